Source: an optimization exercise on an open RTL-to-GDS flow (aim: small area). Production flows keep margins and buffers that such runs may drop.
Where RTL was checked, it was by simulation tests only, not by an equivalence proof against the original.
Runs are listed by start time; runs that overlapped did not see each other's results, and the first one shown may already differ from the original design.
Not every run is shown, and edits may drop behaviour that the tests do not exercise.
No functional check of the RTL was part of runs 3 and 8.
Power and IR drop assume default switching activity. The flow treats the clock pin as an ideal source, which a real chip does not have.

--- flow/run.sh ---
#!/bin/bash
# synth_recipe.tcl (not shown) runs the flow's synth.tcl, then flattens the netlist and writes it again
# the make line also repeats each setting of config.mk as NAME=value (left out here)
make -C /OpenROAD-flow-scripts/flow DESIGN_CONFIG=/design/flow/config.mk WORK_HOME=/design/flow/orfs CLKGATE_MAP_FILE= SYNTH_SCRIPT=/design/flow/synth_recipe.tcl finish
--- flow/config.mk ---
export PLATFORM = sky130hd
export DESIGN_NAME = gobang_move_arbiter
export DESIGN_NICKNAME = gobang_move_arbiter
export VERILOG_FILES = /design/flow/design.v
export SDC_FILE = /design/flow/constraint.sdc
export NUM_CORES = 4
export LEC_CHECK = 0
export CAP_MARGIN = 20
export CORE_MARGIN = 2
export CORE_UTILIZATION = 40
export SLEW_MARGIN = 20
--- flow/constraint.sdc ---
create_clock -name core_clock -period 8.0 [get_ports {clk}]
set_input_delay 1.6000 -clock core_clock [delete_from_list [all_inputs] [get_ports {clk}]]
set_output_delay 1.6000 -clock core_clock [all_outputs]
set_load 0.01 [all_outputs]
--- flow/design.v ---
`timescale 1ns/1ps
module gobang_move_arbiter #(
  parameter int HIST_DEPTH = 225,
  parameter int CNT_W      = 8
) (
  input  logic             clk,
  input  logic             rst,
  input  logic             new_game,
  input  logic             p_req,
  input  logic [3:0]       p_i,
  input  logic [3:0]       p_j,
  input  logic             a_req,
  input  logic [3:0]       a_i,
  input  logic [3:0]       a_j,
  input  logic             undo_req,
  input  logic             crt_color,
  input  logic             cell_occupied,
  output logic [3:0]       look_i,
  output logic [3:0]       look_j,
  output logic             data_clr,
  output logic             data_write,
  output logic             data_erase,
  output logic [3:0]       write_i,
  output logic [3:0]       write_j,
  output logic             write_color,
  output logic             p_grant,
  output logic             a_grant,
  output logic             reject,
  output logic             undo_done,
  output logic             busy,
  output logic [CNT_W-1:0] move_count,
  output logic             last_valid,
  output logic [3:0]       last_i,
  output logic [3:0]       last_j
);
  typedef enum logic [2:0] {IDLE, CHECK, WRITE, CLEAR, UNDO} state_e;
  localparam logic ID_PLAYER = 1'b0;
  localparam logic ID_AI     = 1'b1;
  state_e           state, state_nxt;
  logic             pending_clr;
  logic             last_served;
  logic [3:0]       lat_i, lat_j;
  logic             lat_id, lat_color;
  logic [7:0]       stack [HIST_DEPTH];
  logic             stack_empty;
  logic [3:0]       top_i, top_j;
  logic             illegal;
  logic             pick_ai;
  assign stack_empty = (move_count == '0);
  assign {top_i, top_j} = stack_empty ? 8'h00 : stack[move_count - 1'b1];
  assign last_valid  = ~stack_empty;
  assign last_i      = top_i;
  assign last_j      = top_j;
  assign busy        = (state != IDLE);
  assign pick_ai = a_req & (~p_req | (last_served == ID_PLAYER));
  assign illegal = cell_occupied | (lat_i > 4'd14) | (lat_j > 4'd14) |
                   (move_count == CNT_W'(HIST_DEPTH));
  always_comb begin
    state_nxt   = state;
    look_i      = '0;
    look_j      = '0;
    data_clr    = 1'b0;
    data_write  = 1'b0;
    data_erase  = 1'b0;
    write_i     = '0;
    write_j     = '0;
    write_color = 1'b0;
    p_grant     = 1'b0;
    a_grant     = 1'b0;
    reject      = 1'b0;
    undo_done   = 1'b0;
    unique case (state)
      IDLE: begin
        if (pending_clr)         state_nxt = CLEAR;
        else if (undo_req)       state_nxt = UNDO;
        else if (p_req || a_req) state_nxt = CHECK;
      end
      CHECK: begin
        look_i    = lat_i;
        look_j    = lat_j;
        reject    = illegal;
        state_nxt = illegal ? IDLE : WRITE;
      end
      WRITE: begin
        data_write  = 1'b1;
        write_i     = lat_i;
        write_j     = lat_j;
        write_color = lat_color;
        p_grant     = (lat_id == ID_PLAYER);
        a_grant     = (lat_id == ID_AI);
        state_nxt   = IDLE;
      end
      CLEAR: begin
        data_clr  = 1'b1;
        state_nxt = IDLE;
      end
      UNDO: begin
        if (stack_empty) begin
          reject = 1'b1;
        end else begin
          data_erase = 1'b1;
          write_i    = top_i;
          write_j    = top_j;
          undo_done  = 1'b1;
        end
        state_nxt = IDLE;
      end
      default: state_nxt = IDLE;
    endcase
  end
  always_ff @(posedge clk or negedge rst) begin
    if (!rst) begin
      state       <= IDLE;
      pending_clr <= 1'b0;
      last_served <= ID_AI;
      move_count  <= '0;
      lat_i       <= '0;
      lat_j       <= '0;
      lat_id      <= ID_PLAYER;
      lat_color   <= 1'b0;
    end else begin
      state <= state_nxt;
      if (new_game)
        pending_clr <= 1'b1;
      else if (state == IDLE && state_nxt == CLEAR)
        pending_clr <= 1'b0;
      if (state == IDLE && state_nxt == CHECK) begin
        lat_i     <= pick_ai ? a_i : p_i;
        lat_j     <= pick_ai ? a_j : p_j;
        lat_id    <= pick_ai ? ID_AI : ID_PLAYER;
        lat_color <= crt_color;
      end
      unique case (state)
        WRITE: begin
          move_count  <= move_count + 1'b1;
          last_served <= lat_id;
        end
        CLEAR: move_count <= '0;
        UNDO:  if (!stack_empty) move_count <= move_count - 1'b1;
        default: ;
      endcase
    end
  end
  always_ff @(posedge clk) begin
    if (state == WRITE)
      stack[move_count] <= {lat_i, lat_j};
  end
endmodule
==> run_results.csv, run 1 <==
group,metric,value,unit
logic_synthesis,async_flop_share,1.26,%
global_route,grt_pass1_wl,265000,µm
cts,cts_setup_buffers,0,
layout,regArea,54700,µm²
layout,drive_above_1_share,20.8,%
placement,portBuffers,65,
worst_hold_path,min-delay-start,"lat_color",
floorplan,die_x,429,µm
worst_setup_path,cp-end-kind,"output pin",
logic_synthesis,synthCells,3674,
logic_synthesis,synthXorXnorAreaFrac,0.111,%
detailed_routing,route.detailed.drc,0,
sta,fmax,0.127,GHz
job,cap_violations,0,
floorplan,core-area,179000,µm²
cts,cts_hold_buf,0,
worst_setup_path,crit_arrival,6.24,ns
floorplan,ioPinCount,66,
sta,finalClockSkew,0.0365,ns
logic_synthesis,synth_comb_area_leader,"multiplexers",
logic_synthesis,ys_seq_area_share,75.7,%
logic_synthesis,ys_ff_latch,1823,
sta,finalMaxSlewViolations,0,
detailed_routing,dr.pass1.iters,5,
floorplan,die_h,429,µm
sta,rsz0062_at_grt,"false",
worst_setup_path,reg2reg_from,"state[2]",
layout,nNetsFinal,3804,
worst_hold_path,holdPathStages,1,
sta,setup_viol,0,
worst_setup_path,r2r_setup_slack,3.83,ns
cts,clk_latency,0.83,ns
logic_synthesis,synth_enable_flop_cells,1800,
layout,multi_input_area,16300,µm²
sta,setup_tns,0,ns
layout,syn_to_final_growth,12.6,%
placement,dp.final_hpwl,110000,µm
logic_synthesis,netlist_area,72200,µm²
cts,ctsRootBufferMaster,"clkbuf_16",
global_route,grt_antenna_before_repair,2,
worst_setup_path,path_cells,"inv_1 -> ha_4 -> buf_4 -> buf_4 -> mux4_2 -> mux2i_1 -> mux2i_1 -> o221ai_1 -> and4_1 -> o31ai_1 -> clkdlybuf4s50_1",
floorplan,start_util,40.3,%
cts,cts.path.max_buffers,3,
logic_synthesis,yosys.area_share.simple,5.23,%
worst_setup_path,r2r_cells,7,
sta,layout_min_cycle_time,7.84,ns
worst_setup_path,rr_endpoint,"stack[84][3]",
worst_hold_path,holdPathEnd,"lat_color",
cts,h-tree-depth,4,
status,status,"no timing/DRC/antenna violations",
sta,hold_viol,0,
logic_synthesis,synth_fa_ha_area_share,0.0693,%
logic_synthesis,synth_cell_types,72,
detailed_routing,vias_per_cell,5.81,
cts,cts_tree,"built",
cts,path_clk_slew,0.06,ns
logic_synthesis,synthMuxAreaShare,14.8,%
logic_synthesis,synth-compound-area-share,2.26,%
global_route,track_usage,19.9,%
worst_setup_path,slowest_delay,0.89,ns
detailed_routing,totalWireLength,185000,µm
cts,cts-resized-gates,0,
worst_hold_path,holdCritPathClass,"reg -> reg",
logic_synthesis,synth_nets,3702,
detailed_routing,drt-initial-drc-count,4335,
layout,fillers,15000,
detailed_routing,vias,36500,
sta,worstMarginPinSlew,1.16,ns
cts,cts_inserted_buffers,187,
detailed_routing,routedWlPerCell,29.5,µm
worst_setup_path,worstSetupPathType,"reg -> out",
worst_setup_path,crit_path_start_kind,"flip-flop",
worst_setup_path,path_delay_family,"buffers and inverters",
global_route,grt_pass1_vias,35900,
worst_setup_path,cp_slowest_cell,"o31ai_1",
global_route,grt_max_degree,195,
worst_setup_path,crit_buf_inv,4,
global_route,grt.overflow.total,0,
sta,finalCritPeriodShare,98.1,%
logic_synthesis,synthFlopType,"edfxtp_1",
logic_synthesis,ys_warn_count,1,
worst_setup_path,cp_data_required_time,6.40,ns
detailed_routing,antenna_left,0,
floorplan,rows,155,
logic_synthesis,avgSynthCellArea,19.7,µm²
placement,gp_congestion,0.863,
cts,cts_num_sinks,1823,
sta,relSlewSlack,22.7,%
worst_setup_path,worstPathMaxFanout,34,
floorplan,die_area,184000,µm²
==> cell families (layout without fill, tap and decap cells) <==
group	count (synthesis)	in the layout
compound gates	231	231
fa+ha+maj	4	4
flops	1823	1823
xor+xnor	7	7
mux	520	520
simple gates	835	835
other cells	0	2
buf+inv	254	504
==> cells in the mapped netlist (all sizes together) (10+ instances only) <==
library cell / instances / share of area, %
mux4: 434 / 14
nand2: 329 / 1.7
nor2: 249 / 1.3
nor4: 16 / 0.16
a311oi: 23 / 0.28
buf: 137 / 1.3
a31oi: 18 / 0.16
o21ai: 30 / 0.22
clkbuf: 99 / 0.52
nand4: 53 / 0.46
dfrtp: 22 / 0.76
nand3: 87 / 0.60
and3: 27 / 0.23
and2: 25 / 0.22
o311ai: 14 / 0.17
a21oi: 52 / 0.37
edfxtp: 1800 / 75
inv: 16 / 0.083
o22ai: 19 / 0.17
and4b: 14 / 0.19
a32oi: 10 / 0.12
mux2: 17 / 0.27
mux2i: 69 / 0.96
==> per-stage QoR <==
step           std cells  worst slack (ns)  util, %  hold WS [ns]  cell area, µm²
2_1_floorplan       3674              2.73        -         0.472           72200
3_3_place_gp        5942              1.02     42.1         0.482           75400
3_5_place_dp        5942             0.970     42.2         0.488           75500
4_1_cts             6279            0.0577     45.4         0.502           81300
5_1_grt             6279            0.0256     45.4         0.519           81300
6_report            6281             0.156     45.4         0.498           81300
==> registers in the layout (all words and copies together), names as in the netlist, 3 cells and up <==
register,cells
stack,1800
lat_j,4
lat_i,4
move_count,8
state,3
==> how the worst max path moves through the flow <==
| stage | cells after the start | endpoint | slack [ns] | startpoint |
|---|---|---|---|---|
| final | 11 | write_j[2] | 0.16 | move_count[1] |
| after global routing | 11 | write_i[3] | 0.03 | move_count[0] |
| after CTS | 11 | write_j[2] | 0.06 | move_count[1] |
| after detailed placement | 11 | write_j[2] | 0.97 | move_count[1] |
| after global placement | 11 | write_j[2] | 1.02 | move_count[1] |
| after floorplan | 4 | reject | 2.73 | lat_j[3] |
==> worst register-to-register path, cell delays in order (launching register included) <==
cell      delay (ns)
dfrtp_1         0.42
nand2b_1        0.34
nand2b_1        0.32
clkinv_1        0.09
buf_4           0.38
nand3_1         0.98
buf_4           0.56
nor2_1          0.70
==> layer usage <==
layer	up-vias	global-route usage [%]	part of all wire (%)
met4	0	6.40	2.9
li1	15200	-	-
met3	243	3.29	7.2
met1	19500	28.8	42
met5	-	0	0
met2	1516	30.9	47
==> area by class of cell <==
class / count / area share [%]
clock inverter: 103 / 1.21
clock buffer: 234 / 6.00
timing repair buffer: 149 / 1.81
antenna: 2 / 0.00615
multi-input combinational: 1597 / 20.1
sequential: 1823 / 67.2
inverter: 18 / 0.0831
tap: 2355 / 3.62
==> placed cells by master (no fill, tap or decap), drive strengths merged, types with 7 or more instances in the layout <==
master,n
a21oi,52
dfrtp,22
nand3,87
a31oi,18
clkdlybuf4s50,65
a22o,9
buf,84
nor2,249
bufinv,11
o21ai,30
and4,9
mux2i,69
and2,25
a41o,7
and4b,14
clkbuf,234
inv,26
edfxtp,1800
a311oi,23
a211oi,9
nor4,16
a32oi,10
o311ai,14
a22oi,8
mux2,17
a2111oi,8
mux4,434
nand4,53
nor2b,7
nand2,329
and3,27
clkinv,81
nor3,7
o22ai,19
Power of run 1 is not shown: the default activity estimate is doubtful for this run.
==> inputs of run 2 (changes only) <==
--- a/flow/design.v
+++ b/flow/design.v
@@ -37,4 +37,5 @@
   localparam logic ID_PLAYER = 1'b0;
   localparam logic ID_AI     = 1'b1;
+  localparam int   NPOS      = HIST_DEPTH + 1;
   state_e           state, state_nxt;
   logic             pending_clr;
@@ -42,15 +43,23 @@
   logic [3:0]       lat_i, lat_j;
   logic             lat_id, lat_color;
-  logic [7:0]       stack [HIST_DEPTH];
+  logic [7:0]       sreg [NPOS];
+  logic             ofs;
+  logic             dn;
+  logic             push, pop;
   logic             stack_empty;
+  logic [7:0]       top;
   logic [3:0]       top_i, top_j;
   logic             illegal;
   logic             pick_ai;
   assign stack_empty = (move_count == '0);
-  assign {top_i, top_j} = stack_empty ? 8'h00 : stack[move_count - 1'b1];
+  assign top         = ofs ? ~sreg[1] : sreg[0];
+  assign {top_i, top_j} = stack_empty ? 8'h00 : top;
   assign last_valid  = ~stack_empty;
   assign last_i      = top_i;
   assign last_j      = top_j;
   assign busy        = (state != IDLE);
+  assign push = (state == WRITE);
+  assign pop  = (state == UNDO) & ~stack_empty;
+  assign dn   = push | (~pop & ~ofs);
   assign pick_ai = a_req & (~p_req | (last_served == ID_PLAYER));
   assign illegal = cell_occupied | (lat_i > 4'd14) | (lat_j > 4'd14) |
@@ -119,6 +128,9 @@
       lat_id      <= ID_PLAYER;
       lat_color   <= 1'b0;
+      ofs         <= 1'b0;
     end else begin
       state <= state_nxt;
+      if (!(push | pop))
+        ofs <= ~ofs;
       if (new_game)
         pending_clr <= 1'b1;
@@ -143,6 +155,8 @@
   end
   always_ff @(posedge clk) begin
-    if (state == WRITE)
-      stack[move_count] <= {lat_i, lat_j};
+    sreg[0] <= ~(dn ? ~{lat_i, lat_j} : sreg[1]);
+    for (int k = 1; k < NPOS - 1; k++)
+      sreg[k] <= ~(dn ? sreg[k-1] : sreg[k+1]);
+    sreg[NPOS-1] <= ~sreg[NPOS-2];
   end
 endmodule
==> run_results.csv, run 2 <==
group,metric,value,unit
sta,hold_viol,0,
global_route,grt_pass1_wl,133000,µm
cts,path_clk_slew,0.06,ns
layout,largest_reg_flops,1808,
sta,finalWorstSetupSlack,3.01,ns
power,power_density,381,nW/µm²
cts,h-tree-depth,4,
cts,ctsRootBufferMaster,"clkbuf_16",
layout,top_regs,"sreg x1808, move_count x8",
global_route,grt_pass1_vias,29000,
worst_setup_path,crit_arrival,3.39,ns
worst_setup_path,reg2reg_from,"move_count[1]",
layout,final_cell_area,65500,µm²
logic_synthesis,ys_warn_count,2,
detailed_routing,vias,28100,
sta,layout_min_cycle_time,4.99,ns
cts,cts_setup_buffers,0,
logic_synthesis,avgSynthCellArea,14.4,µm²
placement,place_area,59300,µm²
placement,dp_cells,5804,
layout,drive_above_1_share,7.79,%
cts,cts_num_sinks,1832,
floorplan,start_util,40.2,%
logic_synthesis,synth_enable_flop_cells,0,
floorplan,ioPinCount,66,
job,cap_violations,0,
logic_synthesis,yosys-top-cells-count,"dfxtp_1, mux2i_1, buf_6",
logic_synthesis,ys_ff_latch,1832,
worst_setup_path,rr_endpoint,"sreg[224][2]",
logic_synthesis,ys_top_cells_by_area,"dfxtp_1, mux2i_1, buf_6",
logic_synthesis,synthFlopType,"dfxtp_1",
sta,worstMarginPinSlew,1.17,ns
cts,cts_inserted_buffers,185,
logic_synthesis,synth_cell_types,48,
cts,cts_tree,"built",
sta,fmax,0.200,GHz
sta,finalCritPeriodShare,62.4,%
worst_setup_path,r2r_setup_slack,3.94,ns
logic_synthesis,synthCells,4015,
floorplan,die_area,147000,µm²
layout,syn_to_final_growth,13.4,%
floorplan,die_h,384,µm
worst_setup_path,worstSetupPathType,"reg -> out",
sta,finalClockSkew,0.0200,ns
placement,dp.final_hpwl,44100,µm
global_route,grt.overflow.total,0,
logic_synthesis,netlist.area_leader.share,62.7,%
detailed_routing,dr.pass1.iters,4,
cts,cts_hold_buf,0,
worst_hold_path,holdCritPathClass,"reg -> reg",
cts,cts.path.max_buffers,3,
floorplan,core-area,143000,µm²
detailed_routing,totalWireLength,74900,µm
logic_synthesis,synth_nets,4046,
floorplan,die_x,384,µm
cts,cts-resized-gates,0,
global_route,track_usage,10.3,%
placement,dp_slack,3.38,ns
sta,setup_tns,0,ns
placement,gp_congestion,0.725,
worst_setup_path,worstPathMaxFanout,9,
sta,setup_viol,0,
worst_setup_path,r2r_cells,7,
sta,rsz0062_at_grt,"false",
global_route,grt_max_degree,162,
detailed_routing,antenna_left,0,
worst_setup_path,crit_path_start_kind,"flip-flop",
cts,clk_latency,0.77,ns
logic_synthesis,netlist_area,57700,µm²
power,vdd_drop_max,0.000407,V
logic_synthesis,async_flop_share,1.31,%
detailed_routing,route.detailed.drc,0,
layout,largest_register,"sreg",
detailed_routing,vias_per_cell,4.57,
worst_hold_path,holdPathEnd,"sreg[225][2]",
detailed_routing,drt-initial-drc-count,834,
detailed_routing,routedWlPerCell,12.2,µm
status,status,"no timing/DRC/antenna violations",
worst_setup_path,cp_data_required_time,6.40,ns
logic_synthesis,synth_top_area_cell,"dfxtp_1",
logic_synthesis,ys_seq_area_share,63.7,%
layout,final_cell_mix,"mux2i_1, dfxtp_1, clkbuf_16",
worst_setup_path,cp-end-kind,"output pin",
placement,portBuffers,65,
worst_hold_path,min-delay-start,"sreg[224][2]",
power,p_leak,0.0321,µW
sta,relSlewSlack,21.9,%
layout,antenna_cells,0,
sta,finalMaxSlewViolations,0,
global_route,grt_antenna_before_repair,0,
floorplan,rows,139,
layout,final_cells,6139,
layout,nNetsFinal,4120,
worst_hold_path,holdPathStages,1,
-- run 2: final cells by class --
cell class,count,area (µm²)
sequential,1832,36800
clock buffer,273,5430
tap,1903,2380
multi-input combinational,1951,19000
inverter,23,86.3
clock inverter,61,738
timing repair buffer,96,996
fill,12900,78000
-- run 2: power by group --
| group | switching (µW) | internal [µW] | total [µW] |
|---|---|---|---|
| combinational | 3200 | 3110 | 6320 |
| clock | 3400 | 5150 | 8550 |
| sequential | 362 | 9750 | 10100 |
| total | 6960 | 18000 | 25000 |
-- run 2: per-stage QoR --
step	power, µW	util [%]	hold WS (ns)
detailed placement	16700	41.3	0.359
CTS	25400	45.6	0.375
global route	26200	45.6	0.379
finish	25000	45.6	0.371
floorplan	16300	-	0.352
global placement	16600	41.3	0.356
-- run 2: worst max-delay path, stage by stage (launching register included) --
cell	delay [ns]
dfrtp_1	0.43
or4_1	0.61
nor2_1	0.68
inv_1	0.15
o21ai_0	0.20
clkdlybuf4s50_1	0.57
-- run 2: layer usage --
metal / GRT usage (%) / up-vias / part of all wire [%]
met5: 0 / - / 0
met4: 4.36 / 0 / 3.0
met3: 2.74 / 176 / 4.2
met2: 16.1 / 284 / 43
met1: 13.4 / 13300 / 50
li1: - / 14300 / -
-- run 2: worst max-delay path by stage --
stage | startpoint | end | slack (ns) | cells after the start
6_report | move_count[1] | reject | 3.01 | 5
3_5_place_dp | cell_occupied | reject | 3.38 | 6
2_1_floorplan | cell_occupied | reject | 4.34 | 4
3_3_place_gp | cell_occupied | reject | 3.33 | 6
5_1_grt | move_count[1] | reject | 2.80 | 5
4_1_cts | move_count[1] | reject | 2.91 | 5
-- run 2: logic make-up (layout without fill, tap and decap cells) --
kind of cell	after synthesis	in the layout	synth area share (%)
AOI/OAI and AO/OA	56	56	0.646
xor gates and xnor gates	4	4	0.0607
adders and majority gates	7	7	0.165
buffers and inverters	232	453	3.30
DFF	1832	1832	63.7
muxes	1811	1811	31.4
and+or+nand+nor	73	73	0.668
==> inputs of run 3 (changes only) <==
--- a/flow/design.v
+++ b/flow/design.v
@@ -45,6 +45,7 @@
   logic [7:0]       sreg [NPOS];
   logic             ofs;
-  logic             dn;
+  logic             sh_dn, sh_up;
   logic             push, pop;
+  logic             push_nxt, pop_nxt, ofs_nxt, dn_nxt;
   logic             stack_empty;
   logic [7:0]       top;
@@ -61,5 +62,8 @@
   assign push = (state == WRITE);
   assign pop  = (state == UNDO) & ~stack_empty;
-  assign dn   = push | (~pop & ~ofs);
+  assign push_nxt = (state_nxt == WRITE);
+  assign pop_nxt  = (state_nxt == UNDO) & ~stack_empty;
+  assign ofs_nxt  = (push | pop) ? ofs : ~ofs;
+  assign dn_nxt   = push_nxt | (~pop_nxt & ~ofs_nxt);
   assign pick_ai = a_req & (~p_req | (last_served == ID_PLAYER));
   assign illegal = cell_occupied | (lat_i > 4'd14) | (lat_j > 4'd14) |
@@ -129,8 +133,11 @@
       lat_color   <= 1'b0;
       ofs         <= 1'b0;
+      sh_dn       <= 1'b1;
+      sh_up       <= 1'b0;
     end else begin
+      sh_dn <= dn_nxt;
+      sh_up <= ~dn_nxt;
       state <= state_nxt;
-      if (!(push | pop))
-        ofs <= ~ofs;
+      ofs <= ofs_nxt;
       if (new_game)
         pending_clr <= 1'b1;
@@ -155,7 +162,7 @@
   end
   always_ff @(posedge clk) begin
-    sreg[0] <= ~(dn ? ~{lat_i, lat_j} : sreg[1]);
+    sreg[0] <= ~(({8{sh_dn}} & ~{lat_i, lat_j}) | ({8{sh_up}} & sreg[1]));
     for (int k = 1; k < NPOS - 1; k++)
-      sreg[k] <= ~(dn ? sreg[k-1] : sreg[k+1]);
+      sreg[k] <= ~(({8{sh_dn}} & sreg[k-1]) | ({8{sh_up}} & sreg[k+1]));
     sreg[NPOS-1] <= ~sreg[NPOS-2];
   end
--- a/flow/config.mk
+++ b/flow/config.mk
@@ -8,4 +8,8 @@
 export CAP_MARGIN = 20
 export CORE_MARGIN = 2
-export CORE_UTILIZATION = 40
+export CORE_UTILIZATION = 65
+export CTS_BUF_LIST = sky130_fd_sc_hd__clkbuf_8
+export CTS_CLUSTER_DIAMETER = 60
+export CTS_CLUSTER_SIZE = 20
+export PLACE_DENSITY = 0.75
 export SLEW_MARGIN = 20
==> run_results.csv, run 3 <==
group,metric,value,unit
layout,layout_commonest_cell,"dfxtp_1",
floorplan,rows,104,
cts,h-tree-depth,3,
worst_hold_path,holdPathStages,1,
global_route,use_met2,31.2,%
cts,clk_latency,0.73,ns
global_route,grt_pass1_vias,30000,
sta,setup_tns,0,ns
logic_synthesis,yosysMostFrequentCell,"dfxtp_1",
layout,drive_above_1_share,4.48,%
floorplan,die_area,83900,µm²
worst_setup_path,cp_data_required_time,6.40,ns
logic_synthesis,ys_top_cells_by_area,"dfxtp_1, a22oi_1, clkbuf_1",
sta,setup_viol,0,
logic_synthesis,synthCells,4213,
global_route,grt_max_degree,282,
logic_synthesis,synth_enable_flop_cells,0,
detailed_routing,antenna_left,0,
logic_synthesis,yosys-top-cells-count,"dfxtp_1, a22oi_1, clkbuf_1",
detailed_routing,totalWireLength,79700,µm
logic_synthesis,synth_top_area_cell,"dfxtp_1",
logic_synthesis,synth_cell_types,47,
cts,cts_hold_buf,0,
global_route,grt.met1_usage,24.9,%
logic_synthesis,ys_seq_area_share,69.5,%
floorplan,core-area,80700,µm²
logic_synthesis,synthFlopType,"dfxtp_1",
worst_setup_path,crit_path_start_kind,"flip-flop",
worst_setup_path,crit_arrival,3.50,ns
layout,syn_to_final_growth,4.99,%
global_route,grt_pass1_wl,135000,µm
placement,dp_cells,4952,
worst_hold_path,holdCritPathClass,"reg -> reg",
layout,nNetsFinal,4032,
cts,cts_setup_buffers,0,
global_route,grt_antenna_before_repair,1,
worst_setup_path,r2r_setup_slack,4.94,ns
cts,cts-resized-gates,0,
global_route,grt_use_met3,2.54,%
sta,whs,0.390,ns
worst_hold_path,min-delay-start,"sreg[224][5]",
sta,finalClockSkew,0.0203,ns
layout,top_regs,"sreg x1808, move_count x8",
detailed_routing,routedWlPerCell,15.6,µm
floorplan,start_util,65.7,%
detailed_routing,vias,31500,
floorplan,die_h,290,µm
sta,finalWorstSetupSlack,2.90,ns
sta,finalCritPeriodShare,63.8,%
job,cap_violations,0,
sta,layout_min_cycle_time,5.10,ns
logic_synthesis,synth_nets,4244,
layout,largest_register,"sreg",
logic_synthesis,netlist.area_leader.share,68.3,%
floorplan,die_x,290,µm
cts,cts_tree,"built",
placement,dp.final_hpwl,44600,µm
logic_synthesis,netlist_area,53000,µm²
sta,hold_viol,0,
status,status,"no timing/DRC/antenna violations",
worst_hold_path,holdPathEnd,"sreg[225][5]",
floorplan,ioPinCount,66,
cts,cts_inserted_buffers,107,
layout,largest_reg_flops,1808,
cts,ctsRootBufferMaster,"clkbuf_8",
layout,final_cells,5099,
placement,gp_congestion,0.750,
sta,relSlewSlack,21.8,%
worst_setup_path,r2r_cells,3,
detailed_routing,dr.pass1.iters,6,
cts,cts.path.max_buffers,3,
global_route,grt_busiest_layer,"met2",
logic_synthesis,ys_warn_count,2,
worst_setup_path,worstPathMaxFanout,12,
layout,final_cell_mix,"dfxtp_1, a22oi_1, clkbuf_8",
sta,finalMaxSlewViolations,0,
logic_synthesis,avgSynthCellArea,12.6,µm²
worst_setup_path,cp-end-kind,"output pin",
sta,rsz0062_at_grt,"false",
detailed_routing,route.detailed.drc,0,
global_route,track_usage,18.3,%
global_route,grt.overflow.total,0,
cts,cts_num_sinks,1834,
logic_synthesis,async_flop_share,1.42,%
sta,fmax,0.196,GHz
sta,worstMarginPinSlew,1.17,ns
worst_setup_path,worstSetupPathType,"reg -> out",
worst_setup_path,rr_endpoint,"sreg[126][7]",
logic_synthesis,ys_ff_latch,1834,
detailed_routing,vias_per_cell,6.18,
detailed_routing,drt-initial-drc-count,2673,
placement,dp_slack,3.44,ns
cts,path_clk_slew,0.11,ns
worst_setup_path,reg2reg_from,"sh_dn",
placement,portBuffers,65,
[run 3: cells by family after synthesis]
logic type,after synthesis,synth area share [%]
compound gates,1851,26.2
xor+xnor,5,0.0968
fa+ha+maj,7,0.179
buf+inv,434,3.13
flops,1834,69.5
mux,14,0.276
simple gates,68,0.663
[run 3: per-stage QoR]
step	util (%)	instance area (µm²)
global route	69.0	55700
finish	69.0	55700
CTS	69.0	55700
global placement	66.6	53800
floorplan	-	53000
detailed placement	66.6	53800
[run 3: worst max-delay path, cell delays in order (launching register included)]
cell,delay (ns)
dfrtp_1,0.44
or4_1,0.60
or2_1,0.47
and2_1,0.46
a22o_1,0.31
clkdlybuf4s50_1,0.50
[run 3: layer usage]
layer	part of all wire, %	wire length (µm)
met3	2.7	2190
met2	46	36600
met5	0	0
met4	1.6	1250
met1	50	39600
[run 3: worst max path at each step]
stage	from	end	slack [ns]
after floorplan	cell_occupied	reject	4.35
after global placement	cell_occupied	reject	3.41
after detailed placement	cell_occupied	reject	3.44
after CTS	move_count[1]	write_i[0]	2.83
after global routing	move_count[1]	write_i[0]	2.80
final	move_count[1]	write_i[0]	2.90
[run 3: area by class of cell]
type / count / area [µm²]
timing repair buffer: 89 / 981
fill: 6030 / 25000
tap: 1060 / 1330
clock inverter: 31 / 314
multi-input combinational: 1945 / 14500
antenna: 1 / 2.50
sequential: 1834 / 36900
inverter: 24 / 90.1
clock buffer: 115 / 1580
Power of run 3 is not shown: the default activity estimate is doubtful for this run.
==> inputs of run 4 (changes only) <==
--- a/flow/design.v
+++ b/flow/design.v
@@ -162,7 +162,7 @@
   end
   always_ff @(posedge clk) begin
-    sreg[0] <= ~(({8{sh_dn}} & ~{lat_i, lat_j}) | ({8{sh_up}} & sreg[1]));
+    sreg[0] <= ~((~{lat_i, lat_j} | {8{sh_up}}) & (sreg[1] | {8{sh_dn}}));
     for (int k = 1; k < NPOS - 1; k++)
-      sreg[k] <= ~(({8{sh_dn}} & sreg[k-1]) | ({8{sh_up}} & sreg[k+1]));
+      sreg[k] <= ~((sreg[k-1] | {8{sh_up}}) & (sreg[k+1] | {8{sh_dn}}));
     sreg[NPOS-1] <= ~sreg[NPOS-2];
   end
--- a/flow/config.mk
+++ b/flow/config.mk
@@ -8,8 +8,8 @@
 export CAP_MARGIN = 20
 export CORE_MARGIN = 2
-export CORE_UTILIZATION = 65
-export CTS_BUF_LIST = sky130_fd_sc_hd__clkbuf_8
+export CORE_UTILIZATION = 70
+export CTS_BUF_LIST = sky130_fd_sc_hd__clkbuf_16
 export CTS_CLUSTER_DIAMETER = 60
-export CTS_CLUSTER_SIZE = 20
-export PLACE_DENSITY = 0.75
+export CTS_CLUSTER_SIZE = 32
+export PLACE_DENSITY = 0.8
 export SLEW_MARGIN = 20
==> run_results.csv, run 4 <==
group,metric,value,unit
status,status,"no timing/DRC/antenna violations",
floorplan,die_area,74700,µm²
layout,nNetsFinal,4001,
worst_setup_path,cp_data_required_time,6.40,ns
worst_setup_path,slowest_delay,0.60,ns
logic_synthesis,synth_nets,4244,
detailed_routing,dr.pass1.iters,5,
placement,gp_congestion,0.768,
logic_synthesis,yosys-top-cells-count,"dfxtp_1, o22ai_1, clkbuf_1",
detailed_routing,vias_per_cell,6.17,
placement,dp.final_hpwl,42300,µm
cts,h-tree-depth,3,
sta,finalMaxSlewViolations,0,
sta,layout_min_cycle_time,4.76,ns
logic_synthesis,synthFlopType,"dfxtp_1",
cts,ctsRootBufferMaster,"clkbuf_16",
logic_synthesis,ys_seq_area_share,72.6,%
sta,setup_tns,0,ns
detailed_routing,routedWlPerCell,15.8,µm
detailed_routing,vias,30600,
worst_hold_path,holdCritPathClass,"reg -> reg",
logic_synthesis,async_flop_share,1.42,%
layout,antenna_cells,0,
global_route,grt_pass1_vias,28500,
sta,setup_viol,0,
sta,hold_viol,0,
cts,clk_latency,0.64,ns
detailed_routing,antenna_left,0,
worst_setup_path,crit_path_start_kind,"flip-flop",
worst_setup_path,crit_arrival,3.16,ns
layout,syn_to_final_growth,6.41,%
floorplan,core-area,71600,µm²
cts,cts_setup_buffers,0,
logic_synthesis,netlist.area_leader.share,71.3,%
cts,cts.path.max_buffers,3,
detailed_routing,totalWireLength,78700,µm
logic_synthesis,netlist_area,50800,µm²
logic_synthesis,synth_cell_types,46,
cts,cts_num_sinks,1834,
worst_setup_path,worstSetupPathType,"reg -> out",
sta,finalCritPeriodShare,59.5,%
sta,worstMarginPinSlew,1.19,ns
cts,cts_inserted_buffers,78,
worst_hold_path,min-delay-start,"sreg[224][5]",
sta,fmax,0.210,GHz
floorplan,rows,98,
job,cap_violations,0,
cts,cts_tree,"built",
detailed_routing,drt-initial-drc-count,2020,
sta,rsz0062_at_grt,"false",
layout,final_cell_mix,"dfxtp_1, o22ai_1, clkbuf_16",
logic_synthesis,ys_top_cells_by_area,"dfxtp_1, o22ai_1, clkbuf_1",
logic_synthesis,ys_warn_count,2,
sta,relSlewSlack,20.9,%
logic_synthesis,yosys.area_share.simple,0.693,%
placement,portBuffers,65,
logic_synthesis,synthCells,4213,
layout,drive_above_1_share,3.96,%
logic_synthesis,synthXorXnorAreaFrac,0.101,%
worst_setup_path,path_cells,"or4_1 -> or2_1 -> and2_1 -> a22o_1 -> clkdlybuf4s50_1",
logic_synthesis,synthMuxAreaShare,0.288,%
layout,largest_reg_flops,1808,
floorplan,start_util,70.9,%
worst_setup_path,startpoint,"move_count[1]",
detailed_routing,route.detailed.drc,0,
logic_synthesis,synth_top_area_cell,"dfxtp_1",
cts,cts_hold_buf,0,
global_route,grt_max_degree,287,
layout,postLayoutCoreUtil,75.4,%
layout,layout_commonest_cell,"dfxtp_1",
worst_setup_path,cp_slowest_cell,"or4_1",
global_route,grt_pass1_wl,135000,µm
cts,cts-resized-gates,0,
worst_setup_path,cp-end-kind,"output pin",
floorplan,die_h,273,µm
worst_setup_path,worstPathMaxFanout,12,
logic_synthesis,synth_comb_area_leader,"compound AO/OA/AOI/OAI gates",
floorplan,die_x,273,µm
cts,path_clk_slew,0.11,ns
logic_synthesis,synth_enable_flop_cells,0,
logic_synthesis,synth_fa_ha_area_share,0.187,%
floorplan,ioPinCount,66,
worst_setup_path,reg2reg_from,"sh_dn",
global_route,track_usage,20.5,%
sta,finalClockSkew,0.0227,ns
logic_synthesis,avgSynthCellArea,12.1,µm²
logic_synthesis,ys_ff_latch,1834,
layout,top_regs,"sreg x1808, move_count x8",
layout,largest_register,"sreg",
logic_synthesis,yosysMostFrequentCell,"dfxtp_1",
global_route,grt_antenna_before_repair,0,
logic_synthesis,synth-compound-area-share,22.9,%
global_route,grt.overflow.total,0,
==> run 4: logic make-up (layout without fill, tap and decap cells) <==
| kind of cell | after synthesis | count (layout) |
|---|---|---|
| buf+inv | 434 | 239 |
| compound gates | 1851 | 1851 |
| xor+xnor | 5 | 5 |
| mux | 14 | 14 |
| flops | 1834 | 1834 |
| simple gates | 68 | 68 |
| fa+ha+maj | 7 | 7 |
==> run 4: layout make-up <==
class                      count  area, µm²
clock inverter                47        602
fill                        4660      17600
clock buffer                  81       2030
sequential                  1834      36900
tap                          950       1190
timing repair buffer          87        998
multi-input combinational   1945      12300
inverter                      24       90.1
==> run 4: path summary, 6_finish.rpt <==
path | slack [ns] | cells past startpoint | end
setup / recovery | 3.24 | 5 | write_j[2]
hold / removal | 0.38 | 1 | sreg[225][5]
setup reg to reg | 4.58 | 4 | sreg[104][1]
hold reg to reg | 0.38 | 1 | sreg[225][5]
max in group asynchronous | 6.37 | 2 | last_served
min in group asynchronous | 1.31 | 2 | move_count[3]
==> run 4: routing by layer <==
metal  GRT usage, %  routed length [µm]
met1           30.9               39700
met2           31.8               36000
met3           2.69                1550
met4           4.60                1390
met5              0                   0
==> run 4: worst max-delay path, delay by kind of cell, from the launching register on <==
kind / cells / cell delay, ns
compound gates: 1 / 0.26
flops: 1 / 0.43
buf+inv: 1 / 0.49
simple gates: 3 / 1.36
==> run 4: per-stage QoR <==
stage               area, µm²  hold WS [ns]  worst slack [ns]  cells
finish                  54000         0.385              3.24   4968
detailed placement      51400         0.364              3.42   4839
global placement        51400         0.361              3.38   4839
global route            54000         0.402              3.11   4968
floorplan               50800         0.353              4.35   4213
CTS                     54000         0.388              3.21   4967
Power of run 4 is not shown: the default activity estimate is doubtful for this run.
==> inputs of run 5 (changes only) <==
--- a/flow/config.mk
+++ b/flow/config.mk
@@ -10,6 +10,6 @@
 export CORE_UTILIZATION = 70
 export CTS_BUF_LIST = sky130_fd_sc_hd__clkbuf_16
-export CTS_CLUSTER_DIAMETER = 60
-export CTS_CLUSTER_SIZE = 32
+export CTS_CLUSTER_DIAMETER = 80
+export CTS_CLUSTER_SIZE = 36
 export PLACE_DENSITY = 0.8
 export SLEW_MARGIN = 20
==> run_results.csv, run 5 <==
group,metric,value,unit
worst_setup_path,crit_buf_inv,1,
cts,cts_inserted_buffers,57,
cts,cts.path.max_buffers,3,
logic_synthesis,synth_top_area_cell,"dfxtp_1",
sta,setup_viol,0,
placement,dp.final_hpwl,42300,µm
global_route,grt_pass1_wl,132000,µm
layout,largest_register,"sreg",
global_route,grt_busiest_layer,"met2",
global_route,grt_pass1_vias,28800,
floorplan,die_x,273,µm
sta,hold_viol,0,
worst_setup_path,worstPathMaxFanout,12,
layout,final_cell_area,52900,µm²
floorplan,start_util,70.9,%
placement,place_area,51400,µm²
cts,cts_num_sinks,1834,
worst_hold_path,holdCritPathClass,"reg -> reg",
global_route,track_usage,19.9,%
detailed_routing,routedWlPerCell,15.6,µm
layout,syn_to_final_growth,4.20,%
worst_setup_path,crit_arrival,3.22,ns
detailed_routing,vias_per_cell,6.20,
layout,postLayoutCoreUtil,73.9,%
layout,largest_reg_flops,1808,
logic_synthesis,yosys-top-cells-count,"dfxtp_1, o22ai_1, clkbuf_1",
worst_setup_path,cp-end-kind,"output pin",
layout,final_cells,4905,
global_route,grt_antenna_before_repair,0,
sta,finalCritPeriodShare,60.3,%
cts,path_clk_slew,0.12,ns
sta,finalClockSkew,0.0336,ns
detailed_routing,drt-initial-drc-count,2064,
sta,relSlewSlack,26.1,%
logic_synthesis,yosysMostFrequentCell,"dfxtp_1",
sta,fmax,0.207,GHz
job,cap_violations,0,
layout,final_cell_mix,"dfxtp_1, o22ai_1, clkdlybuf4s50_1",
floorplan,die_area,74700,µm²
cts,cts_hold_buf,0,
floorplan,core-area,71600,µm²
sta,layout_min_cycle_time,4.82,ns
logic_synthesis,async_flop_share,1.42,%
placement,dp_cells,4839,
sta,worstMarginPinSlew,1.11,ns
floorplan,rows,98,
layout,drive_above_1_share,2.45,%
global_route,grt_max_degree,287,
worst_setup_path,r2r_cells,4,
logic_synthesis,netlist.area_leader.share,71.3,%
global_route,grt.overflow.total,0,
worst_setup_path,slowest_delay,0.60,ns
cts,clk_latency,0.66,ns
layout,layout_commonest_cell,"dfxtp_1",
detailed_routing,route.detailed.drc,0,
cts,h-tree-depth,2,
worst_setup_path,worstSetupPathType,"reg -> out",
logic_synthesis,avgSynthCellArea,12.1,µm²
logic_synthesis,ys_warn_count,2,
detailed_routing,totalWireLength,76700,µm
worst_setup_path,cp_num_cells,5,
global_route,grt.met1_usage,28.2,%
layout,fillers,4849,
worst_setup_path,cp_slowest_cell,"or4_1",
detailed_routing,antenna_left,0,
logic_synthesis,ys_top_cells_by_area,"dfxtp_1, o22ai_1, clkbuf_1",
cts,cts_tree,"built",
logic_synthesis,synthFlopType,"dfxtp_1",
placement,portBuffers,65,
status,status,"no timing/DRC/antenna violations",
detailed_routing,dr.pass1.iters,5,
cts,cts_setup_buffers,0,
worst_setup_path,crit_path_start_kind,"flip-flop",
layout,nNetsFinal,3981,
sta,rsz0062_at_grt,"false",
cts,cts-resized-gates,0,
global_route,grt_use_met3,2.21,%
logic_synthesis,synth_cell_types,46,
logic_synthesis,ys_seq_area_share,72.6,%
placement,gp_congestion,0.768,
layout,top_regs,"sreg x1808, move_count x8",
global_route,use_met2,33.4,%
floorplan,ioPinCount,66,
sta,setup_tns,0,ns
logic_synthesis,synth_nets,4244,
worst_setup_path,path_delay_family,"simple AND/OR/NAND/NOR gates",
layout,regArea,36900,µm²
sta,finalMaxSlewViolations,0,
worst_setup_path,path_cells,"or4_1 -> or2_1 -> and2_1 -> a22o_1 -> clkdlybuf4s50_1",
worst_hold_path,holdPathStages,1,
worst_setup_path,cp_data_required_time,6.40,ns
logic_synthesis,synth_enable_flop_cells,0,
logic_synthesis,synthCells,4213,
layout,antenna_cells,0,
floorplan,die_h,273,µm
logic_synthesis,ys_ff_latch,1834,
layout,multi_input_area,12300,µm²
detailed_routing,vias,30400,
logic_synthesis,netlist_area,50800,µm²
cts,ctsRootBufferMaster,"clkbuf_16",
run 5: cell counts after synthesis:
No cell type changed its count.
run 5: worst register-to-register path: cells and delay by family (launching register included):
kind / cells / cell delay (ns)
buffers and inverters: 3 / 1.67
AOI/OAI and AO/OA: 1 / 0.30
DFF: 1 / 1.25
run 5: path summary, 6_finish.rpt:
kind | from | to | slack [ns]
setup / recovery | move_count[1] | write_j[2] | 3.18
min in group asynchronous | rst | move_count[7] | 1.28
hold / removal | sreg[224][7] | sreg[225][7] | 0.39
max in group asynchronous | rst | sh_dn | 6.41
setup reg to reg | sh_dn | sreg[148][1] | 4.65
hold reg to reg | sreg[224][7] | sreg[225][7] | 0.39
run 5: logic make-up (layout without fill, tap and decap cells):
logic type / after synthesis / in the layout / share of synthesized area (%)
AO/OA/AOI/OAI: 1851 / 1851 / 22.9
XOR/XNOR: 5 / 5 / 0.101
adder cells (fa/ha/maj): 7 / 7 / 0.187
buffers and inverters: 434 / 176 / 3.27
flip-flops: 1834 / 1834 / 72.6
multiplexers: 14 / 14 / 0.288
AND/OR/NAND/NOR: 68 / 68 / 0.693
run 5: cell type report:
cell class,count,area share (%)
sequential,1834,69.7
multi-input combinational,1945,23.2
clock buffer,57,2.70
tap,950,2.25
timing repair buffer,88,1.94
inverter,24,0.170
clock inverter,7,0.104
run 5: metal layers:
layer / vias up / wire length [µm]
met4: 0 / 1110
met1: 14500 / 39100
met5: - / 0
li1: 15700 / -
met3: 78 / 1410
met2: 153 / 35000
run 5: stage by stage:
step / setup slack [ns] / hold WS [ns]
global route: 3.05 / 0.401
global placement: 3.38 / 0.361
detailed placement: 3.42 / 0.364
floorplan: 4.35 / 0.353
CTS: 3.14 / 0.393
finish: 3.18 / 0.390
Power of run 5 is not shown: the default activity estimate is doubtful for this run.
==> inputs of run 6 (changes only) <==
--- a/flow/config.mk
+++ b/flow/config.mk
@@ -9,7 +9,7 @@
 export CORE_MARGIN = 2
 export CORE_UTILIZATION = 70
-export CTS_BUF_LIST = sky130_fd_sc_hd__clkbuf_16
+export CTS_BUF_LIST = sky130_fd_sc_hd__clkbuf_8 sky130_fd_sc_hd__clkbuf_16
 export CTS_CLUSTER_DIAMETER = 80
-export CTS_CLUSTER_SIZE = 36
+export CTS_CLUSTER_SIZE = 30
 export PLACE_DENSITY = 0.8
 export SLEW_MARGIN = 20
==> run_results.csv, run 6 <==
group,metric,value,unit
cts,cts-resized-gates,0,
sta,worstMarginPinSlew,1.15,ns
cts,cts_hold_buf,0,
sta,fmax,0.210,GHz
job,cap_violations,0,
worst_setup_path,cp_data_required_time,6.40,ns
layout,largest_reg_flops,1808,
worst_hold_path,holdCritPathClass,"reg -> reg",
detailed_routing,totalWireLength,78300,µm
floorplan,die_x,273,µm
layout,final_cell_mix,"dfxtp_1, o22ai_1, clkbuf_16",
worst_hold_path,holdPathStages,1,
global_route,track_usage,20.4,%
global_route,grt_max_degree,287,
layout,fillers,4762,
detailed_routing,route.detailed.drc,0,
global_route,grt_antenna_before_repair,0,
logic_synthesis,netlist.area_leader.share,71.3,%
detailed_routing,drt-initial-drc-count,2263,
worst_hold_path,min-delay-start,"sreg[224][1]",
logic_synthesis,netlist_area,50800,µm²
cts,cts_setup_buffers,0,
sta,rsz0062_at_grt,"false",
sta,setup_viol,0,
cts,clk_latency,0.63,ns
worst_setup_path,crit_arrival,3.17,ns
worst_setup_path,crit_buf_inv,1,
logic_synthesis,synth_cell_types,46,
floorplan,ioPinCount,66,
layout,drive_above_1_share,2.99,%
logic_synthesis,avgSynthCellArea,12.1,µm²
worst_setup_path,cp_num_cells,5,
floorplan,die_h,273,µm
worst_setup_path,worstSetupPathType,"reg -> out",
global_route,grt_pass1_wl,134000,µm
layout,nNetsFinal,3995,
sta,hold_viol,0,
logic_synthesis,ys_warn_count,2,
sta,layout_min_cycle_time,4.77,ns
worst_setup_path,crit_path_start_kind,"flip-flop",
detailed_routing,dr.pass1.iters,5,
worst_hold_path,holdPathEnd,"sreg[225][1]",
sta,relSlewSlack,23.1,%
cts,cts_tree,"built",
floorplan,start_util,70.9,%
logic_synthesis,ys_ff_latch,1834,
logic_synthesis,yosysMostFrequentCell,"dfxtp_1",
cts,ctsRootBufferMaster,"clkbuf_16",
logic_synthesis,yosys-top-cells-count,"dfxtp_1, o22ai_1, clkbuf_1",
detailed_routing,vias_per_cell,6.18,
floorplan,core-area,71600,µm²
layout,top_regs,"sreg x1808, move_count x8",
cts,cts_inserted_buffers,71,
worst_setup_path,path_cells,"or4_1 -> or2_1 -> and2_1 -> a22o_1 -> clkdlybuf4s50_1",
logic_synthesis,synth_nets,4244,
sta,finalCritPeriodShare,59.7,%
floorplan,die_area,74700,µm²
worst_setup_path,slowest_delay,0.60,ns
logic_synthesis,async_flop_share,1.42,%
layout,antenna_cells,0,
worst_setup_path,cp_slowest_cell,"or4_1",
layout,syn_to_final_growth,5.17,%
detailed_routing,antenna_left,0,
detailed_routing,routedWlPerCell,15.9,µm
logic_synthesis,ys_top_cells_by_area,"dfxtp_1, o22ai_1, clkbuf_1",
global_route,grt_pass1_vias,28500,
sta,setup_tns,0,ns
layout,layout_commonest_cell,"dfxtp_1",
worst_setup_path,r2r_setup_slack,4.63,ns
status,status,"no timing/DRC/antenna violations",
placement,gp_congestion,0.768,
detailed_routing,vias,30500,
worst_setup_path,worstPathMaxFanout,12,
sta,finalClockSkew,0.0178,ns
placement,portBuffers,65,
floorplan,rows,98,
cts,cts.path.max_buffers,3,
placement,dp.final_hpwl,42300,µm
global_route,grt.overflow.total,0,
worst_setup_path,r2r_cells,4,
layout,largest_register,"sreg",
cts,path_clk_slew,0.11,ns
logic_synthesis,ys_seq_area_share,72.6,%
sta,finalMaxSlewViolations,0,
worst_setup_path,rr_endpoint,"sreg[116][1]",
logic_synthesis,synth_top_area_cell,"dfxtp_1",
cts,h-tree-depth,3,
worst_setup_path,path_delay_family,"simple AND/OR/NAND/NOR gates",
logic_synthesis,synth_enable_flop_cells,0,
worst_setup_path,reg2reg_from,"sh_dn",
cts,cts_num_sinks,1834,
worst_setup_path,cp-end-kind,"output pin",
logic_synthesis,synthCells,4213,
logic_synthesis,synthFlopType,"dfxtp_1",
[run 6: cell counts after synthesis]
Identical to the previous run, type by type.
[run 6: per-layer routing]
metal | wire length [µm] | vias up | global-route usage, %
met1 | 39800 | 14400 | 30.5
met3 | 1580 | 95 | 2.78
li1 | - | 15700 | -
met2 | 35700 | 191 | 31.8
met4 | 1220 | 0 | 4.31
met5 | 0 | - | 0
[run 6: per-stage QoR]
stage / hold slack [ns] / utilization (%) / setup WS, ns / instances / instance area [µm²]
4_1_cts: 0.393 / 74.5 / 3.19 / 4923 / 53300
5_1_grt: 0.402 / 74.6 / 3.07 / 4925 / 53400
6_report: 0.390 / 74.6 / 3.23 / 4925 / 53400
2_1_floorplan: 0.353 / - / 4.35 / 4213 / 50800
3_3_place_gp: 0.361 / 71.7 / 3.38 / 4839 / 51400
3_5_place_dp: 0.364 / 71.7 / 3.42 / 4839 / 51400
[run 6: final cells by class]
| type | instances | area, µm² | share of cell area (%) |
|---|---|---|---|
| clock buffers | 75 | 1880 | 3.52 |
| well taps | 950 | 1190 | 2.23 |
| flip-flops and latches | 1834 | 36900 | 69.0 |
| repair buffers | 88 | 1030 | 1.92 |
| inverters | 24 | 90.1 | 0.169 |
| clock inverters | 9 | 93.8 | 0.176 |
| multi-input cells | 1945 | 12300 | 23.0 |
[run 6: how the worst max path moves through the flow]
stage,endpoint,start
final,write_j[2],move_count[1]
after global routing,write_j[2],move_count[1]
after CTS,write_j[2],move_count[1]
after detailed placement,reject,cell_occupied
after global placement,reject,cell_occupied
after floorplan,reject,cell_occupied
[run 6: cells by family after synthesis]
family | count (synthesis) | share of synthesized area (%)
AO/OA/AOI/OAI | 1851 | 22.9
XOR/XNOR | 5 | 0.101
adder cells (fa/ha/maj) | 7 | 0.187
buffers and inverters | 434 | 3.27
flip-flops | 1834 | 72.6
multiplexers | 14 | 0.288
AND/OR/NAND/NOR | 68 | 0.693
[run 6: worst reg2reg max path, cell delays in order, from the launching register on]
cell	delay, ns
dfstp_4	1.26
buf_4	0.71
buf_12	0.53
buf_16	0.48
o22ai_1	0.26
Power of run 6 is not shown: the default activity estimate is doubtful for this run.
==> inputs of run 7 (changes only) <==
==> flow/flow/run.sh (new file) <==
#!/bin/bash
# Standard layout, with the port buffers made from the smallest buffer cell.
set -euo pipefail
bash standard.sh BUFFER_PORTS_ARGS="-buffer_cell sky130_fd_sc_hd__buf_1" finish > standard_flow.log 2>&1
==> flow/standard.sh (new file) <==
#!/bin/bash
# synth_recipe.tcl (not shown) runs the flow's synth.tcl, then flattens the netlist and writes it again
# the make line also repeats each setting of config.mk as NAME=value (left out here)
make -C /OpenROAD-flow-scripts/flow DESIGN_CONFIG=/design/flow/config.mk WORK_HOME=/design/flow/orfs CLKGATE_MAP_FILE= SYNTH_SCRIPT=/design/flow/synth_recipe.tcl "${@:-finish}"
--- a/flow/config.mk
+++ b/flow/config.mk
@@ -9,7 +9,7 @@
 export CORE_MARGIN = 2
 export CORE_UTILIZATION = 70
-export CTS_BUF_LIST = sky130_fd_sc_hd__clkbuf_8 sky130_fd_sc_hd__clkbuf_16
+export CTS_BUF_LIST = sky130_fd_sc_hd__clkbuf_16
 export CTS_CLUSTER_DIAMETER = 80
-export CTS_CLUSTER_SIZE = 30
+export CTS_CLUSTER_SIZE = 36
 export PLACE_DENSITY = 0.8
 export SLEW_MARGIN = 20
removed: flow/run.sh
==> run_results.csv, run 7 <==
group,metric,value,unit
status,status,"no timing/DRC/antenna violations",
floorplan,die_x,273,µm
logic_synthesis,ys_ff_latch,1834,
global_route,grt.overflow.total,0,
cts,cts.path.max_buffers,3,
layout,drive_above_1_share,2.65,%
sta,finalCritPeriodShare,54.7,%
global_route,track_usage,19.4,%
logic_synthesis,synth_enable_flop_cells,0,
logic_synthesis,netlist.area_leader.share,71.3,%
cts,cts_setup_buffers,0,
floorplan,rows,98,
logic_synthesis,avgSynthCellArea,12.1,µm²
logic_synthesis,yosysMostFrequentCell,"dfxtp_1",
detailed_routing,dr.pass1.iters,7,
sta,rsz0062_at_grt,"false",
floorplan,start_util,70.9,%
sta,finalMaxSlewViolations,0,
cts,cts-resized-gates,0,
global_route,grt_max_degree,278,
logic_synthesis,ys_seq_area_share,72.6,%
logic_synthesis,ys_warn_count,2,
logic_synthesis,synth_top_area_cell,"dfxtp_1",
cts,clk_latency,0.67,ns
sta,setup_tns,0,ns
cts,ctsRootBufferMaster,"clkbuf_16",
worst_hold_path,holdCritPathClass,"reg -> reg",
sta,fmax,0.229,GHz
job,cap_violations,0,
logic_synthesis,synth_nets,4244,
cts,path_clk_slew,0.12,ns
detailed_routing,antenna_left,0,
worst_setup_path,worstPathMaxFanout,12,
layout,final_cell_mix,"dfxtp_1, o22ai_1, buf_1",
worst_setup_path,cp_num_cells,5,
cts,h-tree-depth,2,
detailed_routing,vias_per_cell,6.17,
floorplan,die_area,74700,µm²
worst_setup_path,r2r_cells,3,
worst_setup_path,crit_arrival,2.77,ns
logic_synthesis,synthCells,4213,
layout,largest_register,"sreg",
worst_setup_path,r2r_setup_slack,5.06,ns
placement,portBuffers,65,
detailed_routing,route.detailed.drc,0,
layout,nNetsFinal,3985,
logic_synthesis,synthFlopType,"dfxtp_1",
detailed_routing,totalWireLength,75100,µm
cts,cts_inserted_buffers,57,
worst_setup_path,cp-end-kind,"output pin",
detailed_routing,drt-initial-drc-count,2032,
logic_synthesis,async_flop_share,1.42,%
layout,antenna_cells,0,
logic_synthesis,yosys-top-cells-count,"dfxtp_1, o22ai_1, clkbuf_1",
global_route,grt_pass1_vias,29000,
worst_setup_path,cp_data_required_time,6.40,ns
layout,layout_commonest_cell,"dfxtp_1",
logic_synthesis,netlist_area,50800,µm²
cts,cts_num_sinks,1834,
placement,dp.final_hpwl,41800,µm
floorplan,core-area,71600,µm²
worst_setup_path,worstSetupPathType,"reg -> out",
layout,largest_reg_flops,1808,
floorplan,ioPinCount,66,
sta,hold_viol,0,
worst_hold_path,holdPathStages,1,
detailed_routing,vias,30300,
worst_setup_path,path_cells,"or4_1 -> or2_1 -> and2_1 -> a22o_1 -> buf_1",
worst_setup_path,slowest_delay,0.60,ns
worst_setup_path,crit_buf_inv,1,
layout,top_regs,"sreg x1808, move_count x8",
worst_setup_path,cp_slowest_cell,"or4_1",
sta,layout_min_cycle_time,4.37,ns
sta,setup_viol,0,
placement,gp_congestion,0.788,
global_route,grt_pass1_wl,129000,µm
cts,cts_tree,"built",
worst_setup_path,path_delay_family,"simple AND/OR/NAND/NOR gates",
logic_synthesis,ys_top_cells_by_area,"dfxtp_1, o22ai_1, clkbuf_1",
sta,finalClockSkew,0.0328,ns
sta,worstMarginPinSlew,1.16,ns
worst_setup_path,crit_path_start_kind,"flip-flop",
global_route,grt_antenna_before_repair,0,
logic_synthesis,synth_cell_types,46,
cts,cts_hold_buf,0,
detailed_routing,routedWlPerCell,15.3,µm
floorplan,die_h,273,µm
layout,syn_to_final_growth,3.42,%
sta,relSlewSlack,22.4,%
run 7: area by class of cell:
class                           count  area, µm²
Clock buffer                       59       1480
Clock inverter                      8       68.8
Fill cell                        4991      19100
Inverter                           24       90.1
Multi-Input combinational cell   1945      12300
Sequential cell                  1834      36900
Tap cell                          950       1190
Timing Repair Buffer               92        563
run 7: cell families after synthesis:
family	count (synthesis)	share of synthesized area, %
AOI/OAI and AO/OA	1851	22.9
adders and majority gates	7	0.187
xor gates and xnor gates	5	0.101
DFF	1834	72.6
buffers and inverters	434	3.27
and+or+nand+nor	68	0.693
muxes	14	0.288
run 7: path summary, 6_finish.rpt:
| path | startpoint | to |
|---|---|---|
| min | sreg[224][5] | sreg[225][5] |
| max reg2reg | sh_dn | sreg[105][1] |
| max in group asynchronous | rst | last_served |
| max | move_count[1] | write_j[2] |
| min in group asynchronous | rst | move_count[3] |
| min reg2reg | sreg[224][5] | sreg[225][5] |
run 7: routing by layer:
| metal | share of wire [%] | track usage, % | up-vias |
|---|---|---|---|
| li1 | - | - | 15700 |
| met1 | 51 | 26.8 | 14400 |
| met2 | 46 | 33.3 | 165 |
| met3 | 1.8 | 2.17 | 84 |
| met4 | 1.5 | 4.34 | 0 |
| met5 | 0 | 0 | - |
run 7: per-stage QoR:
step                setup slack, ns  hold slack, ns  instances  utilization (%)  cell area (µm²)
floorplan                      4.35           0.353       4213                -            50800
global placement               4.11           0.359       4845             71.2            51000
detailed placement             4.11           0.362       4845             71.2            51000
CTS                            3.58           0.393       4912             73.3            52500
global route                   3.47           0.410       4912             73.3            52500
finish                         3.63           0.391       4912             73.3            52500
Power of run 7 is not shown: the default activity estimate is doubtful for this run.
==> inputs of run 8 (changes only) <==
==> flow/design.v (replaced) <==
`timescale 1ns/1ps
module gobang_move_arbiter #(
  parameter int HIST_DEPTH = 225,
  parameter int CNT_W      = 8
) (
  input  logic             clk,
  input  logic             rst,
  input  logic             new_game,
  input  logic             p_req,
  input  logic [3:0]       p_i,
  input  logic [3:0]       p_j,
  input  logic             a_req,
  input  logic [3:0]       a_i,
  input  logic [3:0]       a_j,
  input  logic             undo_req,
  input  logic             crt_color,
  input  logic             cell_occupied,
  output logic [3:0]       look_i,
  output logic [3:0]       look_j,
  output logic             data_clr,
  output logic             data_write,
  output logic             data_erase,
  output logic [3:0]       write_i,
  output logic [3:0]       write_j,
  output logic             write_color,
  output logic             p_grant,
  output logic             a_grant,
  output logic             reject,
  output logic             undo_done,
  output logic             busy,
  output logic [CNT_W-1:0] move_count,
  output logic             last_valid,
  output logic [3:0]       last_i,
  output logic [3:0]       last_j
);
  localparam logic ID_PLAYER = 1'b0;
  localparam logic ID_AI     = 1'b1;
  localparam int   NPOS      = HIST_DEPTH + 1;
  logic             st_chk, st_wr, st_clr, st_undo;
  logic             idle, go_clr, go_undo, go_chk;
  logic             pending_clr;
  logic             last_served;
  logic [3:0]       lat_i, lat_j;
  logic             lat_id, lat_color;
  logic [7:0]       sreg [NPOS];
  logic             ofs, sh_dn, sh_up;
  logic             push, pop;
  logic             push_nxt, pop_nxt, ofs_nxt, dn_nxt;
  logic             stack_empty;
  logic [7:0]       top;
  logic             illegal;
  logic             pick_ai;
  assign idle    = ~(st_chk | st_wr | st_clr | st_undo);
  assign go_clr  = idle & pending_clr;
  assign go_undo = idle & ~pending_clr & undo_req;
  assign go_chk  = idle & ~pending_clr & ~undo_req & (p_req | a_req);
  assign stack_empty = (move_count == '0);
  assign top         = ofs ? sreg[1] : ~sreg[0];
  assign {last_i, last_j} = stack_empty ? 8'h00 : top;
  assign last_valid  = ~stack_empty;
  assign busy        = ~idle;
  assign pick_ai = a_req & (~p_req | (last_served == ID_PLAYER));
  assign illegal = cell_occupied | (lat_i > 4'd14) | (lat_j > 4'd14) |
                   (move_count == CNT_W'(HIST_DEPTH));
  assign push = st_wr;
  assign pop  = st_undo & ~stack_empty;
  assign look_i      = st_chk ? lat_i : 4'd0;
  assign look_j      = st_chk ? lat_j : 4'd0;
  assign data_clr    = st_clr;
  assign data_write  = st_wr;
  assign data_erase  = pop;
  assign undo_done   = pop;
  assign write_i     = st_wr ? lat_i : (st_undo ? last_i : 4'd0);
  assign write_j     = st_wr ? lat_j : (st_undo ? last_j : 4'd0);
  assign write_color = st_wr & lat_color;
  assign p_grant     = st_wr & (lat_id == ID_PLAYER);
  assign a_grant     = st_wr & (lat_id == ID_AI);
  assign reject      = (st_chk & illegal) | (st_undo & stack_empty);
  assign push_nxt = st_chk & ~illegal;
  assign pop_nxt  = go_undo & ~stack_empty;
  assign ofs_nxt  = (push | pop) ? ofs : ~ofs;
  assign dn_nxt   = push_nxt | (~pop_nxt & ~ofs_nxt);
  always_ff @(posedge clk or negedge rst) begin
    if (!rst) begin
      st_chk      <= 1'b0;
      st_wr       <= 1'b0;
      st_clr      <= 1'b0;
      st_undo     <= 1'b0;
      pending_clr <= 1'b0;
      last_served <= ID_AI;
      move_count  <= '0;
      ofs         <= 1'b0;
      sh_dn       <= 1'b1;
      sh_up       <= 1'b0;
    end else begin
      st_chk  <= go_chk;
      st_wr   <= push_nxt;
      st_clr  <= go_clr;
      st_undo <= go_undo;
      ofs     <= ofs_nxt;
      sh_dn   <= dn_nxt;
      sh_up   <= ~dn_nxt;
      if (new_game)
        pending_clr <= 1'b1;
      else if (go_clr)
        pending_clr <= 1'b0;
      if (st_wr) begin
        move_count  <= move_count + 1'b1;
        last_served <= lat_id;
      end else if (st_clr) begin
        move_count  <= '0;
      end else if (pop) begin
        move_count  <= move_count - 1'b1;
      end
    end
  end
  always_ff @(posedge clk) begin
    if (idle) begin
      lat_i     <= pick_ai ? a_i : p_i;
      lat_j     <= pick_ai ? a_j : p_j;
      lat_id    <= pick_ai ? ID_AI : ID_PLAYER;
      lat_color <= crt_color;
    end
  end
  always_ff @(posedge clk) begin
    sreg[0] <= ~(({lat_i, lat_j} | {8{sh_up}}) & (sreg[1] | {8{sh_dn}}));
    for (int k = 1; k < NPOS - 1; k++)
      sreg[k] <= ~((sreg[k-1] | {8{sh_up}}) & (sreg[k+1] | {8{sh_dn}}));
    sreg[NPOS-1] <= ~sreg[NPOS-2];
  end
endmodule
==> run_results.csv, run 8 <==
group,metric,value,unit
cts,h-tree-depth,2,
status,status,"no timing/DRC/antenna violations",
cts,cts_inserted_buffers,57,
sta,relSlewSlack,16.6,%
worst_setup_path,crit_path_start_kind,"flip-flop",
sta,worstMarginPinSlew,1.25,ns
sta,finalClockSkew,0.0159,ns
layout,largest_reg_flops,1808,
logic_synthesis,yosysMostFrequentCell,"dfxtp_1",
worst_setup_path,cp-end-kind,"output pin",
placement,gp_congestion,0.778,
sta,setup_viol,0,
global_route,track_usage,19.4,%
cts,cts_tree,"built",
worst_setup_path,path_cells,"inv_1 -> ha_1 -> or3b_2 -> nor2_8 -> inv_6 -> nand2_8 -> o31ai_1 -> buf_1",
global_route,grt_pass1_vias,29100,
detailed_routing,routedWlPerCell,15.4,µm
floorplan,start_util,70.9,%
cts,cts_setup_buffers,0,
cts,clk_latency,0.66,ns
worst_setup_path,cp_num_cells,8,
floorplan,die_area,74700,µm²
layout,nNetsFinal,3966,
layout,top_regs,"sreg x1808, move_count x8",
job,cap_violations,0,
detailed_routing,drt-initial-drc-count,2003,
logic_synthesis,avgSynthCellArea,12.1,µm²
placement,dp.final_hpwl,41400,µm
global_route,grt.overflow.total,0,
layout,layout_commonest_cell,"dfxtp_1",
worst_setup_path,crit_buf_inv,3,
worst_hold_path,holdCritPathClass,"reg -> reg",
worst_setup_path,worstSetupPathType,"reg -> out",
cts,path_clk_slew,0.12,ns
cts,cts-resized-gates,0,
cts,cts.path.max_buffers,3,
logic_synthesis,ys_ff_latch,1835,
worst_setup_path,slowest_delay,0.52,ns
logic_synthesis,synth_enable_flop_cells,10,
logic_synthesis,synth_top_area_cell,"dfxtp_1",
cts,cts_hold_buf,0,
global_route,grt_pass1_wl,129000,µm
worst_hold_path,holdPathStages,1,
placement,portBuffers,65,
logic_synthesis,yosys-top-cells-count,"dfxtp_1, o22ai_1, clkbuf_1",
floorplan,rows,98,
detailed_routing,antenna_left,0,
floorplan,core-area,71600,µm²
sta,finalCritPeriodShare,52.7,%
layout,final_cell_mix,"dfxtp_1, o22ai_1, buf_1",
detailed_routing,vias,30500,
sta,hold_viol,0,
global_route,grt_max_degree,300,
worst_setup_path,worstPathMaxFanout,10,
sta,finalMaxSlewViolations,0,
logic_synthesis,synth_nets,4231,
detailed_routing,dr.pass1.iters,5,
cts,cts_num_sinks,1835,
logic_synthesis,synth_cell_types,49,
worst_setup_path,r2r_cells,4,
logic_synthesis,async_flop_share,0.926,%
logic_synthesis,ys_seq_area_share,72.7,%
worst_setup_path,cp_slowest_cell,"or3b_2",
cts,ctsRootBufferMaster,"clkbuf_16",
sta,setup_tns,0,ns
logic_synthesis,synthCells,4203,
logic_synthesis,netlist.area_leader.share,71.2,%
worst_setup_path,cp_data_required_time,6.40,ns
detailed_routing,route.detailed.drc,0,
sta,layout_min_cycle_time,4.22,ns
logic_synthesis,ys_warn_count,2,
floorplan,die_h,273,µm
global_route,grt_antenna_before_repair,0,
logic_synthesis,netlist_area,50800,µm²
logic_synthesis,synthFlopType,"dfxtp_1",
worst_setup_path,path_delay_family,"simple AND/OR/NAND/NOR gates",
floorplan,die_x,273,µm
sta,fmax,0.237,GHz
logic_synthesis,ys_top_cells_by_area,"dfxtp_1, o22ai_1, clkbuf_1",
detailed_routing,totalWireLength,75200,µm
detailed_routing,vias_per_cell,6.23,
layout,largest_register,"sreg",
layout,drive_above_1_share,2.79,%
layout,antenna_cells,0,
layout,syn_to_final_growth,3.49,%
worst_setup_path,crit_arrival,2.62,ns
floorplan,ioPinCount,66,
sta,rsz0062_at_grt,"false",
## run 8: metrics by stage
| stage | area, µm² | setup WS, ns | util [%] | hold WS, ns | cells |
|---|---|---|---|---|---|
| global route | 52600 | 3.57 | 73.4 | 0.407 | 4893 |
| global placement | 51000 | 4.13 | 71.2 | 0.357 | 4827 |
| finish | 52600 | 3.78 | 73.4 | 0.389 | 4893 |
| detailed placement | 51000 | 4.11 | 71.2 | 0.363 | 4827 |
| CTS | 52500 | 3.59 | 73.3 | 0.391 | 4891 |
| floorplan | 50800 | 4.27 | - | 0.353 | 4203 |
## run 8: path summary, 6_finish.rpt
path	from	end	slack (ns)
worst max-delay path	move_count[0]	write_j[1]	3.78
worst min-delay path	sreg[224][7]	sreg[225][7]	0.39
worst max register to register	sh_dn	sreg[158][4]	4.81
worst min register to register	sreg[224][7]	sreg[225][7]	0.39
max in group asynchronous	rst	sh_up	6.28
min in group asynchronous	rst	st_chk	1.04
## run 8: logic make-up after synthesis
family                     Yosys count  share of synthesized area, %
AOI/OAI and AO/OA                 1832                          22.6
xor gates and xnor gates             7                         0.121
adders and majority gates            4                        0.0985
buffers and inverters              436                          3.28
DFF                               1835                          72.7
muxes                               19                         0.399
and+or+nand+nor                     70                         0.786
## run 8: worst register-to-register path, delay by kind of cell (launching register included)
family | cells | cell delay (ns)
buffers and inverters | 3 | 1.53
flip-flops | 1 | 1.14
AO/OA/AOI/OAI | 1 | 0.34
## run 8: cell type report
| cell class | instances | area [µm²] |
|---|---|---|
| Sequential cell | 1835 | 36900 |
| Multi-Input combinational cell | 1932 | 12200 |
| Inverter | 23 | 96.3 |
| Clock buffer | 57 | 1430 |
| Clock inverter | 7 | 98.8 |
| Fill cell | 4922 | 19000 |
| Tap cell | 950 | 1190 |
| Timing Repair Buffer | 89 | 609 |
## run 8: routing by layer
| layer | vias to the layer above | global-route usage [%] | wire, µm | share of wire (%) |
|---|---|---|---|---|
| met3 | 76 | 2.33 | 1760 | 2.3 |
| met5 | - | 0 | 0 | 0 |
| met4 | 0 | 3.93 | 1050 | 1.4 |
| met2 | 219 | 33.4 | 34000 | 45 |
| li1 | 15700 | - | - | - |
| met1 | 14500 | 26.7 | 38400 | 51 |
Power of run 8 is not shown: the default activity estimate is doubtful for this run.
==> inputs of run 9 (changes only) <==
==> flow/design.v: back to that of run 4 <==
==> flow/flow/run.sh (replaced) <==
#!/bin/bash
# Standard layout, with the port buffers made from the smallest buffer cell and
# clock tree synthesis without dummy loads.
set -euo pipefail
bash standard.sh BUFFER_PORTS_ARGS="-buffer_cell sky130_fd_sc_hd__buf_1" \
  CTS_ARGS="-sink_clustering_enable -repair_clock_nets -sink_clustering_size 38 -sink_clustering_max_diameter 60 -buf_list sky130_fd_sc_hd__clkbuf_16 -dont_use_dummy_load" \
  finish > standard_flow.log 2>&1
==> run_results.csv, run 9 <==
group,metric,value,unit
cts,cts_hold_buf,0,
layout,largest_reg_flops,1808,
detailed_routing,totalWireLength,76300,µm
logic_synthesis,synthCells,4213,
layout,fillers,4952,
placement,gp_congestion,0.788,
worst_hold_path,holdPathStages,1,
detailed_routing,vias_per_cell,6.18,
logic_synthesis,synth_nets,4244,
sta,hold_viol,0,
sta,fmax,0.232,GHz
floorplan,rows,98,
sta,rsz0062_at_grt,"false",
detailed_routing,routedWlPerCell,15.5,µm
global_route,grt_max_degree,278,
logic_synthesis,synth_enable_flop_cells,0,
global_route,grt_pass1_wl,131000,µm
worst_hold_path,holdPathEnd,"sreg[224][6]",
detailed_routing,drt-initial-drc-count,2071,
logic_synthesis,yosysMostFrequentCell,"dfxtp_1",
detailed_routing,route.detailed.drc,0,
placement,portBuffers,65,
logic_synthesis,avgSynthCellArea,12.1,µm²
sta,setup_viol,0,
layout,final_cell_mix,"dfxtp_1, o22ai_1, clkbuf_16",
worst_setup_path,r2r_setup_slack,5.04,ns
worst_setup_path,reg2reg_from,"sh_dn",
sta,relSlewSlack,23.1,%
cts,cts_setup_buffers,0,
floorplan,die_x,273,µm
logic_synthesis,yosys-top-cells-count,"dfxtp_1, o22ai_1, clkbuf_1",
logic_synthesis,synth_top_area_cell,"dfxtp_1",
worst_setup_path,rr_endpoint,"sreg[218][5]",
logic_synthesis,netlist.area_leader.share,71.3,%
floorplan,start_util,70.9,%
layout,top_regs,"sreg x1808, move_count x8",
sta,finalMaxSlewViolations,0,
layout,postLayoutCoreUtil,73.7,%
layout,layout_commonest_cell,"dfxtp_1",
floorplan,core-area,71600,µm²
worst_setup_path,worstSetupPathType,"reg -> out",
sta,layout_min_cycle_time,4.31,ns
floorplan,ioPinCount,66,
logic_synthesis,ys_warn_count,2,
worst_setup_path,cp-end-kind,"output pin",
cts,cts_inserted_buffers,73,
floorplan,die_h,273,µm
worst_setup_path,crit_path_start_kind,"flip-flop",
logic_synthesis,netlist_area,50800,µm²
cts,cts-resized-gates,0,
worst_setup_path,r2r_cells,3,
sta,finalCritPeriodShare,53.8,%
logic_synthesis,synthFlopType,"dfxtp_1",
floorplan,die_area,74700,µm²
global_route,grt_antenna_before_repair,0,
global_route,track_usage,19.8,%
detailed_routing,antenna_left,0,
worst_setup_path,cp_data_required_time,6.40,ns
job,cap_violations,0,
placement,dp.final_hpwl,41800,µm
cts,ctsRootBufferMaster,"clkbuf_16",
cts,h-tree-depth,3,
global_route,grt_pass1_vias,29100,
cts,cts_num_sinks,1834,
cts,clk_latency,0.65,ns
logic_synthesis,ys_seq_area_share,72.6,%
status,status,"no timing/DRC/antenna violations",
detailed_routing,dr.pass1.iters,4,
placement,dp_slack,4.11,ns
logic_synthesis,async_flop_share,1.42,%
logic_synthesis,ys_top_cells_by_area,"dfxtp_1, o22ai_1, clkbuf_1",
logic_synthesis,ys_ff_latch,1834,
layout,nNetsFinal,4001,
layout,drive_above_1_share,2.90,%
global_route,grt.overflow.total,0,
layout,antenna_cells,0,
worst_setup_path,crit_arrival,2.71,ns
cts,cts_tree,"built",
cts,cts.path.max_buffers,3,
sta,setup_tns,0,ns
worst_setup_path,worstPathMaxFanout,12,
logic_synthesis,synth_cell_types,46,
sta,worstMarginPinSlew,1.15,ns
layout,largest_register,"sreg",
layout,syn_to_final_growth,3.97,%
worst_hold_path,holdCritPathClass,"reg -> reg",
cts,path_clk_slew,0.10,ns
worst_hold_path,min-delay-start,"sreg[225][6]",
sta,finalClockSkew,0.0561,ns
detailed_routing,vias,30400,
sta,finalWorstSetupSlack,3.69,ns
run 9: cell types whose count changed after synthesis, moves of 4 or more:
| cell | delta |
|---|---|
| a21oi_1 | +17 |
| nor2_1 | +17 |
| nand2_1 | -13 |
| edfxtp_1 | -10 |
| a22o_1 | +9 |
| dfrtp_1 | +9 |
| o31ai_1 | -8 |
| mux2_2 | -6 |
| clkbuf_1 | -5 |
| nand3_1 | -5 |
| o21bai_1 | +4 |
run 9: cells by family after synthesis:
| group | share of synthesized area, % |
|---|---|
| compound gates | 22.9 |
| xor+xnor | 0.101 |
| fa+ha+maj | 0.187 |
| buf+inv | 3.27 |
| flops | 72.6 |
| mux | 0.288 |
| simple gates | 0.693 |
run 9: worst max-delay path, stage by stage (launching register included):
cell and delay [ns]:
dfrtp_1 0.42, or4_1 0.60, or2_1 0.38, and2_1 0.33, a22o_1 0.25, buf_1 0.12
run 9: area by class of cell:
| type | count | area (µm²) | share of cell area, % |
|---|---|---|---|
| sequential | 1834 | 36900 | 69.8 |
| multi-input combinational | 1945 | 12300 | 23.2 |
| clock buffer | 73 | 1830 | 3.46 |
| tap | 950 | 1190 | 2.25 |
| timing repair buffer | 92 | 563 | 1.07 |
| inverter | 24 | 90.1 | 0.171 |
run 9: how the worst max path moves through the flow:
stage | from | to | slack [ns] | depth (start not counted)
2_1_floorplan | cell_occupied | reject | 4.35 | 3
3_3_place_gp | cell_occupied | reject | 4.11 | 5
3_5_place_dp | cell_occupied | reject | 4.11 | 5
4_1_cts | move_count[1] | write_j[2] | 3.66 | 5
5_1_grt | move_count[3] | write_j[2] | 3.52 | 5
6_report | move_count[1] | write_j[2] | 3.69 | 5
run 9: layer usage:
| metal | wire, µm | vias up | GRT usage (%) |
|---|---|---|---|
| li1 | - | 15700 | - |
| met1 | 38700 | 14400 | 27.1 |
| met2 | 34800 | 162 | 33.5 |
| met3 | 1580 | 96 | 2.85 |
| met4 | 1240 | 0 | 4.36 |
| met5 | 0 | - | 0 |
run 9: through the flow:
step           cell area (µm²)  std cells  hold slack (ns)
4_1_cts                  52800       4918            0.382
6_report                 52800       4918            0.382
3_5_place_dp             51000       4845            0.362
2_1_floorplan            50800       4213            0.353
3_3_place_gp             51000       4845            0.359
5_1_grt                  52800       4918            0.395
Power of run 9 is not shown: the default activity estimate is doubtful for this run.
==> inputs of run 10 (changes only) <==
==> flow/flow/run.sh (replaced) <==
#!/bin/bash
# Standard layout, with the port buffers made from the smallest buffer cell and
# clock tree synthesis without dummy loads.
set -euo pipefail
bash standard.sh BUFFER_PORTS_ARGS="-buffer_cell sky130_fd_sc_hd__buf_1" \
  CTS_ARGS="-sink_clustering_enable -repair_clock_nets -sink_clustering_size 36 -sink_clustering_max_diameter 80 -buf_list sky130_fd_sc_hd__clkbuf_16 -dont_use_dummy_load" \
  finish > standard_flow.log 2>&1
==> run_results.csv, run 10 <==
group,metric,value,unit
cts,cts_num_sinks,1834,
worst_setup_path,cp-end-kind,"output pin",
floorplan,die_x,273,µm
floorplan,die_area,74700,µm²
sta,fmax,0.230,GHz
layout,top_regs,"sreg x1808, move_count x8",
floorplan,start_util,70.9,%
cts,cts_tree,"built",
layout,antenna_cells,0,
sta,finalMaxSlewViolations,0,
logic_synthesis,synthFlopType,"dfxtp_1",
detailed_routing,totalWireLength,74900,µm
sta,layout_min_cycle_time,4.35,ns
cts,cts_inserted_buffers,57,
layout,syn_to_final_growth,3.18,%
global_route,grt_pass1_vias,28900,
detailed_routing,dr.pass1.iters,5,
detailed_routing,routedWlPerCell,15.3,µm
detailed_routing,drt-initial-drc-count,2027,
logic_synthesis,synthCells,4213,
sta,rsz0062_at_grt,"false",
logic_synthesis,yosysMostFrequentCell,"dfxtp_1",
detailed_routing,vias,30300,
cts,cts.path.max_buffers,3,
logic_synthesis,ys_ff_latch,1834,
logic_synthesis,ys_seq_area_share,72.6,%
layout,final_cell_area,52400,µm²
layout,drive_above_1_share,2.51,%
logic_synthesis,synth_cell_types,46,
sta,finalCritPeriodShare,54.3,%
layout,largest_register,"sreg",
worst_setup_path,worstPathMaxFanout,12,
worst_setup_path,crit_arrival,2.75,ns
cts,cts_hold_buf,0,
global_route,grt_pass1_wl,129000,µm
sta,setup_viol,0,
logic_synthesis,yosys-top-cells-count,"dfxtp_1, o22ai_1, clkbuf_1",
placement,dp_cells,4845,
logic_synthesis,synth_top_area_cell,"dfxtp_1",
layout,layout_commonest_cell,"dfxtp_1",
global_route,grt.overflow.total,0,
layout,largest_reg_flops,1808,
logic_synthesis,netlist_area,50800,µm²
global_route,track_usage,19.4,%
global_route,grt_antenna_before_repair,0,
logic_synthesis,synth_enable_flop_cells,0,
status,status,"no timing/DRC/antenna violations",
global_route,grt_max_degree,278,
layout,fillers,5011,
sta,finalClockSkew,0.0758,ns
sta,hold_viol,0,
logic_synthesis,netlist.area_leader.share,71.3,%
sta,whs,0.391,ns
worst_setup_path,crit_path_start_kind,"flip-flop",
detailed_routing,antenna_left,0,
layout,final_cells,4902,
worst_setup_path,worstSetupPathType,"reg -> out",
cts,cts_setup_buffers,0,
sta,relSlewSlack,25.6,%
cts,ctsRootBufferMaster,"clkbuf_16",
logic_synthesis,ys_warn_count,2,
placement,dp.final_hpwl,41800,µm
layout,final_cell_mix,"dfxtp_1, o22ai_1, buf_1",
detailed_routing,vias_per_cell,6.17,
placement,portBuffers,65,
floorplan,core-area,71600,µm²
placement,place_area,51000,µm²
floorplan,die_h,273,µm
placement,gp_congestion,0.788,
logic_synthesis,avgSynthCellArea,12.1,µm²
sta,worstMarginPinSlew,1.12,ns
cts,clk_latency,0.67,ns
worst_hold_path,holdCritPathClass,"reg -> reg",
logic_synthesis,ys_top_cells_by_area,"dfxtp_1, o22ai_1, clkbuf_1",
layout,nNetsFinal,3985,
cts,path_clk_slew,0.12,ns
worst_setup_path,cp_data_required_time,6.40,ns
sta,setup_tns,0,ns
floorplan,rows,98,
detailed_routing,route.detailed.drc,0,
cts,cts-resized-gates,0,
cts,h-tree-depth,2,
logic_synthesis,async_flop_share,1.42,%
job,cap_violations,0,
floorplan,ioPinCount,66,
logic_synthesis,synth_nets,4244,
run 10: metal layers:
metal	up-vias	track usage, %	part of all wire [%]
li1	15700	-	-
met3	83	2.10	1.9
met1	14300	26.8	51
met2	168	33.1	46
met4	0	4.26	1.5
met5	-	0	0
run 10: critical path, stage by stage (launching register included):
cell	delay, ns
dfrtp_1	0.43
or4_1	0.55
or2_1	0.38
and2_1	0.33
a22o_1	0.25
buf_1	0.12
run 10: path summary, 6_finish.rpt:
kind | from | endpoint | slack [ns] | depth (start not counted)
max in group asynchronous | rst | last_served | 6.73 | 2
min in group asynchronous | rst | move_count[3] | 0.89 | 2
hold / removal | sreg[224][5] | sreg[225][5] | 0.39 | 1
hold reg to reg | sreg[224][5] | sreg[225][5] | 0.39 | 1
setup reg to reg | sh_dn | sreg[97][1] | 5.07 | 3
setup / recovery | move_count[3] | write_j[2] | 3.65 | 5
run 10: through the flow:
| step | setup WS, ns | util, % |
|---|---|---|
| 2_1_floorplan | 4.35 | - |
| 3_3_place_gp | 4.11 | 71.2 |
| 3_5_place_dp | 4.11 | 71.2 |
| 4_1_cts | 3.62 | 73.1 |
| 5_1_grt | 3.49 | 73.2 |
| 6_report | 3.65 | 73.2 |
run 10: layout make-up:
cell class	count	area [µm²]	area share [%]
well taps	950	1190	2.27
inverters	24	90.1	0.172
repair buffers	92	563	1.07
multi-input cells	1945	12300	23.4
clock buffers	57	1430	2.72
flip-flops and latches	1834	36900	70.4
run 10: kinds of logic after synthesis:
| group | share of synthesized area (%) |
|---|---|
| compound gates | 22.9 |
| flops | 72.6 |
| buf+inv | 3.27 |
| simple gates | 0.693 |
| mux | 0.288 |
| fa+ha+maj | 0.187 |
| xor+xnor | 0.101 |
Power of run 10 is not shown: the default activity estimate is doubtful for this run.
==> inputs of run 11 (changes only) <==
--- a/flow/config.mk
+++ b/flow/config.mk
@@ -6,5 +6,5 @@
 export NUM_CORES = 4
 export LEC_CHECK = 0
-export CAP_MARGIN = 20
+export CAP_MARGIN = 5
 export CORE_MARGIN = 2
 export CORE_UTILIZATION = 70
@@ -13,3 +13,3 @@
 export CTS_CLUSTER_SIZE = 36
 export PLACE_DENSITY = 0.8
-export SLEW_MARGIN = 20
+export SLEW_MARGIN = 5
==> run_results.csv, run 11 <==
group,metric,value,unit
logic_synthesis,ys_top_cells_by_area,"dfxtp_1, o22ai_1, clkbuf_1",
cts,cts_setup_buffers,0,
worst_setup_path,rr_endpoint,"sreg[97][1]",
layout,top_regs,"sreg x1808, move_count x8",
sta,setup_tns,0,ns
floorplan,start_util,70.9,%
logic_synthesis,ys_warn_count,2,
global_route,grt_antenna_before_repair,0,
sta,whs,0.391,ns
job,cap_violations,0,
cts,cts-resized-gates,0,
worst_setup_path,worstPathMaxFanout,12,
global_route,grt.overflow.total,0,
sta,finalMaxSlewViolations,0,
cts,ctsRootBufferMaster,"clkbuf_16",
worst_setup_path,worstSetupPathType,"reg -> out",
sta,hold_viol,0,
worst_setup_path,cp_data_required_time,6.40,ns
sta,worstMarginPinSlew,1.13,ns
layout,antenna_cells,0,
logic_synthesis,netlist_area,50800,µm²
detailed_routing,drt-initial-drc-count,2027,
sta,rsz0062_at_grt,"false",
layout,largest_register,"sreg",
worst_setup_path,reg2reg_from,"sh_dn",
worst_setup_path,cp_slowest_cell,"or4_1",
sta,setup_viol,0,
detailed_routing,vias,30300,
floorplan,die_h,273,µm
worst_setup_path,r2r_cells,3,
logic_synthesis,synthFlopType,"dfxtp_1",
logic_synthesis,synth_nets,4244,
floorplan,die_area,74700,µm²
logic_synthesis,synth_enable_flop_cells,0,
cts,cts_inserted_buffers,57,
global_route,grt_pass1_wl,129000,µm
logic_synthesis,async_flop_share,1.42,%
worst_setup_path,path_delay_family,"simple AND/OR/NAND/NOR gates",
logic_synthesis,synth_top_area_cell,"dfxtp_1",
worst_setup_path,cp-end-kind,"output pin",
sta,relSlewSlack,24.9,%
worst_setup_path,r2r_setup_slack,5.07,ns
global_route,grt_pass1_vias,28900,
cts,cts.path.max_buffers,3,
layout,largest_reg_flops,1808,
cts,cts_tree,"built",
placement,gp_congestion,0.788,
worst_setup_path,path_cells,"or4_1 -> or2_1 -> and2_1 -> a22o_1 -> buf_1",
cts,cts_hold_buf,0,
detailed_routing,vias_per_cell,6.17,
logic_synthesis,yosys-top-cells-count,"dfxtp_1, o22ai_1, clkbuf_1",
placement,dp.final_hpwl,41800,µm
logic_synthesis,synthCells,4213,
logic_synthesis,yosysMostFrequentCell,"dfxtp_1",
sta,layout_min_cycle_time,4.35,ns
layout,regArea,36900,µm²
cts,h-tree-depth,2,
layout,postLayoutCoreUtil,73.1,%
floorplan,ioPinCount,66,
worst_setup_path,slowest_delay,0.55,ns
layout,syn_to_final_growth,3.17,%
logic_synthesis,synth_cell_types,46,
layout,layout_commonest_cell,"dfxtp_1",
logic_synthesis,netlist.area_leader.share,71.3,%
global_route,grt_max_degree,278,
detailed_routing,routedWlPerCell,15.3,µm
detailed_routing,route.detailed.drc,0,
worst_hold_path,holdCritPathClass,"reg -> reg",
floorplan,rows,98,
floorplan,core-area,71600,µm²
worst_setup_path,crit_arrival,2.75,ns
logic_synthesis,ys_seq_area_share,72.6,%
logic_synthesis,avgSynthCellArea,12.1,µm²
detailed_routing,totalWireLength,74900,µm
worst_hold_path,holdPathEnd,"sreg[225][5]",
cts,cts_num_sinks,1834,
cts,clk_latency,0.67,ns
cts,path_clk_slew,0.12,ns
logic_synthesis,ys_ff_latch,1834,
sta,fmax,0.230,GHz
floorplan,die_x,273,µm
worst_setup_path,crit_buf_inv,1,
sta,finalCritPeriodShare,54.4,%
global_route,track_usage,19.4,%
layout,nNetsFinal,3985,
layout,drive_above_1_share,2.51,%
worst_hold_path,holdPathStages,1,
layout,multi_input_area,12300,µm²
detailed_routing,antenna_left,0,
worst_setup_path,crit_path_start_kind,"flip-flop",
layout,final_cell_mix,"dfxtp_1, o22ai_1, buf_1",
placement,portBuffers,65,
sta,finalClockSkew,0.0759,ns
layout,fillers,5012,
detailed_routing,dr.pass1.iters,5,
worst_hold_path,min-delay-start,"sreg[224][5]",
status,status,"no timing/DRC/antenna violations",
[run 11: final cells by class]
class	instances	share of cell area [%]
flip-flops and latches	1834	70.4
repair buffers	92	1.07
inverters	24	0.172
well taps	950	2.27
clock buffers	57	2.72
multi-input cells	1945	23.4
[run 11: cell families (layout without fill, tap and decap cells)]
family | Yosys count | in the layout | share of synthesized area [%]
AOI/OAI and AO/OA | 1851 | 1851 | 22.9
and+or+nand+nor | 68 | 68 | 0.693
DFF | 1834 | 1834 | 72.6
buffers and inverters | 434 | 173 | 3.27
muxes | 14 | 14 | 0.288
adders and majority gates | 7 | 7 | 0.187
xor gates and xnor gates | 5 | 5 | 0.101
[run 11: stage by stage]
stage	cell area, µm²	std cells	setup WS [ns]
2_1_floorplan	50800	4213	4.35
3_3_place_gp	51000	4845	4.11
3_5_place_dp	51000	4845	4.11
4_1_cts	52400	4902	3.62
5_1_grt	52400	4902	3.49
6_report	52400	4902	3.65
[run 11: how the worst max path moves through the flow]
stage / cells after the start / start / to / slack, ns
floorplan: 3 / cell_occupied / reject / 4.35
global placement: 5 / cell_occupied / reject / 4.11
detailed placement: 5 / cell_occupied / reject / 4.11
CTS: 5 / move_count[3] / write_j[2] / 3.62
global route: 5 / move_count[3] / write_j[2] / 3.49
finish: 5 / move_count[3] / write_j[2] / 3.65
[run 11: per-layer routing]
layer,global-route usage [%],up-vias,part of all wire [%]
met5,0,-,0
met4,4.26,0,1.5
met3,2.10,83,1.9
met2,33.1,170,46
met1,26.8,14300,51
li1,-,15700,-
Power of run 11 is not shown: the default activity estimate is doubtful for this run.
==> inputs of run 12 (changes only) <==
--- a/flow/config.mk
+++ b/flow/config.mk
@@ -12,4 +12,5 @@
 export CTS_CLUSTER_DIAMETER = 80
 export CTS_CLUSTER_SIZE = 36
+export GPL_TIMING_DRIVEN = 0
 export PLACE_DENSITY = 0.8
 export SLEW_MARGIN = 5
==> run_results.csv, run 12 <==
group,metric,value,unit
floorplan,die_area,74700,µm²
logic_synthesis,synth_nets,4244,
worst_hold_path,holdPathEnd,"sreg[11][1]",
logic_synthesis,yosysMostFrequentCell,"dfxtp_1",
worst_hold_path,holdCritPathClass,"reg -> reg",
logic_synthesis,ys_ff_latch,1834,
logic_synthesis,synth-compound-area-share,22.9,%
global_route,grt_pass1_vias,33600,
layout,drive_above_1_share,1.82,%
worst_hold_path,holdPathStages,1,
cts,cts_tree,"built",
sta,whs,0.386,ns
logic_synthesis,yosys-top-cells-count,"dfxtp_1, o22ai_1, clkbuf_1",
worst_setup_path,worstPathMaxFanout,11,
layout,layout_commonest_cell,"dfxtp_1",
sta,worstMarginPinSlew,1.16,ns
detailed_routing,wl_met2,45100,µm
cts,cts_hold_buf,0,
layout,final_cell_mix,"dfxtp_1, o22ai_1, clkbuf_1",
cts,cts_inserted_buffers,58,
placement,gp_congestion,0.811,
cts,h-tree-depth,2,
worst_setup_path,worstSetupPathType,"reg -> out",
logic_synthesis,synth_enable_flop_cells,0,
floorplan,ioPinCount,66,
floorplan,rows,98,
worst_setup_path,crit_path_start_kind,"flip-flop",
logic_synthesis,ys_seq_area_share,72.6,%
detailed_routing,vias_per_cell,6.37,
global_route,grt_max_degree,37,
floorplan,core-area,71600,µm²
global_route,grt_pass1_wl,162000,µm
layout,antenna_cells,0,
logic_synthesis,synth_top_area_cell,"dfxtp_1",
floorplan,die_h,273,µm
worst_setup_path,cp_data_required_time,6.40,ns
detailed_routing,top_layer_used,"met4",
sta,hold_viol,0,
job,cap_violations,0,
worst_setup_path,crit_arrival,2.69,ns
cts,clk_latency,0.68,ns
floorplan,die_x,273,µm
placement,dp.final_hpwl,64700,µm
sta,setup_tns,0,ns
floorplan,start_util,70.9,%
cts,cts-resized-gates,0,
worst_setup_path,r2r_setup_slack,4.31,ns
worst_setup_path,rr_endpoint,"sreg[223][5]",
logic_synthesis,synthCells,4213,
logic_synthesis,netlist_area,50800,µm²
logic_synthesis,async_flop_share,1.42,%
cts,cts_setup_buffers,0,
cts,cts_num_sinks,1834,
logic_synthesis,yosys.area_share.simple,0.693,%
global_route,track_usage,25.1,%
layout,largest_reg_flops,1808,
cts,ctsRootBufferMaster,"clkbuf_16",
sta,layout_min_cycle_time,4.29,ns
layout,syn_to_final_growth,5.68,%
sta,rsz0062_at_grt,"false",
worst_setup_path,cp-end-kind,"output pin",
detailed_routing,dr.pass1.iters,5,
detailed_routing,vias,33700,
layout,top_regs,"sreg x1808, move_count x8",
logic_synthesis,avgSynthCellArea,12.1,µm²
global_route,grt.overflow.total,0,
sta,finalWorstSetupSlack,3.71,ns
layout,largest_register,"sreg",
logic_synthesis,synthXorXnorAreaFrac,0.101,%
sta,finalCritPeriodShare,53.6,%
placement,dp_slack,4.07,ns
detailed_routing,wl_met1,45700,µm
logic_synthesis,synthMuxAreaShare,0.288,%
detailed_routing,route.met3.wl,2420,µm
logic_synthesis,synthFlopType,"dfxtp_1",
placement,portBuffers,65,
logic_synthesis,netlist.area_leader.share,71.3,%
logic_synthesis,synth_fa_ha_area_share,0.187,%
detailed_routing,antenna_left,0,
sta,relSlewSlack,22.9,%
worst_setup_path,reg2reg_from,"sh_dn",
logic_synthesis,synth_cell_types,46,
status,status,"no timing/DRC/antenna violations",
sta,fmax,0.233,GHz
logic_synthesis,ys_top_cells_by_area,"dfxtp_1, o22ai_1, clkbuf_1",
cts,cts.path.max_buffers,3,
detailed_routing,route.detailed.drc,0,
logic_synthesis,synth_comb_area_leader,"compound AO/OA/AOI/OAI gates",
cts,path_clk_slew,0.11,ns
layout,nNetsFinal,4369,
detailed_routing,routedWlPerCell,17.9,µm
global_route,grt_antenna_before_repair,0,
worst_hold_path,min-delay-start,"sreg[12][1]",
logic_synthesis,ys_warn_count,2,
worst_setup_path,r2r_cells,5,
sta,finalClockSkew,0.0579,ns
detailed_routing,drt-initial-drc-count,2143,
sta,finalMaxSlewViolations,0,
detailed_routing,totalWireLength,94700,µm
sta,setup_viol,0,
[run 12: cell counts after synthesis]
No cell type changed its count.
[run 12: area by class of cell]
class                   count  area, µm²
flip-flops and latches   1834      36800
fillers                  4795      18000
multi-input cells        1945      12300
plain buffers             410       1570
clock buffers              58       1450
well taps                 950       1190
repair buffers             65        245
inverters                  24       90.1
[run 12: worst max-delay path, stage by stage, from the launching register on]
cell and delay [ns]:
dfrtp_1 0.43, or4_1 0.60, or2_1 0.29, and2_1 0.16
buf_2 0.20, a22o_1 0.22, buf_1 0.12
[run 12: kinds of logic after synthesis]
| group | Yosys count |
|---|---|
| mux | 14 |
| fa+ha+maj | 7 |
| flops | 1834 |
| xor+xnor | 5 |
| simple gates | 68 |
| buf+inv | 434 |
| compound gates | 1851 |
[run 12: worst max path at each step]
stage | to | slack, ns | cells after the start | startpoint
after global placement | reject | 4.07 | 5 | cell_occupied
after CTS | write_j[2] | 3.69 | 6 | move_count[1]
final | write_j[2] | 3.71 | 6 | move_count[1]
after floorplan | reject | 4.35 | 3 | cell_occupied
after detailed placement | reject | 4.07 | 5 | cell_occupied
after global routing | write_j[2] | 3.61 | 6 | move_count[1]
[run 12: stage by stage]
| stage | util (%) | std cells | cell area (µm²) |
|---|---|---|---|
| floorplan | - | 4213 | 50800 |
| global placement | 72.9 | 5228 | 52200 |
| detailed placement | 72.9 | 5228 | 52200 |
| CTS | 74.9 | 5286 | 53700 |
| global route | 74.9 | 5286 | 53700 |
| finish | 74.9 | 5286 | 53700 |
[run 12: metal layers]
layer	track usage [%]	up-vias
li1	-	16500
met1	36.3	16600
met2	41.7	456
met3	2.25	119
met4	5.00	0
met5	0	-
Power of run 12 is not shown: the default activity estimate is doubtful for this run.
==> inputs of run 13 (changes only) <==
==> flow/design.v (replaced) <==
`timescale 1ns/1ps
module gobang_move_arbiter #(
  parameter int HIST_DEPTH = 225,
  parameter int CNT_W      = 8
) (
  input  logic             clk,
  input  logic             rst,
  input  logic             new_game,
  input  logic             p_req,
  input  logic [3:0]       p_i,
  input  logic [3:0]       p_j,
  input  logic             a_req,
  input  logic [3:0]       a_i,
  input  logic [3:0]       a_j,
  input  logic             undo_req,
  input  logic             crt_color,
  input  logic             cell_occupied,
  output logic [3:0]       look_i,
  output logic [3:0]       look_j,
  output logic             data_clr,
  output logic             data_write,
  output logic             data_erase,
  output logic [3:0]       write_i,
  output logic [3:0]       write_j,
  output logic             write_color,
  output logic             p_grant,
  output logic             a_grant,
  output logic             reject,
  output logic             undo_done,
  output logic             busy,
  output logic [CNT_W-1:0] move_count,
  output logic             last_valid,
  output logic [3:0]       last_i,
  output logic [3:0]       last_j
);
  localparam logic ID_PLAYER = 1'b0;
  localparam logic ID_AI     = 1'b1;
  localparam int   NPOS      = HIST_DEPTH + 1;
  logic             st_chk, st_wr, st_clr, st_undo;
  logic             idle, go_clr, go_undo, go_chk;
  logic             pending_clr;
  logic             last_served;
  logic [3:0]       lat_i, lat_j;
  logic             lat_id, lat_color;
  logic [7:0]       sreg [NPOS];
  logic             ofs, sh_dn, sh_up;
  logic             push, pop;
  logic             push_nxt, pop_nxt, ofs_nxt, dn_nxt;
  logic             stack_empty;
  logic [7:0]       top;
  logic             illegal;
  logic             pick_ai;
  assign idle    = ~(st_chk | st_wr | st_clr | st_undo);
  assign go_clr  = idle & pending_clr;
  assign go_undo = idle & ~pending_clr & undo_req;
  assign go_chk  = idle & ~pending_clr & ~undo_req & (p_req | a_req);
  assign stack_empty = (move_count == '0);
  assign top         = ofs ? sreg[1] : ~sreg[0];
  assign {last_i, last_j} = stack_empty ? 8'h00 : top;
  assign last_valid  = ~stack_empty;
  assign busy        = ~idle;
  assign pick_ai = a_req & (~p_req | (last_served == ID_PLAYER));
  assign illegal = cell_occupied | (lat_i > 4'd14) | (lat_j > 4'd14) |
                   (move_count == CNT_W'(HIST_DEPTH));
  assign push = st_wr;
  assign pop  = st_undo & ~stack_empty;
  assign look_i      = st_chk ? lat_i : 4'd0;
  assign look_j      = st_chk ? lat_j : 4'd0;
  assign data_clr    = st_clr;
  assign data_write  = st_wr;
  assign data_erase  = pop;
  assign undo_done   = pop;
  assign write_i     = st_wr ? lat_i : (st_undo ? last_i : 4'd0);
  assign write_j     = st_wr ? lat_j : (st_undo ? last_j : 4'd0);
  assign write_color = st_wr & lat_color;
  assign p_grant     = st_wr & (lat_id == ID_PLAYER);
  assign a_grant     = st_wr & (lat_id == ID_AI);
  assign reject      = (st_chk & illegal) | (st_undo & stack_empty);
  assign push_nxt = st_chk & ~illegal;
  assign pop_nxt  = go_undo & ~stack_empty;
  assign ofs_nxt  = (push | pop) ? ofs : ~ofs;
  assign dn_nxt   = push_nxt | (~pop_nxt & ~ofs_nxt);
  logic [CNT_W-1:0] cnt_tgl;
  always_comb begin
    logic all1, all0;
    all1 = st_wr;
    all0 = pop;
    for (int k = 0; k < CNT_W; k++) begin
      cnt_tgl[k] = all1 | all0;
      all1 = all1 & move_count[k];
      all0 = all0 & ~move_count[k];
    end
  end
  always_ff @(posedge clk or negedge rst) begin
    if (!rst) begin
      st_chk      <= 1'b0;
      st_wr       <= 1'b0;
      st_clr      <= 1'b0;
      st_undo     <= 1'b0;
      pending_clr <= 1'b0;
      last_served <= ID_AI;
      move_count  <= '0;
      ofs         <= 1'b0;
      sh_dn       <= 1'b1;
      sh_up       <= 1'b0;
    end else begin
      st_chk  <= go_chk;
      st_wr   <= push_nxt;
      st_clr  <= go_clr;
      st_undo <= go_undo;
      ofs     <= ofs_nxt;
      sh_dn   <= dn_nxt;
      sh_up   <= ~dn_nxt;
      if (new_game)
        pending_clr <= 1'b1;
      else if (go_clr)
        pending_clr <= 1'b0;
      if (st_wr)
        last_served <= lat_id;
      move_count <= {CNT_W{~st_clr}} & (move_count ^ cnt_tgl);
    end
  end
  always_ff @(posedge clk) begin
    if (idle) begin
      lat_i     <= pick_ai ? a_i : p_i;
      lat_j     <= pick_ai ? a_j : p_j;
      lat_id    <= pick_ai ? ID_AI : ID_PLAYER;
      lat_color <= crt_color;
    end
  end
  always_ff @(posedge clk) begin
    sreg[0] <= ~(({lat_i, lat_j} | {8{sh_up}}) & (sreg[1] | {8{sh_dn}}));
    for (int k = 1; k < NPOS - 1; k++)
      sreg[k] <= ~((sreg[k-1] | {8{sh_up}}) & (sreg[k+1] | {8{sh_dn}}));
    sreg[NPOS-1] <= ~sreg[NPOS-2];
  end
endmodule
--- a/flow/config.mk
+++ b/flow/config.mk
@@ -6,5 +6,5 @@
 export NUM_CORES = 4
 export LEC_CHECK = 0
-export CAP_MARGIN = 5
+export CAP_MARGIN = 20
 export CORE_MARGIN = 2
 export CORE_UTILIZATION = 70
@@ -12,5 +12,4 @@
 export CTS_CLUSTER_DIAMETER = 80
 export CTS_CLUSTER_SIZE = 36
-export GPL_TIMING_DRIVEN = 0
 export PLACE_DENSITY = 0.8
-export SLEW_MARGIN = 5
+export SLEW_MARGIN = 20
==> run_results.csv, run 13 <==
group,metric,value,unit
status,status,"no timing/DRC/antenna violations",
sta,finalCritPeriodShare,52.8,%
global_route,grt_pass1_vias,28800,
floorplan,die_h,273,µm
cts,path_clk_slew,0.12,ns
sta,hold_viol,0,
job,cap_violations,0,
worst_setup_path,path_cells,"nor4_4 -> inv_1 -> buf_1",
layout,multi_input_area,12100,µm²
detailed_routing,routedWlPerCell,15.6,µm
cts,h-tree-depth,2,
logic_synthesis,ys_ff_latch,1835,
detailed_routing,vias,30200,
logic_synthesis,synth_enable_flop_cells,10,
logic_synthesis,ys_seq_area_share,72.8,%
layout,antenna_cells,0,
layout,drive_above_1_share,2.73,%
cts,cts_tree,"built",
sta,layout_min_cycle_time,4.22,ns
detailed_routing,drt-initial-drc-count,2059,
cts,cts.path.max_buffers,3,
logic_synthesis,ys_top_cells_by_area,"dfxtp_1, o22ai_1, clkbuf_1",
placement,gp_congestion,0.787,
logic_synthesis,yosys-top-cells-count,"dfxtp_1, o22ai_1, clkbuf_1",
global_route,track_usage,19.6,%
global_route,grt_pass1_wl,130000,µm
worst_setup_path,crit_buf_inv,2,
detailed_routing,vias_per_cell,6.21,
cts,ctsRootBufferMaster,"clkbuf_16",
sta,rsz0062_at_grt,"false",
logic_synthesis,synthCells,4180,
sta,setup_tns,0,ns
global_route,grt_antenna_before_repair,0,
worst_setup_path,cp-end-kind,"output pin",
cts,cts_num_sinks,1835,
cts,clk_latency,0.65,ns
sta,relSlewSlack,26.0,%
layout,largest_register,"sreg",
layout,top_regs,"sreg x1808, move_count x8",
worst_setup_path,worstSetupPathType,"reg -> out",
floorplan,core-area,71600,µm²
logic_synthesis,avgSynthCellArea,12.1,µm²
logic_synthesis,synth_top_area_cell,"dfxtp_1",
sta,finalMaxSlewViolations,0,
worst_setup_path,path_delay_family,"simple AND/OR/NAND/NOR gates",
floorplan,die_x,273,µm
sta,finalClockSkew,0.0581,ns
worst_setup_path,slowest_delay,0.84,ns
detailed_routing,totalWireLength,76100,µm
cts,cts_inserted_buffers,58,
layout,nNetsFinal,3941,
logic_synthesis,synthFlopType,"dfxtp_1",
cts,cts-resized-gates,0,
floorplan,die_area,74600,µm²
logic_synthesis,netlist.area_leader.share,71.4,%
worst_setup_path,crit_arrival,2.62,ns
floorplan,ioPinCount,66,
worst_setup_path,worstPathMaxFanout,29,
sta,worstMarginPinSlew,1.11,ns
floorplan,rows,98,
worst_hold_path,holdCritPathClass,"reg -> reg",
detailed_routing,dr.pass1.iters,5,
logic_synthesis,ys_warn_count,2,
cts,cts_setup_buffers,0,
logic_synthesis,yosysMostFrequentCell,"dfxtp_1",
logic_synthesis,synth_nets,4204,
layout,largest_reg_flops,1808,
logic_synthesis,async_flop_share,0.926,%
layout,regArea,36900,µm²
layout,final_cell_mix,"dfxtp_1, o22ai_1, buf_1",
global_route,grt.overflow.total,0,
logic_synthesis,netlist_area,50700,µm²
cts,cts_hold_buf,0,
placement,portBuffers,65,
layout,layout_commonest_cell,"dfxtp_1",
logic_synthesis,synth_cell_types,51,
layout,syn_to_final_growth,3.18,%
detailed_routing,route.detailed.drc,0,
worst_setup_path,crit_path_start_kind,"flip-flop",
worst_setup_path,cp_data_required_time,6.40,ns
floorplan,start_util,70.8,%
detailed_routing,antenna_left,0,
sta,setup_viol,0,
layout,fillers,4912,
global_route,grt_max_degree,273,
worst_setup_path,cp_slowest_cell,"nor4_4",
placement,dp.final_hpwl,42200,µm
sta,fmax,0.237,GHz
run 13: cell count changes in the layout (fill, tap and decap cells not counted), moves of 6 or more:
cell / change
edfxtp_1: +10
nor2_1: -19
buf_1: -31
nand2_1: +7
o41ai_1: +8
ha_1: -6
buf_4: +13
buf_12: +9
dfrtp_1: -10
clkbuf_1: -372
a21oi_1: -15
mux2_2: +8
a22o_1: -12
run 13: path summary, 6_finish.rpt:
| path | startpoint | end | slack, ns | depth (start not counted) |
|---|---|---|---|---|
| worst max-delay path | st_wr | busy | 3.78 | 3 |
| worst min-delay path | sreg[177][5] | sreg[176][5] | 0.38 | 1 |
| worst max register to register | sh_dn | sreg[193][1] | 4.89 | 3 |
| worst min register to register | sreg[177][5] | sreg[176][5] | 0.38 | 1 |
| max in group asynchronous | rst | sh_up | 6.24 | 1 |
| min in group asynchronous | rst | move_count[5] | 1.05 | 1 |
run 13: per-layer routing:
metal	up-vias	GRT usage (%)	routed length [µm]
met5	-	0	0
met3	70	2.64	1990
met4	0	3.48	954
met2	238	33.2	34300
met1	14300	27.5	38800
li1	15600	-	-
run 13: kinds of logic (layout without fill, tap and decap cells):
family | after synthesis | after routing | synth area share, %
AOI/OAI and AO/OA | 1828 | 1828 | 22.7
xor gates and xnor gates | 1 | 1 | 0.0173
buffers and inverters | 432 | 167 | 3.25
DFF | 1835 | 1835 | 72.8
muxes | 20 | 20 | 0.424
and+or+nand+nor | 64 | 64 | 0.760
run 13: worst register-to-register path, cell delays in order (launching register included):
cell and delay, ns:
dfstp_4 1.14, buf_12 0.68, buf_4 0.91, o22ai_1 0.23
run 13: area by class of cell:
class	instances	area share, %
Multi-Input combinational cell	1913	23.2
Sequential cell	1835	70.6
Timing Repair Buffer	89	1.03
Clock buffer	58	2.77
Tap cell	950	2.27
Inverter	20	0.144
run 13: metrics by stage:
step           setup WS (ns)  hold WS (ns)  util [%]  std cells  instance area, µm²
5_1_grt                 3.59         0.390      73.0       4865               52300
4_1_cts                 3.72         0.374      73.0       4865               52300
3_5_place_dp            4.11         0.364      71.0       4807               50900
3_3_place_gp            4.10         0.358      71.0       4807               50900
6_report                3.78         0.376      73.0       4865               52300
2_1_floorplan           4.33         0.353         -       4180               50700
Power of run 13 is not shown: the default activity estimate is doubtful for this run.
==> inputs of run 14 (changes only) <==
==> flow/flow/run.sh (replaced) <==
#!/bin/bash
# Standard layout, with the port buffers made from the smallest buffer cell and
# clock tree synthesis without dummy loads.
set -euo pipefail
bash standard.sh BUFFER_PORTS_ARGS="-buffer_cell sky130_fd_sc_hd__buf_1" \
  CTS_ARGS="-sink_clustering_enable -repair_clock_nets -sink_clustering_size 37 -sink_clustering_max_diameter 80 -buf_list sky130_fd_sc_hd__clkbuf_16 -dont_use_dummy_load" \
  finish > standard_flow.log 2>&1
==> run_results.csv, run 14 <==
group,metric,value,unit
status,status,"no timing/DRC/antenna violations",
floorplan,die_h,273,µm
worst_setup_path,worstPathMaxFanout,29,
detailed_routing,vias,30300,
detailed_routing,vias_per_cell,6.22,
layout,top_regs,"sreg x1808, move_count x8",
detailed_routing,route.met3.wl,2000,µm
cts,cts_hold_buf,0,
worst_setup_path,cp_data_required_time,6.40,ns
floorplan,rows,98,
logic_synthesis,synthFlopType,"dfxtp_1",
detailed_routing,top_layer_used,"met4",
layout,nNetsFinal,3939,
logic_synthesis,ys_warn_count,2,
cts,path_clk_slew,0.12,ns
logic_synthesis,yosys-top-cells-count,"dfxtp_1, o22ai_1, clkbuf_1",
detailed_routing,drt-initial-drc-count,2045,
detailed_routing,totalWireLength,75700,µm
cts,cts_inserted_buffers,56,
global_route,track_usage,19.6,%
detailed_routing,routedWlPerCell,15.6,µm
sta,finalMaxSlewViolations,0,
cts,cts_num_sinks,1835,
cts,clk_latency,0.67,ns
logic_synthesis,synthCells,4180,
placement,portBuffers,65,
sta,setup_viol,0,
worst_setup_path,crit_arrival,2.64,ns
sta,finalClockSkew,0.0588,ns
logic_synthesis,avgSynthCellArea,12.1,µm²
logic_synthesis,netlist.area_leader.share,71.4,%
floorplan,core-area,71600,µm²
detailed_routing,dr.pass1.iters,4,
layout,largest_reg_flops,1808,
sta,hold_viol,0,
worst_setup_path,path_delay_family,"simple AND/OR/NAND/NOR gates",
layout,syn_to_final_growth,3.08,%
cts,cts_setup_buffers,0,
sta,whs,0.357,ns
global_route,grt_pass1_wl,130000,µm
worst_setup_path,cp-end-kind,"output pin",
logic_synthesis,yosysMostFrequentCell,"dfxtp_1",
worst_hold_path,holdCritPathClass,"reg -> reg",
worst_setup_path,path_cells,"nor4_4 -> inv_1 -> buf_1",
placement,dp.final_hpwl,42200,µm
logic_synthesis,async_flop_share,0.926,%
detailed_routing,wl_met2,34100,µm
worst_setup_path,worstSetupPathType,"reg -> out",
layout,largest_register,"sreg",
logic_synthesis,synth_cell_types,51,
sta,relSlewSlack,24.9,%
layout,layout_commonest_cell,"dfxtp_1",
logic_synthesis,synth_nets,4204,
sta,finalCritPeriodShare,53.0,%
detailed_routing,wl_met1,38600,µm
sta,rsz0062_at_grt,"false",
layout,antenna_cells,0,
logic_synthesis,ys_top_cells_by_area,"dfxtp_1, o22ai_1, clkbuf_1",
detailed_routing,antenna_left,0,
detailed_routing,route.detailed.drc,0,
cts,cts-resized-gates,0,
placement,gp_congestion,0.787,
cts,ctsRootBufferMaster,"clkbuf_16",
global_route,grt_antenna_before_repair,0,
floorplan,start_util,70.8,%
logic_synthesis,synth_enable_flop_cells,10,
sta,fmax,0.236,GHz
global_route,grt_max_degree,273,
layout,final_cell_mix,"dfxtp_1, o22ai_1, buf_1",
floorplan,die_x,273,µm
cts,h-tree-depth,2,
worst_setup_path,crit_path_start_kind,"flip-flop",
layout,drive_above_1_share,2.68,%
worst_setup_path,crit_buf_inv,2,
logic_synthesis,ys_seq_area_share,72.8,%
logic_synthesis,ys_ff_latch,1835,
logic_synthesis,netlist_area,50700,µm²
cts,cts_tree,"built",
sta,layout_min_cycle_time,4.24,ns
sta,setup_tns,0,ns
global_route,grt.overflow.total,0,
job,cap_violations,0,
worst_setup_path,slowest_delay,0.83,ns
floorplan,ioPinCount,66,
worst_setup_path,cp_slowest_cell,"nor4_4",
cts,cts.path.max_buffers,3,
sta,worstMarginPinSlew,1.13,ns
global_route,grt_pass1_vias,28700,
floorplan,die_area,74600,µm²
logic_synthesis,synth_top_area_cell,"dfxtp_1",
==> run 14: cell counts after synthesis <==
Identical to the previous run, type by type.
==> run 14: worst paths after layout <==
check	startpoint	to	slack [ns]	cells past startpoint
max reg2reg	sh_dn	sreg[193][1]	4.89	3
max	st_wr	busy	3.76	3
min	sreg[225][1]	sreg[224][1]	0.36	1
min reg2reg	sreg[225][1]	sreg[224][1]	0.36	1
max in group asynchronous	rst	sh_up	6.29	1
min in group asynchronous	rst	move_count[0]	1.04	1
==> run 14: cell families (layout without fill, tap and decap cells) <==
logic type             after synthesis  in the layout  synth area share, %
flip-flops                        1835           1835                 72.8
AND/OR/NAND/NOR                     64             64                0.760
AO/OA/AOI/OAI                     1828           1828                 22.7
multiplexers                        20             20                0.424
XOR/XNOR                             1              1               0.0173
buffers and inverters              432            165                 3.25
==> run 14: final cells by class <==
type                            instances  area, µm²
Clock buffer                           56       1400
Multi-Input combinational cell       1913      12100
Inverter                               20       75.1
Fill cell                            4888      19400
Timing Repair Buffer                   89        537
Tap cell                              950       1190
Sequential cell                      1835      36900
==> run 14: worst register-to-register path: stages (launching register included) <==
cell and delay (ns):
dfstp_4 1.15, buf_12 0.74, buf_4 0.85, o22ai_1 0.21
==> run 14: routing by layer <==
| metal | global-route usage, % | vias up |
|---|---|---|
| met4 | 3.55 | 0 |
| met3 | 2.68 | 79 |
| met2 | 33.1 | 242 |
| met1 | 27.4 | 14400 |
| li1 | - | 15600 |
| met5 | 0 | - |
==> run 14: per-stage QoR <==
step                std cells  util, %  worst slack, ns  area, µm²
floorplan                4180        -             4.33      50700
global placement         4807     71.0             4.10      50900
detailed placement       4807     71.0             4.11      50900
CTS                      4863     73.0             3.70      52300
global route             4863     73.0             3.56      52300
finish                   4863     73.0             3.76      52300
Power of run 14 is not shown: the default activity estimate is doubtful for this run.
==> inputs of run 15 (changes only) <==
==> flow/flow/run.sh (replaced) <==
#!/bin/bash
# Standard layout, with the port buffers made from the smallest buffer cell and
# clock tree synthesis without dummy loads.
set -euo pipefail
bash standard.sh BUFFER_PORTS_ARGS="-buffer_cell sky130_fd_sc_hd__buf_1" \
  CTS_ARGS="-sink_clustering_enable -repair_clock_nets -sink_clustering_size 38 -sink_clustering_max_diameter 80 -buf_list sky130_fd_sc_hd__clkbuf_16 -dont_use_dummy_load" \
  finish > standard_flow.log 2>&1
--- a/flow/config.mk
+++ b/flow/config.mk
@@ -12,4 +12,4 @@
 export CTS_CLUSTER_DIAMETER = 80
 export CTS_CLUSTER_SIZE = 36
-export PLACE_DENSITY = 0.8
+export PLACE_DENSITY = 0.75
 export SLEW_MARGIN = 20
==> run_results.csv, run 15 <==
group,metric,value,unit
worst_setup_path,crit_arrival,2.58,ns
worst_setup_path,r2r_cells,3,
floorplan,die_h,273,µm
worst_setup_path,crit_buf_inv,2,
placement,portBuffers,65,
layout,nNetsFinal,3934,
cts,cts_hold_buf,0,
worst_setup_path,crit_path_start_kind,"flip-flop",
worst_setup_path,cp-endpoint,"busy",
sta,relSlewSlack,16.6,%
cts,cts_setup_buffers,0,
sta,hold_viol,0,
worst_setup_path,reg2reg_from,"sh_dn",
sta,finalClockSkew,0.0517,ns
logic_synthesis,synthCells,4180,
global_route,grt_max_degree,316,
status,status,"no timing/DRC/antenna violations",
placement,dp_cells,4802,
layout,largest_reg_flops,1808,
logic_synthesis,synth_enable_flop_cells,10,
cts,cts.path.max_buffers,3,
sta,setup_tns,0,ns
worst_setup_path,cp-end-kind,"output pin",
sta,finalCritPeriodShare,52.3,%
floorplan,die_x,273,µm
worst_setup_path,startpoint,"st_wr",
worst_setup_path,cp_num_cells,3,
layout,top_regs,"sreg x1808, move_count x8",
cts,clk_latency,0.66,ns
logic_synthesis,synth_nets,4204,
logic_synthesis,ys_seq_area_share,72.8,%
cts,h-tree-depth,2,
layout,largest_register,"sreg",
worst_setup_path,cp_data_required_time,6.40,ns
worst_setup_path,worstSetupPathType,"reg -> out",
sta,finalMaxSlewViolations,0,
logic_synthesis,ys_top_cells_by_area,"dfxtp_1, o22ai_1, clkbuf_1",
cts,ctsRootBufferMaster,"clkbuf_16",
logic_synthesis,synth_top_area_cell,"dfxtp_1",
worst_setup_path,slowest_delay,0.81,ns
worst_setup_path,rr_endpoint,"sreg[172][4]",
logic_synthesis,netlist_area,50700,µm²
floorplan,rows,98,
logic_synthesis,ys_ff_latch,1835,
logic_synthesis,yosys-top-cells-count,"dfxtp_1, o22ai_1, clkbuf_1",
placement,gp_congestion,0.796,
worst_hold_path,holdCritPathClass,"reg -> reg",
global_route,track_usage,19.7,%
floorplan,ioPinCount,66,
worst_setup_path,path_delay_family,"simple AND/OR/NAND/NOR gates",
worst_setup_path,worstPathMaxFanout,29,
detailed_routing,drt-initial-drc-count,1791,
detailed_routing,routedWlPerCell,15.7,µm
logic_synthesis,avgSynthCellArea,12.1,µm²
worst_setup_path,cp_slowest_cell,"nor4_4",
global_route,grt_pass1_wl,131000,µm
logic_synthesis,synth_cell_types,51,
sta,fmax,0.239,GHz
global_route,grt_pass1_vias,29100,
sta,worstMarginPinSlew,1.25,ns
layout,layout_commonest_cell,"dfxtp_1",
job,cap_violations,0,
logic_synthesis,async_flop_share,0.926,%
floorplan,core-area,71600,µm²
logic_synthesis,yosysMostFrequentCell,"dfxtp_1",
detailed_routing,antenna_left,0,
global_route,grt_antenna_before_repair,0,
detailed_routing,route.detailed.drc,0,
floorplan,start_util,70.8,%
detailed_routing,totalWireLength,76200,µm
layout,antenna_cells,0,
worst_setup_path,r2r_setup_slack,4.68,ns
logic_synthesis,synthFlopType,"dfxtp_1",
layout,syn_to_final_growth,3.06,%
layout,final_cells,4858,
placement,dp.final_hpwl,44200,µm
sta,setup_viol,0,
sta,layout_min_cycle_time,4.18,ns
detailed_routing,vias,30200,
logic_synthesis,ys_warn_count,2,
cts,cts-resized-gates,0,
layout,drive_above_1_share,2.56,%
layout,final_cell_mix,"dfxtp_1, o22ai_1, buf_1",
logic_synthesis,netlist.area_leader.share,71.4,%
floorplan,die_area,74600,µm²
worst_setup_path,path_cells,"nor4_4 -> inv_1 -> buf_1",
cts,cts_tree,"built",
detailed_routing,dr.pass1.iters,5,
global_route,grt.overflow.total,0,
detailed_routing,vias_per_cell,6.22,
cts,path_clk_slew,0.13,ns
cts,cts_inserted_buffers,55,
sta,rsz0062_at_grt,"false",
cts,cts_num_sinks,1835,
run 15: area by class of cell:
cell class	count	area, µm²
clock buffer	55	1380
fill	4753	19400
inverter	20	75.1
multi-input combinational	1913	12100
sequential	1835	36900
tap	950	1190
timing repair buffer	85	554
run 15: how the worst min path moves through the flow:
stage | start | to | slack, ns | cells past startpoint
CTS | sreg[224][2] | sreg[225][2] | 0.40 | 1
detailed placement | sreg[224][2] | sreg[225][2] | 0.36 | 1
floorplan | sreg[224][0] | sreg[225][0] | 0.35 | 1
global route | sreg[175][7] | sreg[176][7] | 0.41 | 1
global placement | sreg[224][7] | sreg[225][7] | 0.36 | 1
finish | sreg[175][7] | sreg[176][7] | 0.39 | 1
run 15: per-layer routing:
metal	GRT usage, %	share of wire (%)	up-vias
li1	-	-	15600
met4	3.87	1.4	0
met2	34.2	48	276
met1	27.0	49	14300
met3	2.36	2.5	79
met5	0	0	-
run 15: through the flow:
stage          cell area, µm²  setup slack, ns  util [%]  hold WS [ns]
5_1_grt                 52300             3.64      73.0         0.409
2_1_floorplan           50700             4.33         -         0.353
3_5_place_dp            50800             4.13      71.0         0.362
4_1_cts                 52200             3.77      72.9         0.398
6_report                52300             3.82      73.0         0.388
3_3_place_gp            50800             4.11      71.0         0.360
run 15: kinds of logic (layout without fill, tap and decap cells):
family,Yosys count,after routing,synth area share [%]
AO/OA/AOI/OAI,1828,1828,22.7
XOR/XNOR,1,1,0.0173
buffers and inverters,432,160,3.25
flip-flops,1835,1835,72.8
multiplexers,20,20,0.424
AND/OR/NAND/NOR,64,64,0.760
run 15: worst register-to-register path, delay by kind of cell, from the launching register on:
family                 cells  cell delay, ns
DFF                        1            1.35
buffers and inverters      2            1.53
AOI/OAI and AO/OA          1            0.25
Power of run 15 is not shown: the default activity estimate is doubtful for this run.
==> inputs of run 16 (changes only) <==
==> flow/flow/run.sh (replaced) <==
#!/bin/bash
# Standard layout, with the port buffers made from the smallest buffer cell and
# clock tree synthesis without dummy loads.
set -euo pipefail
bash standard.sh BUFFER_PORTS_ARGS="-buffer_cell sky130_fd_sc_hd__buf_1" \
  CTS_ARGS="-sink_clustering_enable -repair_clock_nets -sink_clustering_size 37 -sink_clustering_max_diameter 80 -buf_list sky130_fd_sc_hd__clkbuf_16 -dont_use_dummy_load" \
  finish > standard_flow.log 2>&1
--- a/flow/config.mk
+++ b/flow/config.mk
@@ -8,8 +8,8 @@
 export CAP_MARGIN = 20
 export CORE_MARGIN = 2
-export CORE_UTILIZATION = 70
+export CORE_UTILIZATION = 60
 export CTS_BUF_LIST = sky130_fd_sc_hd__clkbuf_16
 export CTS_CLUSTER_DIAMETER = 80
 export CTS_CLUSTER_SIZE = 36
-export PLACE_DENSITY = 0.75
+export PLACE_DENSITY = 0.7
 export SLEW_MARGIN = 20
==> run_results.csv, run 16 <==
group,metric,value,unit
detailed_routing,dr.pass1.iters,7,
logic_synthesis,synthCells,4180,
worst_setup_path,r2r_setup_slack,4.97,ns
worst_setup_path,worst_path_most_repeated_cell,"buf_1",
floorplan,ioPinCount,66,
layout,largest_register,"sreg",
layout,drive_above_1_share,2.86,%
detailed_routing,drt-initial-drc-count,1765,
global_route,grt_pass1_wl,132000,µm
cts,clk_latency,0.67,ns
sta,finalWorstSetupSlack,3.65,ns
global_route,grt.met1_usage,23.8,%
global_route,grt.overflow.total,0,
sta,setup_tns,0,ns
layout,multi_input_area,12100,µm²
floorplan,start_util,60.6,%
layout,regArea,36900,µm²
layout,top_regs,"sreg x1808, move_count x8",
logic_synthesis,synth_cell_types,51,
layout,antenna_cells,0,
logic_synthesis,synth_enable_flop_cells,10,
floorplan,rows,106,
job,cap_violations,0,
worst_setup_path,worstPathMaxFanout,2,
cts,cts.path.max_buffers,3,
cts,cts-resized-gates,0,
global_route,use_met2,28.6,%
detailed_routing,vias,30100,
sta,finalMaxSlewViolations,0,
logic_synthesis,ys_top_cells_by_area,"dfxtp_1, o22ai_1, clkbuf_1",
logic_synthesis,synthFlopType,"dfxtp_1",
worst_setup_path,crit_path_start_kind,"primary input",
worst_setup_path,cp-end-kind,"output pin",
layout,syn_to_final_growth,3.85,%
logic_synthesis,synth-compound-area-share,22.7,%
placement,dp_slack,3.60,ns
logic_synthesis,synth_nets,4204,
worst_setup_path,path_delay_family,"compound AO/OA/AOI/OAI gates",
cts,h-tree-depth,2,
placement,portBuffers,65,
floorplan,die_h,295,µm
cts,ctsRootBufferMaster,"clkbuf_16",
cts,cts_inserted_buffers,58,
logic_synthesis,synth_comb_area_leader,"compound AO/OA/AOI/OAI gates",
sta,layout_min_cycle_time,4.35,ns
sta,finalClockSkew,0.0814,ns
worst_setup_path,cp_data_required_time,6.40,ns
global_route,grt_pass1_vias,29100,
logic_synthesis,yosys.area_share.simple,0.760,%
worst_setup_path,cp_slowest_cell,"a41oi_1",
cts,cts_tree,"built",
detailed_routing,vias_per_cell,5.96,
worst_setup_path,crit_buf_inv,2,
detailed_routing,antenna_left,0,
sta,worstMarginPinSlew,1.08,ns
logic_synthesis,ys_ff_latch,1835,
status,status,"no timing/DRC/antenna violations",
logic_synthesis,synth_top_area_cell,"dfxtp_1",
worst_hold_path,holdCritPathClass,"reg -> reg",
worst_setup_path,worstSetupPathType,"in -> out",
logic_synthesis,ys_seq_area_share,72.8,%
worst_setup_path,path_cells,"buf_1 -> a41oi_1 -> nand3_1 -> a22o_1 -> buf_1",
logic_synthesis,ys_warn_count,2,
sta,relSlewSlack,28.3,%
placement,dp.final_hpwl,42900,µm
sta,rsz0062_at_grt,"false",
logic_synthesis,netlist_area,50700,µm²
layout,fillers,6696,
layout,largest_reg_flops,1808,
sta,hold_viol,0,
logic_synthesis,avgSynthCellArea,12.1,µm²
global_route,grt_use_met3,2.10,%
cts,cts_setup_buffers,0,
cts,path_clk_slew,0.12,ns
layout,nNetsFinal,3945,
floorplan,core-area,83700,µm²
global_route,track_usage,17.1,%
global_route,grt_max_degree,294,
detailed_routing,routedWlPerCell,15.2,µm
worst_setup_path,slowest_delay,0.52,ns
layout,final_cell_mix,"dfxtp_1, o22ai_1, buf_1",
global_route,grt_antenna_before_repair,0,
sta,fmax,0.230,GHz
cts,cts_num_sinks,1835,
logic_synthesis,synthMuxAreaShare,0.424,%
sta,whs,0.332,ns
detailed_routing,route.detailed.drc,0,
logic_synthesis,netlist.area_leader.share,71.4,%
logic_synthesis,synthXorXnorAreaFrac,0.0173,%
logic_synthesis,yosysMostFrequentCell,"dfxtp_1",
logic_synthesis,synth_fa_ha_area_share,0,%
logic_synthesis,async_flop_share,0.926,%
layout,layout_commonest_cell,"dfxtp_1",
sta,finalCritPeriodShare,54.3,%
sta,setup_viol,0,
worst_setup_path,crit_arrival,2.75,ns
global_route,grt_busiest_layer,"met2",
layout,postLayoutCoreUtil,62.9,%
cts,cts_hold_buf,0,
placement,gp_congestion,0.692,
logic_synthesis,yosys-top-cells-count,"dfxtp_1, o22ai_1, clkbuf_1",
detailed_routing,totalWireLength,76600,µm
floorplan,die_area,86800,µm²
floorplan,die_x,295,µm
==> run 16: worst paths after layout <==
kind / startpoint / end / depth (start not counted)
setup / recovery: cell_occupied / reject / 5
hold / removal: sreg[22][3] / sreg[21][3] / 1
setup reg to reg: sh_dn / sreg[89][4] / 3
hold reg to reg: sreg[22][3] / sreg[21][3] / 1
max in group asynchronous: rst / sh_up / 1
min in group asynchronous: rst / pending_clr / 1
==> run 16: logic make-up (layout without fill, tap and decap cells) <==
family,count (synthesis),after routing
flops,1835,1835
compound gates,1828,1828
buf+inv,432,171
simple gates,64,64
mux,20,20
xor+xnor,1,1
==> run 16: cell type report <==
type	instances	area share (%)
repair buffers	93	1.23
well taps	1134	2.70
inverters	20	0.143
clock buffers	58	2.76
multi-input cells	1913	23.0
flip-flops and latches	1835	70.1
==> run 16: per-stage QoR <==
| stage | cell area (µm²) | std cells |
|---|---|---|
| 2_1_floorplan | 50700 | 4180 |
| 3_3_place_gp | 51100 | 4992 |
| 3_5_place_dp | 51100 | 4992 |
| 4_1_cts | 52600 | 5050 |
| 5_1_grt | 52600 | 5053 |
| 6_report | 52600 | 5053 |
==> run 16: metal layers <==
| layer | vias to the layer above | share of wire (%) |
|---|---|---|
| met2 | 143 | 44 |
| met1 | 14300 | 53 |
| met5 | - | 0 |
| met3 | 83 | 2.1 |
| li1 | 15600 | - |
| met4 | 0 | 1.6 |
Power of run 16 is not shown: the default activity estimate is doubtful for this run.

what the ideal ports hide:
How much do the figures lean on ideal ports? The routed layouts below were timed once more, with nothing changed but the port constraints.
Step 1, drivers: a clkbuf_16 drives clk and a buf_2 each remaining input, both assumed.
Step 2 adds t to the input delays and takes it off the output delays; t is the mean of the earliest and latest rising clock arrival at the registers after step 1. Input paths then give back, and output paths get back, about the clock's delay inside the block.
Three values: no drivers, after step 1, after step 2; two values: the first two.
run | shift t [ns] | setup WS [ns] | hold WS [ns]
run 1 | 0.904 | 0.156 / 0.065 / 0.969 | 0.498 / 0.498 / 0.498
run 2 | 0.821 | 3.009 / 2.941 / 3.341 | 0.371 / 0.371 / 0.371
run 3 | 0.780 | 2.899 / 2.835 / 3.387 | 0.390 / 0.390 / 0.390
run 4 | 0.699 | 3.237 / 3.173 / 3.375 | 0.385 / 0.385 / 0.385
run 5 | 0.710 | 3.179 / 3.117 / 3.380 | 0.390 / 0.390 / 0.390
run 6 | 0.695 | 3.227 / 3.162 / 3.382 | 0.390 / 0.390 / 0.390
run 7 | 0.720 | 3.627 / 3.565 / 4.068 | 0.391 / 0.391 / 0.391
run 8 | 0.720 | 3.783 / 3.716 / 4.089 | 0.389 / 0.389 / 0.389
run 9 | 0.689 | 3.693 / 3.629 / 4.074 | 0.382 / 0.382 / 0.382
run 10 | 0.701 | 3.655 / 3.593 / 4.067 | 0.391 / 0.391 / 0.391
run 11 | 0.700 | 3.651 / 3.589 / 4.070 | 0.391 / 0.391 / 0.391
run 12 | 0.719 | 3.712 / 3.648 / 4.033 | 0.386 / 0.386 / 0.386
run 13 | 0.701 | 3.776 / 3.707 / 4.073 | 0.376 / 0.376 / 0.376
run 14 | 0.706 | 3.759 / 3.695 / 4.073 | 0.357 / 0.357 / 0.357
run 15 | 0.706 | 3.818 / 3.753 / 4.105 | 0.388 / 0.388 / 0.388
run 16 | 0.694 | 3.654 / 3.634 / 3.634 | 0.332 / 0.332 / 0.332
After both steps every run listed still meets setup and hold. For run 16, which loses most, drivers alone change the setup slack by -0.020 ns; drivers and shift together by -0.020 ns.
